Context: an optimization exercise on an open-source flow, tuned for small area, a short achievable clock period and few clock cycles per item. The choices shown serve that exercise and are no tape-out recipe.
Function was checked by simulation only, so behaviour that the tests miss may differ from the original.
The runs stand in the order in which they began. Some may have run side by side, so a run need not build on the results above it, and the first need not be the original design.
Some runs may be left out. An edit can pass the tests and still lose a function that they never use.
Power is estimated from default activity; no workload was simulated.

$ cat flow/design.v
`timescale 1ns / 1ps
`default_nettype none
package alm_pkg;
   localparam int SAMPLE_WIDTH = 24;
   localparam int ENERGY_WIDTH = 48;
   localparam int COEF_WIDTH   = 32;
   localparam int GAIN_WIDTH   = 32;
   localparam int GAIN_OUT_WIDTH = 31;
   localparam int BOOT_WIDTH   = 17;
   localparam int CSR_INDEX_WIDTH = 3;
   localparam int CSR_DATA_WIDTH  = 48;
   localparam logic [CSR_INDEX_WIDTH-1:0] CSR_ENERGY_COEF    = 3'd0;
   localparam logic [CSR_INDEX_WIDTH-1:0] CSR_ACTIVITY_COEF  = 3'd1;
   localparam logic [CSR_INDEX_WIDTH-1:0] CSR_GAIN_UP_COEF   = 3'd2;
   localparam logic [CSR_INDEX_WIDTH-1:0] CSR_GAIN_DOWN_COEF = 3'd3;
   localparam logic [CSR_INDEX_WIDTH-1:0] CSR_BOOT_COEF      = 3'd4;
   localparam logic [CSR_INDEX_WIDTH-1:0] CSR_BOOT_LENGTH    = 3'd5;
   localparam logic [CSR_INDEX_WIDTH-1:0] CSR_GATE_ENERGY    = 3'd6;
   localparam logic [COEF_WIDTH-1:0]   RST_ENERGY_COEF    = 32'd4294862000;
   localparam logic [COEF_WIDTH-1:0]   RST_ACTIVITY_COEF  = 32'd4293849000;
   localparam logic [COEF_WIDTH-1:0]   RST_GAIN_UP_COEF   = 32'd4294868000;
   localparam logic [COEF_WIDTH-1:0]   RST_GAIN_DOWN_COEF = 32'd4294768000;
   localparam logic [COEF_WIDTH-1:0]   RST_BOOT_COEF      = 32'd4294154000;
   localparam logic [BOOT_WIDTH-1:0]   RST_BOOT_LENGTH    = 17'd16800;
   localparam logic [ENERGY_WIDTH-1:0] RST_GATE_ENERGY    = 48'd22250000;
   localparam logic [GAIN_WIDTH-1:0] UNITY_GAIN = 32'd1073741824;
   localparam int MUL_M_WIDTH = 50;
   localparam int MUL_N_WIDTH = 32;
   localparam int PROD_WIDTH  = MUL_M_WIDTH + 1 + MUL_N_WIDTH;
   localparam int RATIO_WIDTH = ENERGY_WIDTH + 1;
   localparam int ROOT_WIDTH  = 31;
   localparam int QUO_WIDTH   = 2 * ROOT_WIDTH;
   typedef struct packed {
      logic signed [SAMPLE_WIDTH-1:0] ref_left;
      logic signed [SAMPLE_WIDTH-1:0] ref_right;
      logic signed [SAMPLE_WIDTH-1:0] proc_left;
      logic signed [SAMPLE_WIDTH-1:0] proc_right;
   } req_type;
   typedef struct packed {
      logic signed [SAMPLE_WIDTH-1:0] out_left;
      logic signed [SAMPLE_WIDTH-1:0] out_right;
      logic [GAIN_OUT_WIDTH-1:0]      gain_now;
   } rsp_type;
   typedef struct packed {
      logic                          start;
      logic signed [MUL_M_WIDTH-1:0] mcand;
      logic [MUL_N_WIDTH-1:0]        mplier;
   } mul_req_type;
   typedef struct packed {
      logic                   start;
      logic [RATIO_WIDTH-1:0] num;
      logic [RATIO_WIDTH-1:0] den;
   } ds_req_type;
endpackage
`default_nettype wire
`timescale 1ns / 1ps
`default_nettype none
import alm_pkg::*;
module alm_mul (
   input  wire logic                         clock,
   input  wire logic                         reset,
   input  alm_pkg::mul_req_type                  mul_req,
   output logic                              done,
   output logic signed [PROD_WIDTH-1:0]      product
);
   localparam int CNT_WIDTH = $clog2(MUL_N_WIDTH);
   logic signed [MUL_M_WIDTH:0]   hi_ff, hi_in;
   logic [MUL_N_WIDTH-1:0]        lo_ff, lo_in;
   logic signed [MUL_M_WIDTH-1:0] mcand_ff, mcand_in;
   logic [CNT_WIDTH-1:0]          count_ff, count_in;
   logic                          run_ff, run_in;
   logic                          done_ff, done_in;
   logic signed [MUL_M_WIDTH+1:0] sum;
   always_comb begin
      sum = (MUL_M_WIDTH+2)'(hi_ff) +
            (lo_ff[0] ? (MUL_M_WIDTH+2)'(mcand_ff) : '0);
      hi_in    = hi_ff;
      lo_in    = lo_ff;
      mcand_in = mcand_ff;
      count_in = count_ff;
      run_in   = run_ff;
      done_in  = 1'b0;
      if (run_ff) begin
         hi_in    = sum[MUL_M_WIDTH+1:1];
         lo_in    = {sum[0], lo_ff[MUL_N_WIDTH-1:1]};
         count_in = count_ff + CNT_WIDTH'(1);
         if (count_ff == CNT_WIDTH'(MUL_N_WIDTH - 1)) begin
            run_in  = 1'b0;
            done_in = 1'b1;
         end
      end else if (mul_req.start) begin
         hi_in    = '0;
         lo_in    = mul_req.mplier;
         mcand_in = mul_req.mcand;
         count_in = '0;
         run_in   = 1'b1;
      end
   end
   always_ff @(posedge clock) begin
      if (reset) begin
         run_ff  <= 1'b0;
         done_ff <= 1'b0;
      end else begin
         run_ff  <= run_in;
         done_ff <= done_in;
      end
      hi_ff    <= hi_in;
      lo_ff    <= lo_in;
      mcand_ff <= mcand_in;
      count_ff <= count_in;
   end
   assign done    = done_ff;
   assign product = {hi_ff, lo_ff};
endmodule
`default_nettype wire
`timescale 1ns / 1ps
`default_nettype none
import alm_pkg::*;
module alm_divsqrt (
   input  wire logic                   clock,
   input  wire logic                   reset,
   input  alm_pkg::ds_req_type             ds_req,
   output logic                        done,
   output logic [ROOT_WIDTH-1:0]       root
);
   localparam int DIV_WIDTH = RATIO_WIDTH + 2;
   localparam int REM_WIDTH = ROOT_WIDTH + 3;
   localparam int CNT_WIDTH = $clog2(QUO_WIDTH);
   localparam logic [1:0] PH_IDLE = 2'd0;
   localparam logic [1:0] PH_DIV  = 2'd1;
   localparam logic [1:0] PH_SQRT = 2'd2;
   logic [1:0]            phase_ff, phase_in;
   logic [CNT_WIDTH-1:0]  count_ff, count_in;
   logic [DIV_WIDTH-1:0]  rem_ff, rem_in;
   logic [DIV_WIDTH-1:0]  dvs_ff, dvs_in;
   logic [QUO_WIDTH-1:0]  quo_ff, quo_in;
   logic [REM_WIDTH-1:0]  sq_rem_ff, sq_rem_in;
   logic [ROOT_WIDTH-1:0] root_ff, root_in;
   logic                  done_ff, done_in;
   logic [DIV_WIDTH:0]    shifted, div_diff;
   logic                  div_ge;
   logic [REM_WIDTH+1:0]  sq_cat, trial, sq_diff;
   logic                  sq_ge;
   always_comb begin
      shifted  = {rem_ff, 1'b0};
      div_ge   = shifted >= {1'b0, dvs_ff};
      div_diff = shifted - {1'b0, dvs_ff};
      sq_cat   = {sq_rem_ff, quo_ff[QUO_WIDTH-1 -: 2]};
      trial    = (REM_WIDTH+2)'({root_ff, 2'b01});
      sq_ge    = sq_cat >= trial;
      sq_diff  = sq_cat - trial;
      phase_in  = phase_ff;
      count_in  = count_ff;
      rem_in    = rem_ff;
      dvs_in    = dvs_ff;
      quo_in    = quo_ff;
      sq_rem_in = sq_rem_ff;
      root_in   = root_ff;
      done_in   = 1'b0;
      case (phase_ff)
         PH_IDLE: begin
            if (ds_req.start) begin
               rem_in   = DIV_WIDTH'(ds_req.num);
               dvs_in   = {ds_req.den, 2'b00};
               quo_in   = '0;
               count_in = '0;
               phase_in = PH_DIV;
            end
         end
         PH_DIV: begin
            rem_in   = div_ge ? div_diff[DIV_WIDTH-1:0] : shifted[DIV_WIDTH-1:0];
            quo_in   = {quo_ff[QUO_WIDTH-2:0], div_ge};
            count_in = count_ff + CNT_WIDTH'(1);
            if (count_ff == CNT_WIDTH'(QUO_WIDTH - 1)) begin
               count_in  = '0;
               sq_rem_in = '0;
               root_in   = '0;
               phase_in  = PH_SQRT;
            end
         end
         PH_SQRT: begin
            sq_rem_in = sq_ge ? sq_diff[REM_WIDTH-1:0] : sq_cat[REM_WIDTH-1:0];
            root_in   = {root_ff[ROOT_WIDTH-2:0], sq_ge};
            quo_in    = {quo_ff[QUO_WIDTH-3:0], 2'b00};
            count_in  = count_ff + CNT_WIDTH'(1);
            if (count_ff == CNT_WIDTH'(ROOT_WIDTH - 1)) begin
               phase_in = PH_IDLE;
               done_in  = 1'b1;
            end
         end
         default: begin
            phase_in = PH_IDLE;
         end
      endcase
   end
   always_ff @(posedge clock) begin
      if (reset) begin
         phase_ff <= PH_IDLE;
         done_ff  <= 1'b0;
      end else begin
         phase_ff <= phase_in;
         done_ff  <= done_in;
      end
      count_ff  <= count_in;
      rem_ff    <= rem_in;
      dvs_ff    <= dvs_in;
      quo_ff    <= quo_in;
      sq_rem_ff <= sq_rem_in;
      root_ff   <= root_in;
   end
   assign done = done_ff;
   assign root = root_ff;
endmodule
`default_nettype wire
`timescale 1ns / 1ps
`default_nettype none
import alm_pkg::*;
module auto_level_match_gain_core #(
   parameter int unsigned MIN_GAIN = 760151010,
   parameter int unsigned MAX_GAIN = 1516700552
) (
   input  wire logic                        clock,
   input  wire logic                        reset,
   input  wire logic                        req_valid,
   output logic                             req_ready,
   input  wire logic [4*SAMPLE_WIDTH-1:0] req_data,
   output logic                             rsp_valid,
   input  wire logic                        rsp_ready,
   output logic [2*SAMPLE_WIDTH+GAIN_OUT_WIDTH-1:0]       rsp_data,
   input  wire logic                        csr_wr_en,
   input  wire logic [CSR_INDEX_WIDTH-1:0]  csr_index,
   input  wire logic [CSR_DATA_WIDTH-1:0]   csr_wdata
);
   localparam logic [GAIN_WIDTH-1:0] MIN_G = GAIN_WIDTH'(MIN_GAIN);
   localparam logic [GAIN_WIDTH-1:0] MAX_G = GAIN_WIDTH'(MAX_GAIN);
   localparam int FRAC = 2 * (SAMPLE_WIDTH - 1);
   localparam int ESHR = (FRAC >= 46) ? FRAC - 46 : 0;
   localparam int ESHL = (FRAC < 46) ? 46 - FRAC : 0;
   localparam int SQ_WIDTH = 2 * MUL_N_WIDTH + 1;
   localparam int Y_WIDTH = PROD_WIDTH - 30;
   localparam longint SAT_HI = (longint'(1) <<< (SAMPLE_WIDTH - 1)) - 1;
   localparam longint SAT_LO = -SAT_HI - 1;
   localparam logic [3:0] S_IDLE  = 4'd0;
   localparam logic [3:0] S_ISSUE = 4'd1;
   localparam logic [3:0] S_WAIT  = 4'd2;
   localparam logic [3:0] S_GATE  = 4'd3;
   localparam logic [3:0] S_ROOT  = 4'd4;
   localparam logic [3:0] S_COEF  = 4'd5;
   localparam logic [3:0] S_OUT   = 4'd6;
   localparam logic [3:0] OP_SQ_RL    = 4'd0;
   localparam logic [3:0] OP_SQ_RR    = 4'd1;
   localparam logic [3:0] OP_SQ_PL    = 4'd2;
   localparam logic [3:0] OP_SQ_PR    = 4'd3;
   localparam logic [3:0] OP_BL_REF   = 4'd4;
   localparam logic [3:0] OP_BL_PROC  = 4'd5;
   localparam logic [3:0] OP_BL_ACT   = 4'd6;
   localparam logic [3:0] OP_BL_GAIN  = 4'd7;
   localparam logic [3:0] OP_SC_LEFT  = 4'd8;
   localparam logic [3:0] OP_SC_RIGHT = 4'd9;
   function automatic logic [SAMPLE_WIDTH-1:0] mag(input logic signed [SAMPLE_WIDTH-1:0] s);
      mag = s[SAMPLE_WIDTH-1] ? (~s + SAMPLE_WIDTH'(1)) : s;
   endfunction
   function automatic logic [ENERGY_WIDTH-1:0] energy_of(input logic [SQ_WIDTH-1:0] s);
      logic [SQ_WIDTH-1:0] h;
      h = s >> 1;
      energy_of = ENERGY_WIDTH'((h >> ESHR) << ESHL);
   endfunction
   function automatic logic [SAMPLE_WIDTH-1:0] saturate(input logic signed [Y_WIDTH-1:0] y);
      if (longint'(y) > SAT_HI) begin
         saturate = SAMPLE_WIDTH'(SAT_HI);
      end else if (longint'(y) < SAT_LO) begin
         saturate = SAMPLE_WIDTH'(SAT_LO);
      end else begin
         saturate = y[SAMPLE_WIDTH-1:0];
      end
   endfunction
   logic [COEF_WIDTH-1:0]   energy_coef_ff, energy_coef_in;
   logic [COEF_WIDTH-1:0]   activity_coef_ff, activity_coef_in;
   logic [COEF_WIDTH-1:0]   gain_up_coef_ff, gain_up_coef_in;
   logic [COEF_WIDTH-1:0]   gain_down_coef_ff, gain_down_coef_in;
   logic [COEF_WIDTH-1:0]   boot_coef_ff, boot_coef_in;
   logic [BOOT_WIDTH-1:0]   boot_length_ff, boot_length_in;
   logic [ENERGY_WIDTH-1:0] gate_energy_ff, gate_energy_in;
   logic [ENERGY_WIDTH-1:0] ref_energy_ff, ref_energy_in;
   logic [ENERGY_WIDTH-1:0] proc_energy_ff, proc_energy_in;
   logic [ENERGY_WIDTH-1:0] act_ff, act_in;
   logic [GAIN_WIDTH-1:0]   gain_ff, gain_in;
   logic [BOOT_WIDTH-1:0]   boot_left_ff, boot_left_in;
   logic [3:0]              state_ff, state_in;
   logic [3:0]              op_ff, op_in;
   alm_pkg::req_type req_ff, req_in;
   logic [SQ_WIDTH-1:0]     sq_ff, sq_in;
   logic [ENERGY_WIDTH-1:0] ref_inst_ff, ref_inst_in;
   logic [ENERGY_WIDTH-1:0] proc_inst_ff, proc_inst_in;
   logic                    active_ff, active_in;
   logic [GAIN_WIDTH-1:0]   target_ff, target_in;
   logic [COEF_WIDTH-1:0]   coef_ff, coef_in;
   logic [SAMPLE_WIDTH-1:0] out_left_ff, out_left_in;
   logic                    rsp_valid_ff, rsp_valid_in;
   alm_pkg::rsp_type rsp_data_ff, rsp_data_in;
   alm_pkg::mul_req_type mul_req;
   logic                          mul_done;
   logic signed [PROD_WIDTH-1:0]  mul_product;
   alm_pkg::ds_req_type ds_req;
   logic                          ds_done;
   logic [ROOT_WIDTH-1:0]         ds_root;
   logic [ENERGY_WIDTH:0]         bl_diff;
   logic [ENERGY_WIDTH-1:0]       bl_base;
   logic signed [ENERGY_WIDTH+2:0] bl_sum;
   logic [ENERGY_WIDTH-1:0]       bl_val;
   logic [SQ_WIDTH-1:0]           sq_now;
   logic [PROD_WIDTH-1:0]         scaled;
   logic [GAIN_WIDTH-1:0]         snapped;
   logic [GAIN_WIDTH-1:0]         root_ext;
   logic [RATIO_WIDTH-1:0]        num, den;
   alm_mul u_mul (
      .clock   (clock),
      .reset   (reset),
      .mul_req (mul_req),
      .done    (mul_done),
      .product (mul_product)
   );
   alm_divsqrt u_divsqrt (
      .clock  (clock),
      .reset  (reset),
      .ds_req (ds_req),
      .done   (ds_done),
      .root   (ds_root)
   );
   always_comb begin
      case (op_ff)
         OP_BL_REF: begin
            bl_base = ref_inst_ff;
            bl_diff = {1'b0, ref_energy_ff} - {1'b0, ref_inst_ff};
         end
         OP_BL_PROC: begin
            bl_base = proc_inst_ff;
            bl_diff = {1'b0, proc_energy_ff} - {1'b0, proc_inst_ff};
         end
         OP_BL_ACT: begin
            bl_base = '0;
            bl_diff = {1'b0, act_ff};
         end
         default: begin
            bl_base = ENERGY_WIDTH'(target_ff);
            bl_diff = (ENERGY_WIDTH+1)'(signed'({1'b0, gain_ff} - {1'b0, target_ff}));
         end
      endcase
      bl_sum  = signed'((ENERGY_WIDTH+3)'(bl_base)) +
                (ENERGY_WIDTH+3)'(signed'(mul_product[PROD_WIDTH-1:32]));
      bl_val  = bl_sum[ENERGY_WIDTH-1:0];
      sq_now  = SQ_WIDTH'(mul_product[2*MUL_N_WIDTH-1:0]);
      scaled  = mul_product + PROD_WIDTH'(64'd536870912);
      snapped = (bl_val[GAIN_WIDTH-1:0] >= UNITY_GAIN - GAIN_WIDTH'(1) &&
                 bl_val[GAIN_WIDTH-1:0] <= UNITY_GAIN + GAIN_WIDTH'(1)) ?
                UNITY_GAIN : bl_val[GAIN_WIDTH-1:0];
      root_ext = GAIN_WIDTH'(ds_root);
      num = {1'b0, ref_energy_ff} + RATIO_WIDTH'(1);
      den = {1'b0, proc_energy_ff} + RATIO_WIDTH'(1);
   end
   always_comb begin
      energy_coef_in    = energy_coef_ff;
      activity_coef_in  = activity_coef_ff;
      gain_up_coef_in   = gain_up_coef_ff;
      gain_down_coef_in = gain_down_coef_ff;
      boot_coef_in      = boot_coef_ff;
      boot_length_in    = boot_length_ff;
      gate_energy_in    = gate_energy_ff;
      ref_energy_in     = ref_energy_ff;
      proc_energy_in    = proc_energy_ff;
      act_in            = act_ff;
      gain_in           = gain_ff;
      boot_left_in      = boot_left_ff;
      state_in          = state_ff;
      op_in             = op_ff;
      req_in            = req_ff;
      sq_in             = sq_ff;
      ref_inst_in       = ref_inst_ff;
      proc_inst_in      = proc_inst_ff;
      active_in         = active_ff;
      target_in         = target_ff;
      coef_in           = coef_ff;
      out_left_in       = out_left_ff;
      rsp_valid_in      = rsp_valid_ff;
      rsp_data_in       = rsp_data_ff;
      mul_req           = '0;
      ds_req            = '0;
      if (csr_wr_en) begin
         case (csr_index)
            CSR_ENERGY_COEF:    energy_coef_in    = csr_wdata[COEF_WIDTH-1:0];
            CSR_ACTIVITY_COEF:  activity_coef_in  = csr_wdata[COEF_WIDTH-1:0];
            CSR_GAIN_UP_COEF:   gain_up_coef_in   = csr_wdata[COEF_WIDTH-1:0];
            CSR_GAIN_DOWN_COEF: gain_down_coef_in = csr_wdata[COEF_WIDTH-1:0];
            CSR_BOOT_COEF:      boot_coef_in      = csr_wdata[COEF_WIDTH-1:0];
            CSR_BOOT_LENGTH:    boot_length_in    = csr_wdata[BOOT_WIDTH-1:0];
            CSR_GATE_ENERGY:    gate_energy_in    = csr_wdata[ENERGY_WIDTH-1:0];
            default: begin
            end
         endcase
      end
      if (rsp_valid_ff && rsp_ready) begin
         rsp_valid_in = 1'b0;
      end
      case (state_ff)
         S_IDLE: begin
            if (req_valid) begin
               req_in   = req_data;
               op_in    = OP_SQ_RL;
               state_in = S_ISSUE;
            end
         end
         S_ISSUE: begin
            mul_req.start = 1'b1;
            state_in      = S_WAIT;
            case (op_ff)
               OP_SQ_RL: begin
                  mul_req.mcand  = MUL_M_WIDTH'(mag(req_ff.ref_left));
                  mul_req.mplier = MUL_N_WIDTH'(mag(req_ff.ref_left));
               end
               OP_SQ_RR: begin
                  mul_req.mcand  = MUL_M_WIDTH'(mag(req_ff.ref_right));
                  mul_req.mplier = MUL_N_WIDTH'(mag(req_ff.ref_right));
               end
               OP_SQ_PL: begin
                  mul_req.mcand  = MUL_M_WIDTH'(mag(req_ff.proc_left));
                  mul_req.mplier = MUL_N_WIDTH'(mag(req_ff.proc_left));
               end
               OP_SQ_PR: begin
                  mul_req.mcand  = MUL_M_WIDTH'(mag(req_ff.proc_right));
                  mul_req.mplier = MUL_N_WIDTH'(mag(req_ff.proc_right));
               end
               OP_BL_REF, OP_BL_PROC: begin
                  mul_req.mcand  = MUL_M_WIDTH'(signed'(bl_diff));
                  mul_req.mplier = energy_coef_ff;
               end
               OP_BL_ACT: begin
                  mul_req.mcand  = MUL_M_WIDTH'(signed'(bl_diff));
                  mul_req.mplier = activity_coef_ff;
               end
               OP_BL_GAIN: begin
                  mul_req.mcand  = MUL_M_WIDTH'(signed'(bl_diff));
                  mul_req.mplier = coef_ff;
               end
               OP_SC_LEFT: begin
                  mul_req.mcand  = MUL_M_WIDTH'(req_ff.proc_left);
                  mul_req.mplier = gain_ff;
               end
               default: begin
                  mul_req.mcand  = MUL_M_WIDTH'(req_ff.proc_right);
                  mul_req.mplier = gain_ff;
               end
            endcase
         end
         S_WAIT: begin
            if (mul_done) begin
               state_in = S_ISSUE;
               case (op_ff)
                  OP_SQ_RL: begin
                     sq_in = sq_now;
                     op_in = OP_SQ_RR;
                  end
                  OP_SQ_RR: begin
                     ref_inst_in = energy_of(sq_ff + sq_now);
                     op_in       = OP_SQ_PL;
                  end
                  OP_SQ_PL: begin
                     sq_in = sq_now;
                     op_in = OP_SQ_PR;
                  end
                  OP_SQ_PR: begin
                     proc_inst_in = energy_of(sq_ff + sq_now);
                     op_in        = OP_BL_REF;
                  end
                  OP_BL_REF: begin
                     ref_energy_in = bl_val;
                     op_in         = OP_BL_PROC;
                  end
                  OP_BL_PROC: begin
                     proc_energy_in = bl_val;
                     op_in          = OP_BL_ACT;
                  end
                  OP_BL_ACT: begin
                     act_in   = (ref_inst_ff > bl_val) ? ref_inst_ff : bl_val;
                     state_in = S_GATE;
                  end
                  OP_BL_GAIN: begin
                     gain_in = snapped;
                     op_in   = OP_SC_LEFT;
                  end
                  OP_SC_LEFT: begin
                     out_left_in = saturate(signed'(scaled[PROD_WIDTH-1:30]));
                     op_in       = OP_SC_RIGHT;
                  end
                  default: begin
                     state_in = S_OUT;
                  end
               endcase
            end
         end
         S_GATE: begin
            active_in = act_ff > gate_energy_ff;
            state_in  = S_COEF;
            if (act_ff > gate_energy_ff) begin
               if ({2'b00, num} >= {den, 2'b00}) begin
                  target_in = MAX_G;
               end else if ({num, 2'b00} < {2'b00, den}) begin
                  target_in = MIN_G;
               end else begin
                  ds_req.start = 1'b1;
                  ds_req.num   = num;
                  ds_req.den   = den;
                  state_in     = S_ROOT;
               end
            end else begin
               ref_energy_in  = '0;
               proc_energy_in = '0;
               boot_left_in   = boot_length_ff;
               target_in      = UNITY_GAIN;
            end
         end
         S_ROOT: begin
            if (ds_done) begin
               if (root_ext < MIN_G) begin
                  target_in = MIN_G;
               end else if (root_ext > MAX_G) begin
                  target_in = MAX_G;
               end else begin
                  target_in = root_ext;
               end
               state_in = S_COEF;
            end
         end
         S_COEF: begin
            if (active_ff && boot_left_ff != '0) begin
               boot_left_in = boot_left_ff - BOOT_WIDTH'(1);
               coef_in      = boot_coef_ff;
            end else begin
               coef_in = (target_ff > gain_ff) ? gain_up_coef_ff : gain_down_coef_ff;
            end
            op_in    = OP_BL_GAIN;
            state_in = S_ISSUE;
         end
         S_OUT: begin
            if (!rsp_valid_ff || rsp_ready) begin
               rsp_data_in.out_right = saturate(signed'(scaled[PROD_WIDTH-1:30]));
               rsp_data_in.out_left  = out_left_ff;
               rsp_data_in.gain_now  = gain_ff[GAIN_OUT_WIDTH-1:0];
               rsp_valid_in          = 1'b1;
               state_in              = S_IDLE;
            end
         end
         default: begin
            state_in = S_IDLE;
         end
      endcase
   end
   always_ff @(posedge clock) begin
      if (reset) begin
         energy_coef_ff    <= RST_ENERGY_COEF;
         activity_coef_ff  <= RST_ACTIVITY_COEF;
         gain_up_coef_ff   <= RST_GAIN_UP_COEF;
         gain_down_coef_ff <= RST_GAIN_DOWN_COEF;
         boot_coef_ff      <= RST_BOOT_COEF;
         boot_length_ff    <= RST_BOOT_LENGTH;
         gate_energy_ff    <= RST_GATE_ENERGY;
         ref_energy_ff     <= '0;
         proc_energy_ff    <= '0;
         act_ff            <= '0;
         gain_ff           <= UNITY_GAIN;
         boot_left_ff      <= RST_BOOT_LENGTH;
         state_ff          <= S_IDLE;
         rsp_valid_ff      <= 1'b0;
      end else begin
         energy_coef_ff    <= energy_coef_in;
         activity_coef_ff  <= activity_coef_in;
         gain_up_coef_ff   <= gain_up_coef_in;
         gain_down_coef_ff <= gain_down_coef_in;
         boot_coef_ff      <= boot_coef_in;
         boot_length_ff    <= boot_length_in;
         gate_energy_ff    <= gate_energy_in;
         ref_energy_ff     <= ref_energy_in;
         proc_energy_ff    <= proc_energy_in;
         act_ff            <= act_in;
         gain_ff           <= gain_in;
         boot_left_ff      <= boot_left_in;
         state_ff          <= state_in;
         rsp_valid_ff      <= rsp_valid_in;
      end
      op_ff        <= op_in;
      req_ff       <= req_in;
      sq_ff        <= sq_in;
      ref_inst_ff  <= ref_inst_in;
      proc_inst_ff <= proc_inst_in;
      active_ff    <= active_in;
      target_ff    <= target_in;
      coef_ff      <= coef_in;
      out_left_ff  <= out_left_in;
      rsp_data_ff  <= rsp_data_in;
   end
   assign req_ready = (state_ff == S_IDLE);
   assign rsp_valid = rsp_valid_ff;
   assign rsp_data  = rsp_data_ff;
endmodule
`default_nettype wire
$ cat flow/run.sh
#!/bin/bash
# synth_recipe.tcl (not shown) runs the flow's synth.tcl, then flattens the netlist and writes it again
# the make line also repeats each setting of config.mk as NAME=value (left out here)
make -C /OpenROAD-flow-scripts/flow DESIGN_CONFIG=/design/flow/config.mk WORK_HOME=/design/flow/orfs CLKGATE_MAP_FILE= SYNTH_SCRIPT=/design/flow/synth_recipe.tcl finish
$ cat flow/config.mk
export PLATFORM = sky130hd
export DESIGN_NAME = auto_level_match_gain_core
export DESIGN_NICKNAME = auto_level_match_gain_core
export VERILOG_FILES = /design/flow/design.v
export SDC_FILE = /design/flow/constraint.sdc
export NUM_CORES = 4
export LEC_CHECK = 0
export CAP_MARGIN = 20
export CORE_MARGIN = 2
export CORE_UTILIZATION = 40
export SLEW_MARGIN = 20
$ cat flow/constraint.sdc
create_clock -name core_clock -period 10.0 [get_ports {clock}]
set_input_delay 2.0000 -clock core_clock [delete_from_list [all_inputs] [get_ports {clock}]]
set_output_delay 2.0000 -clock core_clock [all_outputs]
set_load 0.01 [all_outputs]
==> results of run 1 <==
[Yosys cell counts, drive strengths merged, types with 66 or more instances]
cell and n:
inv 435, and3 77, clkbuf 323, o22ai 109, nor3 120, xor2 234, a21oi 686, and2 87
ha 559, dfxtp 427, edfxtp 782, a22o 119, nand2 999, mux2i 163, nor2 639, nand4 120
nand3 375, o21a 70, a21o 267, a31oi 66, nand2b 98, a211oi 101, xnor2 271, o21ai 361
[sequential cells by signal, indices dropped and copies added (netlist names), 34 cells and up]
| name | cells |
|---|---|
| u_divsqrt.dvs_ff | 49 |
| rsp_data_ff | 79 |
| u_divsqrt.rem_ff | 51 |
| act_ff | 48 |
| proc_inst_ff | 48 |
| u_mul.hi_ff | 51 |
| gate_energy_ff | 48 |
| ref_inst_ff | 48 |
| u_divsqrt.quo_ff | 62 |
| ref_energy_ff | 48 |
| proc_energy_ff | 48 |
| u_divsqrt.sq_rem_ff | 34 |
| req_ff | 96 |
| sq_ff | 49 |
| u_mul.mcand_ff | 49 |
[metal layers]
metal	global-route usage	part of all wire
met5	0	0.00019
met4	0.1614	0.060
met3	0.05674	0.069
met2	0.5089	0.46
met1	0.3968	0.41
[critical path, delay by kind of cell (launching register included)]
kind,cells,cell delay [ns]
xor gates and xnor gates,1,0.42
adders and majority gates,3,1.00
muxes,1,0.38
buffers and inverters,4,1.05
DFF,1,0.61
AOI/OAI and AO/OA,16,3.49
and+or+nand+nor,5,1.54
[where the power goes]
part           switching, mW  internal [mW]
sequential             0.524           5.81
clock                   2.38           3.28
combinational           4.17           2.06
total                   7.08           11.1
[metrics by stage]
stage / power (mW) / hold WS (ns) / worst slack (ns) / std cells / cell area (µm²)
global route: 18.92 / 0.4174 / 0.9090 / 11150 / 87340
finish: 18.23 / 0.4161 / 1.363 / 11160 / 87350
floorplan: 10.08 / 0.4003 / 2.274 / 8380 / 77040
CTS: 18.16 / 0.4129 / 1.568 / 11150 / 87290
global placement: 12.48 / 0.4024 / 1.631 / 10890 / 82200
detailed placement: 12.48 / 0.4045 / 1.600 / 10890 / 82200
[kinds of logic (layout without fill, tap and decap cells)]
family                     Yosys count  in the layout  share of synthesized area
xor gates and xnor gates           506            506                    0.05809
and+or+nand+nor                   2808           2808                     0.1705
DFF                               1209           1209                     0.4158
other                                0              3                          0
buffers and inverters              814           1061                    0.04140
muxes                              178            178                    0.02410
AOI/OAI and AO/OA                 2298           2298                     0.1974
adders and majority gates          567            567                    0.09275
[final cells by class]
cell class / count / area share
multi-input cells: 6357 / 0.4823
clock inverters: 96 / 0.01447
repair buffers: 356 / 0.03759
flip-flops and latches: 1209 / 0.3667
diodes: 3 / 0.00008595
clock buffers: 170 / 0.04378
well taps: 2526 / 0.03618
inverters: 439 / 0.01889
[how the worst max path moves through the flow]
stage	to	depth (start not counted)	from
6_report	act_ff[37]	30	op_ff[2]
5_1_grt	act_ff[32]	30	op_ff[2]
4_1_cts	act_ff[37]	30	op_ff[2]
3_5_place_dp	act_ff[37]	30	op_ff[2]
3_3_place_gp	act_ff[37]	30	op_ff[2]
2_1_floorplan	u_divsqrt.count_ff[0]	20	proc_energy_ff[13]
==> impl_results.md, run 1 <==
- CP max-delay cell: nor3_4
- Die H: between 400 and 500 µm
- Pleak: 34.28 nW
- Count of input and output buffers: about 230
- Max-slew violations: 0
- Fin util: 0.4550
- CTS resizes: 0
- Peak VDD IR: between 0.1 and 0.15 mV
- Effective utilization at floorplan: 0.4013
- FF-to-FF path depth: 30
- Reg-to-Reg Start: op_ff[2]
- CP startpoint kind: register
- FP Rows: between 150 and 200
- MaxCap Viol Count: 0
- # nets final: 9226
- CP endpoint kind: register
- Largest net degree at the start of global routing: about 130
- DRT Pass-1 Iters: 6
- Area delta synth->final: 13.37%
- Total Routed Length: about 320 mm
- CTS tree: done
- Clock latency (worst-skew pair): 0.84 ns
- Total track usage: 0.3129
- Mapped Avg Cell Area: ~9.2 µm²
- Async SR Flop Fraction: 0
- Seq/Total Area, Yosys: 0.4158
- # H-tree levels: 4
- Mapped Nets: 9098
- First-pass GRT wire length: 449.9 mm
- CTS max path bufs: 3
- FMAX: approximately 120 MHz
- Final Cycle Share: 0.8637
- Worst path max stage delay: around 0.86 ns
- Worst R2R Setup Slack: 1.36 ns
- Top Ports: 233
- Post-DRT Antenna Nets: 0
- Min-Delay Endpoint: rsp_data_ff[70]
- Synthesis-stage register bit count: 1209
- Number of buffers created by CTS: 145
- Initial antenna violation count: 11
- Tmin final: 8.637 ns
- Clk slew on worst S/H paths: around 0.07 ns
- Vias per cell: ~6
- Slew margin rel.: 0.1163
- Vias in the first global route: 63.70k
- Hold Path Class: reg2reg
- Clk root buf: clkbuf_16
- Filler cell count: 18.39k
- Worst flop-to-flop path endpoint: act_ff[37]
- Worst path required time: 10.74 ns
- Cells after synthesis: 8380
- YS warnings: 3
- Pin slew with the least headroom to its limit: 1.317 ns
- Final TNS setup: 0 ns
- CTS Hold Bufs: 0
- Status: finished clean
- Setup violators final: 0
- Fraction of layout cells with a size suffix above 1: 0.06016
- Hold Path Stages: 0
- Mapped Area: 0.07704 mm²
- Wire per inst: 28.39 µm
- Critical path type: reg2reg
- Top FF cell, synth: edfxtp_1
- Crit path arrival time: 9.38 ns
- Clock sinks: roughly 1.2k
- Multi-input gate area: 0.04212 mm²
- Commonest cells after routing, fill and taps aside: nand2_1 (997), edfxtp_1 (782), a21oi_1 (682)
- Most common cell after layout, fill and taps aside: nand2_1
- Final count of hold timing violations: 0
- Die Area: 0.1961 mm²
- RSZ-0062 raised after global routing: false
- Routability cong.: 1.034
- Most used cell along the critical path: a21o_1
- DRC viols: 0
- Clock Skews: 0.04924 ns
- Die X: 442.9 µm
- Share of the synthesized area in the top cell type: 0.3048
- PwrDens: 208.7 mW/mm²
- Vias post-DR: roughly 67k
- Grt total ovfl: 0
- Hold Path Origin: out_left_ff[15]
- FF/Latch Area: 0.03203 mm²
- Distinct cell type count after synthesis: 115
- Worst Path Max Fanout: 40
- Number of flops mapped to enable cells by yosys: 782
- Core Region: about 0.19 mm²
- Yosys top cell by area: edfxtp_1
- Post-DP HPWL: 248.2 mm
- Drt initial violations: 7104
- Post-CTS Setup Bufs: 0
- Synth area leaders: edfxtp_1 (30%), dfxtp_1 (11%), ha_1 (9.1%), nand2_1 (4.9%), a21oi_1 (4.4%)
Testbench counts, summed over its fixed seeds: cycles 961,060, items 2,400.
==> run 2, diff against run 1 <==
==> flow/design.v (replaced) <==
`timescale 1ns / 1ps
`default_nettype none
package alm_pkg;
   localparam int SAMPLE_WIDTH = 24;
   localparam int ENERGY_WIDTH = 48;
   localparam int COEF_WIDTH   = 32;
   localparam int GAIN_WIDTH   = 32;
   localparam int GAIN_OUT_WIDTH = 31;
   localparam int BOOT_WIDTH   = 17;
   localparam int CSR_INDEX_WIDTH = 3;
   localparam int CSR_DATA_WIDTH  = 48;
   localparam logic [CSR_INDEX_WIDTH-1:0] CSR_ENERGY_COEF    = 3'd0;
   localparam logic [CSR_INDEX_WIDTH-1:0] CSR_ACTIVITY_COEF  = 3'd1;
   localparam logic [CSR_INDEX_WIDTH-1:0] CSR_GAIN_UP_COEF   = 3'd2;
   localparam logic [CSR_INDEX_WIDTH-1:0] CSR_GAIN_DOWN_COEF = 3'd3;
   localparam logic [CSR_INDEX_WIDTH-1:0] CSR_BOOT_COEF      = 3'd4;
   localparam logic [CSR_INDEX_WIDTH-1:0] CSR_BOOT_LENGTH    = 3'd5;
   localparam logic [CSR_INDEX_WIDTH-1:0] CSR_GATE_ENERGY    = 3'd6;
   localparam logic [COEF_WIDTH-1:0]   RST_ENERGY_COEF    = 32'd4294862000;
   localparam logic [COEF_WIDTH-1:0]   RST_ACTIVITY_COEF  = 32'd4293849000;
   localparam logic [COEF_WIDTH-1:0]   RST_GAIN_UP_COEF   = 32'd4294868000;
   localparam logic [COEF_WIDTH-1:0]   RST_GAIN_DOWN_COEF = 32'd4294768000;
   localparam logic [COEF_WIDTH-1:0]   RST_BOOT_COEF      = 32'd4294154000;
   localparam logic [BOOT_WIDTH-1:0]   RST_BOOT_LENGTH    = 17'd16800;
   localparam logic [ENERGY_WIDTH-1:0] RST_GATE_ENERGY    = 48'd22250000;
   localparam logic [GAIN_WIDTH-1:0] UNITY_GAIN = 32'd1073741824;
   localparam int MUL_M_WIDTH = 50;
   localparam int MUL_N_WIDTH = 32;
   localparam int PROD_WIDTH  = MUL_M_WIDTH + 1 + MUL_N_WIDTH;
   localparam int RATIO_WIDTH = ENERGY_WIDTH + 1;
   localparam int ROOT_WIDTH  = 31;
   localparam int QUO_WIDTH   = 2 * ROOT_WIDTH;
   typedef struct packed {
      logic signed [SAMPLE_WIDTH-1:0] ref_left;
      logic signed [SAMPLE_WIDTH-1:0] ref_right;
      logic signed [SAMPLE_WIDTH-1:0] proc_left;
      logic signed [SAMPLE_WIDTH-1:0] proc_right;
   } req_type;
   typedef struct packed {
      logic signed [SAMPLE_WIDTH-1:0] out_left;
      logic signed [SAMPLE_WIDTH-1:0] out_right;
      logic [GAIN_OUT_WIDTH-1:0]      gain_now;
   } rsp_type;
   typedef struct packed {
      logic                          start;
      logic signed [MUL_M_WIDTH-1:0] mcand;
      logic [MUL_N_WIDTH-1:0]        mplier;
   } mul_req_type;
   typedef struct packed {
      logic                   start;
      logic [RATIO_WIDTH-1:0] num;
      logic [RATIO_WIDTH-1:0] den;
   } ds_req_type;
endpackage
`default_nettype wire
`timescale 1ns / 1ps
`default_nettype none
module alm_mul #(
   parameter int W = 49,
   parameter int K = 4
) (
   input  wire logic                clock,
   input  wire logic                clr,
   input  wire logic                en,
   input  wire logic signed [W-1:0] x,
   input  wire logic [K-1:0]        m,
   input  wire logic [1:0]          ci,     
   output logic signed [W-1:0]      acc,
   output logic [K-1:0]             lo
);
   localparam int SW = W + K;
   logic [SW-1:0] ops [K+1];
   logic [SW-1:0] s, c;
   logic [SW-1:0] sum;
   always_comb begin
      ops[0] = SW'(acc);
      for (int i = 0; i < K; i++) begin
         ops[i+1] = m[i] ? SW'(SW'(x) << i) : '0;
      end
      s = ops[0];
      c = ops[1];
      for (int i = 2; i <= K; i++) begin
         logic [SW-1:0] t;
         t = s ^ c ^ ops[i];
         c = ((s & c) | (s & ops[i]) | (c & ops[i])) << 1;
         if (i <= 3) c[0] = ci[i-2];
         s = t;
      end
      sum = s + c;
   end
   always_ff @(posedge clock) begin
      if (clr) begin
         acc <= '0;
      end else if (en) begin
         acc <= sum[SW-1:K];
         lo  <= sum[K-1:0];
      end
   end
endmodule
`default_nettype wire
`default_nettype none
module alm_add5 #(
   parameter int W = 28
) (
   input  wire logic [W-1:0] a,
   input  wire logic [W-1:0] b,
   input  wire logic [W-1:0] c,
   input  wire logic [W-1:0] d,
   input  wire logic [W-1:0] e,
   input  wire logic [1:0]   ci,       
   output logic [W-1:0]      y
);
   logic [W-1:0] s1, c1, s2, c2, s3, c3;
   always_comb begin
      s1 = a ^ b ^ c;
      c1 = {((a & b) | (a & c) | (b & c)), ci[0]};
      s2 = s1 ^ c1 ^ d;
      c2 = {((s1 & c1) | (s1 & d) | (c1 & d)), ci[1]};
      s3 = s2 ^ c2 ^ e;
      c3 = ((s2 & c2) | (s2 & e) | (c2 & e)) << 1;
      y  = s3 + c3;
   end
endmodule
`default_nettype wire
`timescale 1ns / 1ps
`default_nettype none
module alm_divsqrt #(
   parameter logic [30:0] MIN_G = 31'd760151010,
   parameter logic [30:0] MAX_G = 31'd1516700552,
   parameter logic [30:0] UNITY = 31'd1073741824
) (
   input  wire logic        clock,
   input  wire logic        reset,
   input  wire logic        load,      
   input  wire logic        active,
   input  wire logic [48:0] num,       
   input  wire logic [48:0] den,       
   input  wire logic        take,      
   output logic             busy,      
   output logic             done,
   output logic [30:0]      target
);
   logic        setup_ff, run_ff;
   logic [4:0]  cnt_ff;
   logic        act_ff;
   logic [50:0] rem_ff, d4_ff;
   logic [52:0] d12_ff;
   logic [33:0] sq_rem_ff;
   logic [30:0] root_ff;
   logic [1:0]  qd_ff;
   logic [52:0] rem4, d4x, d8x;
   logic [53:0] s1, s2, s3;
   logic        c1, c2, c3;
   logic [1:0]  q;
   logic [52:0] rem_nx;
   logic [35:0] sq_cat, trial;
   logic [36:0] sq_diff;
   logic        sq_ge;
   always_comb begin
      rem4 = {rem_ff, 2'b00};
      d4x  = {2'b00, d4_ff};
      d8x  = {1'b0, d4_ff, 1'b0};
      s1   = {1'b0, rem4} - {1'b0, d4x};
      s2   = {1'b0, rem4} - {1'b0, d8x};
      s3   = {1'b0, rem4} - {1'b0, d12_ff};
      c1   = !s1[53];
      c2   = !s2[53];
      c3   = !s3[53];
      q    = c3 ? 2'd3 : c2 ? 2'd2 : c1 ? 2'd1 : 2'd0;
      rem_nx = c3 ? s3[52:0] : c2 ? s2[52:0] : c1 ? s1[52:0] : rem4;
      sq_cat  = {sq_rem_ff, qd_ff};
      trial   = {3'b000, root_ff, 2'b01};
      sq_diff = {1'b0, sq_cat} - {1'b0, trial};
      sq_ge   = !sq_diff[36];
   end
   always_ff @(posedge clock) begin
      if (reset) begin
         busy     <= 1'b0;
         done     <= 1'b0;
         setup_ff <= 1'b0;
         run_ff   <= 1'b0;
      end else if (load) begin
         busy     <= 1'b1;
         done     <= 1'b0;
         setup_ff <= 1'b1;
         run_ff   <= 1'b0;
      end else if (take) begin
         busy     <= 1'b0;
         done     <= 1'b0;
      end else if (setup_ff) begin
         setup_ff <= 1'b0;
         if (!act_ff || rem_ff >= d4_ff ||
             {rem_ff, 2'b00} < {4'b0000, d4_ff[50:2]}) begin
            done <= 1'b1;
         end else begin
            run_ff <= 1'b1;
         end
      end else if (run_ff) begin
         if (cnt_ff == 5'd31) begin
            run_ff <= 1'b0;
            done   <= 1'b1;
         end
      end
      if (load) begin
         act_ff <= active;
         rem_ff <= {2'b00, num};
         d4_ff  <= {den, 2'b00};
      end else if (setup_ff) begin
         d12_ff    <= {2'b00, d4_ff} + {1'b0, d4_ff, 1'b0};
         cnt_ff    <= '0;
         sq_rem_ff <= '0;
         if (!act_ff)                                     root_ff <= UNITY;
         else if (rem_ff >= d4_ff)      root_ff <= MAX_G;
         else if ({rem_ff, 2'b00} < {4'b0000, d4_ff[50:2]}) root_ff <= MIN_G;
         else                                             root_ff <= '0;
      end else if (run_ff) begin
         cnt_ff <= cnt_ff + 5'd1;
         if (cnt_ff != 5'd31) begin
            rem_ff <= rem_nx[50:0];
            qd_ff  <= q;
         end
         if (cnt_ff != 5'd0) begin
            sq_rem_ff <= sq_ge ? sq_diff[33:0] : sq_cat[33:0];
            root_ff   <= {root_ff[29:0], sq_ge};
         end
      end
   end
   assign target = (root_ff < MIN_G) ? MIN_G : (root_ff > MAX_G) ? MAX_G : root_ff;
endmodule
`default_nettype wire
`timescale 1ns / 1ps
`default_nettype none
import alm_pkg::*;
module auto_level_match_gain_core #(
   parameter int unsigned MIN_GAIN = 760151010,
   parameter int unsigned MAX_GAIN = 1516700552
) (
   input  wire logic                        clock,
   input  wire logic                        reset,
   input  wire logic                        req_valid,
   output logic                             req_ready,
   input  wire logic [4*SAMPLE_WIDTH-1:0] req_data,
   output logic                             rsp_valid,
   input  wire logic                        rsp_ready,
   output logic [2*SAMPLE_WIDTH+GAIN_OUT_WIDTH-1:0]       rsp_data,
   input  wire logic                        csr_wr_en,
   input  wire logic [CSR_INDEX_WIDTH-1:0]  csr_index,
   input  wire logic [CSR_DATA_WIDTH-1:0]   csr_wdata
);
   localparam logic [30:0] MIN_G = 31'(MIN_GAIN);
   localparam logic [30:0] MAX_G = 31'(MAX_GAIN);
   localparam logic [30:0] UNITY = 31'd1073741824;
   logic [31:0] energy_coef_ff, activity_coef_ff, gain_up_coef_ff, gain_down_coef_ff;
   logic [31:0] boot_coef_ff;
   logic [16:0] boot_length_ff;
   logic [47:0] gate_energy_ff;
   logic [48:0] ref_n_ff, proc_n_ff;
   logic [47:0] act_ff;
   logic [30:0] gain_ff;
   logic [16:0] boot_left_ff;
   logic        a_v_ff;
   logic [4:0]  a_cnt_ff;
   logic [23:0] a_rl_ff, a_rr_ff, a_pl_ff, a_pr_ff;
   logic        a_active_ff, a_boot_ff;
   logic [1:0]  a_crl_ff, a_crr_ff, a_cpl_ff, a_cpr_ff;
   logic signed [25:0] sqr_acc_ff, sqp_acc_ff;
   logic [23:0] sqr_lo_ff, sqp_lo_ff;
   logic [3:0]  a_ce_ff, a_ca_ff;    
   logic        a_sq_last_ff;
   logic signed [48:0] blr_x_ff, blp_x_ff;
   logic signed [48:0] blr_acc, blp_acc;
   logic [3:0]  blr_lo, blp_lo;
   logic        a_done, a_hand, accept;
   logic        a_s0, a_sq, a_act_step, a_bl_load, a_bl_step, a_fin;
   logic [3:0]  a_sq_nx;
   logic [4:0]  a_bl_nx;
   logic [27:0] sqr_sum, sqp_sum;
   logic [47:0] ref_now, proc_now;
   logic [48:0] ref_new, proc_new;
   logic        blr_clr, blr_en;
   logic signed [48:0] blr_x_in;
   logic        b_busy, b_done, b_take;
   logic [30:0] b_target;
   logic [23:0] b_pl_ff, b_pr_ff;
   logic        b_boot_ff;
   logic        c_v_ff;
   logic [4:0]  c_cnt_ff;
   logic [30:0] c_tgt_ff;
   logic        c_boot_ff;
   logic signed [23:0] c_pl_ff, c_pr_ff;
   logic signed [32:0] c_gd_ff;
   logic [31:0] c_coef_ff;
   logic [3:0]  c_gc_ff;
   logic signed [32:0] g_acc;
   logic [3:0]  g_lo;
   logic signed [23:0] ol_acc, or_acc;
   logic [3:0]  ol_lo, or_lo;
   logic        c_fin;
   logic [30:0] g_sum, g_new;
   logic [25:0] yl, yr;
   logic [23:0] sat_l, sat_r;
   assign b_take    = b_done && !c_v_ff;
   assign a_done    = a_v_ff && (a_cnt_ff == 5'd22);
   assign a_hand    = a_done && (!b_busy || b_take);
   assign req_ready = !a_v_ff || a_hand;
   assign accept    = req_valid && req_ready;
   assign a_s0       = a_v_ff && (a_cnt_ff == 5'd0);
   assign a_sq       = a_v_ff && (a_cnt_ff <= 5'd11);
   assign a_act_step = a_v_ff && (a_cnt_ff <= 5'd7);
   assign a_bl_load  = a_v_ff && (a_cnt_ff == 5'd12);
   assign a_bl_step  = a_v_ff && (a_cnt_ff >= 5'd13) && (a_cnt_ff <= 5'd20);
   assign a_fin      = a_v_ff && (a_cnt_ff == 5'd21);
   assign a_sq_nx    = 4'(a_cnt_ff + 5'd1);    
   assign a_bl_nx    = a_cnt_ff - 5'd12;       
   logic [27:0] rl1, rl2, rr1, rr2, pl1, pl2, pr1, pr2;
   logic [1:0]  sqr_ci, sqp_ci;
   always_comb begin
      rl1 = a_crl_ff[0] ? 28'(signed'(a_rl_ff)) : 28'd0;
      rr1 = a_crr_ff[0] ? 28'(signed'(a_rr_ff)) : 28'd0;
      pl1 = a_cpl_ff[0] ? 28'(signed'(a_pl_ff)) : 28'd0;
      pr1 = a_cpr_ff[0] ? 28'(signed'(a_pr_ff)) : 28'd0;
      rl2 = a_crl_ff[1] ? (28'(signed'(a_rl_ff)) << 1) : 28'd0;
      rr2 = a_crr_ff[1] ? (28'(signed'(a_rr_ff)) << 1) : 28'd0;
      pl2 = a_cpl_ff[1] ? (28'(signed'(a_pl_ff)) << 1) : 28'd0;
      pr2 = a_cpr_ff[1] ? (28'(signed'(a_pr_ff)) << 1) : 28'd0;
      sqr_ci = '0;
      sqp_ci = '0;
      if (a_sq_last_ff) begin
         rl2 = a_crl_ff[1] ? ~rl2 : 28'd0;
         rr2 = a_crr_ff[1] ? ~rr2 : 28'd0;
         pl2 = a_cpl_ff[1] ? ~pl2 : 28'd0;
         pr2 = a_cpr_ff[1] ? ~pr2 : 28'd0;
         sqr_ci = {a_crr_ff[1], a_crl_ff[1]};
         sqp_ci = {a_cpr_ff[1], a_cpl_ff[1]};
      end
   end
   alm_add5 #(.W(28)) u_sqr_add (
      .a (28'(sqr_acc_ff)), .b (rl1), .c (rl2), .d (rr1), .e (rr2), .ci (sqr_ci),
      .y (sqr_sum)
   );
   alm_add5 #(.W(28)) u_sqp_add (
      .a (28'(sqp_acc_ff)), .b (pl1), .c (pl2), .d (pr1), .e (pr2), .ci (sqp_ci),
      .y (sqp_sum)
   );
   always_comb begin
      ref_now  = {1'b0, sqr_acc_ff[23:0], sqr_lo_ff[23:1]};
      proc_now = {1'b0, sqp_acc_ff[23:0], sqp_lo_ff[23:1]};
      ref_new  = {1'b0, ref_now} + 49'(blr_acc) + 49'd1;
      proc_new = {1'b0, proc_now} + 49'(blp_acc) + 49'd1;
   end
   assign blr_clr  = a_s0 || a_bl_load;
   assign blr_en   = a_act_step || a_bl_step;
   alm_mul #(.W(49), .K(4)) u_blr (
      .clock (clock), .clr (blr_clr), .en (blr_en), .x (blr_x_ff), .m (a_ca_ff), .ci (2'b00),
      .acc (blr_acc), .lo (blr_lo)
   );
   alm_mul #(.W(49), .K(4)) u_blp (
      .clock (clock), .clr (a_bl_load), .en (a_bl_step), .x (blp_x_ff), .m (a_ce_ff), .ci (2'b00),
      .acc (blp_acc), .lo (blp_lo)
   );
   always_ff @(posedge clock) begin
      if (accept) begin
         a_rl_ff  <= req_data[95:72];
         a_rr_ff  <= req_data[71:48];
         a_pl_ff  <= req_data[47:24];
         a_pr_ff  <= req_data[23:0];
         a_crl_ff <= req_data[73:72];
         a_crr_ff <= req_data[49:48];
         a_cpl_ff <= req_data[25:24];
         a_cpr_ff <= req_data[1:0];
      end else if (a_sq) begin
         a_crl_ff <= a_rl_ff[2*a_sq_nx +: 2];
         a_crr_ff <= a_rr_ff[2*a_sq_nx +: 2];
         a_cpl_ff <= a_pl_ff[2*a_sq_nx +: 2];
         a_cpr_ff <= a_pr_ff[2*a_sq_nx +: 2];
      end
      if (accept) begin
         sqr_acc_ff <= '0;
         sqp_acc_ff <= '0;
      end else if (a_sq) begin
         sqr_acc_ff <= 26'(signed'(sqr_sum) >>> 2);
         sqp_acc_ff <= 26'(signed'(sqp_sum) >>> 2);
         sqr_lo_ff  <= {sqr_sum[1:0], sqr_lo_ff[23:2]};
         sqp_lo_ff  <= {sqp_sum[1:0], sqp_lo_ff[23:2]};
      end
      if (accept) begin
         blr_x_ff <= signed'({1'b0, act_ff});
         a_ca_ff  <= activity_coef_ff[3:0];
      end else if (a_act_step) begin
         a_ca_ff  <= activity_coef_ff[4*(a_cnt_ff + 5'd1) +: 4];
      end else if (a_bl_load) begin
         a_ca_ff  <= energy_coef_ff[3:0];
      end else if (a_bl_step) begin
         a_ca_ff  <= energy_coef_ff[4*a_bl_nx +: 4];
      end
      a_sq_last_ff <= a_v_ff && !accept && (a_cnt_ff == 5'd10);
      if (a_bl_load) begin
         blr_x_ff <= signed'(ref_n_ff + ~{1'b0, ref_now});
         blp_x_ff <= signed'(proc_n_ff + ~{1'b0, proc_now});
         a_ce_ff  <= energy_coef_ff[3:0];
      end else if (a_bl_step) begin
         a_ce_ff  <= energy_coef_ff[4*a_bl_nx +: 4];
      end
      if (a_v_ff && a_cnt_ff == 5'd13) begin
         a_active_ff <= act_ff > gate_energy_ff;
      end
   end
   alm_divsqrt #(.MIN_G(MIN_G), .MAX_G(MAX_G), .UNITY(UNITY)) u_divsqrt (
      .clock  (clock),
      .reset  (reset),
      .load   (a_hand),
      .active (a_active_ff),
      .num    (ref_n_ff),
      .den    (proc_n_ff),
      .take   (b_take),
      .busy   (b_busy),
      .done   (b_done),
      .target (b_target)
   );
   always_ff @(posedge clock) begin
      if (a_hand) begin
         b_pl_ff   <= a_pl_ff;
         b_pr_ff   <= a_pr_ff;
         b_boot_ff <= a_boot_ff;
      end
   end
   logic c_s0, c_gstep, c_gfin, c_ostep, c_olast_ff;
   logic [1:0] c_oci;
   logic [2:0] c_onx;
   assign c_s0    = c_v_ff && (c_cnt_ff == 5'd0);
   assign c_gstep = c_v_ff && (c_cnt_ff >= 5'd1) && (c_cnt_ff <= 5'd8);
   assign c_gfin  = c_v_ff && (c_cnt_ff == 5'd9);
   assign c_ostep = c_v_ff && (c_cnt_ff >= 5'd10) && (c_cnt_ff <= 5'd17);
   assign c_fin   = c_v_ff && (c_cnt_ff == 5'd18);
   assign c_oci   = {c_olast_ff, c_olast_ff};
   assign c_onx   = 3'(c_cnt_ff - 5'd9);
   alm_mul #(.W(33), .K(4)) u_gmul (
      .clock (clock), .clr (c_s0), .en (c_gstep), .x (c_gd_ff), .m (c_coef_ff[3:0]), .ci (2'b00),
      .acc (g_acc), .lo (g_lo)
   );
   alm_mul #(.W(24), .K(4)) u_olmul (
      .clock (clock), .clr (c_gfin), .en (c_ostep), .x (c_pl_ff), .m (c_gc_ff), .ci (c_oci),
      .acc (ol_acc), .lo (ol_lo)
   );
   alm_mul #(.W(24), .K(4)) u_ormul (
      .clock (clock), .clr (c_gfin), .en (c_ostep), .x (c_pr_ff), .m (c_gc_ff), .ci (c_oci),
      .acc (or_acc), .lo (or_lo)
   );
   always_comb begin
      g_sum = c_tgt_ff + 31'(g_acc);
      g_new = (g_sum >= UNITY - 31'd1 && g_sum <= UNITY + 31'd1) ? UNITY : g_sum;
      yl = {ol_acc, ol_lo[3:2]};
      yr = {or_acc, or_lo[3:2]};
      sat_l = (signed'(yl) > 26'sd8388607) ? 24'h7FFFFF :
              (signed'(yl) < -26'sd8388608) ? 24'h800000 : yl[23:0];
      sat_r = (signed'(yr) > 26'sd8388607) ? 24'h7FFFFF :
              (signed'(yr) < -26'sd8388608) ? 24'h800000 : yr[23:0];
   end
   always_ff @(posedge clock) begin
      if (b_take) begin
         c_tgt_ff  <= b_target;
         c_boot_ff <= b_boot_ff;
         c_pl_ff   <= b_pl_ff;
         c_pr_ff   <= b_pr_ff;
      end
      if (c_s0) begin
         c_gd_ff   <= signed'({2'b00, gain_ff} - {2'b00, c_tgt_ff});
         c_coef_ff <= c_boot_ff ? boot_coef_ff :
                      (c_tgt_ff > gain_ff) ? gain_up_coef_ff : gain_down_coef_ff;
      end else if (c_gstep) begin
         c_coef_ff <= c_coef_ff >> 4;
      end
      c_olast_ff <= c_v_ff && (c_cnt_ff == 5'd16);
      if (c_gfin) begin
         c_gc_ff <= g_new[3:0];
      end else if (c_ostep) begin
         c_gc_ff <= 4'({1'b0, gain_ff} >> (4 * c_onx));
      end
   end
   assign rsp_data = {sat_l, sat_r, gain_ff};
   always_ff @(posedge clock) begin
      if (reset) begin
         energy_coef_ff    <= RST_ENERGY_COEF;
         activity_coef_ff  <= RST_ACTIVITY_COEF;
         gain_up_coef_ff   <= RST_GAIN_UP_COEF;
         gain_down_coef_ff <= RST_GAIN_DOWN_COEF;
         boot_coef_ff      <= RST_BOOT_COEF;
         boot_length_ff    <= RST_BOOT_LENGTH;
         gate_energy_ff    <= RST_GATE_ENERGY;
         ref_n_ff          <= 49'd1;
         proc_n_ff         <= 49'd1;
         act_ff            <= '0;
         gain_ff           <= UNITY;
         boot_left_ff      <= RST_BOOT_LENGTH;
         a_v_ff            <= 1'b0;
         c_v_ff            <= 1'b0;
         rsp_valid         <= 1'b0;
      end else begin
         if (csr_wr_en) begin
            case (csr_index)
               CSR_ENERGY_COEF:    energy_coef_ff    <= csr_wdata[31:0];
               CSR_ACTIVITY_COEF:  activity_coef_ff  <= csr_wdata[31:0];
               CSR_GAIN_UP_COEF:   gain_up_coef_ff   <= csr_wdata[31:0];
               CSR_GAIN_DOWN_COEF: gain_down_coef_ff <= csr_wdata[31:0];
               CSR_BOOT_COEF:      boot_coef_ff      <= csr_wdata[31:0];
               CSR_BOOT_LENGTH:    boot_length_ff    <= csr_wdata[16:0];
               CSR_GATE_ENERGY:    gate_energy_ff    <= csr_wdata[47:0];
               default: begin
               end
            endcase
         end
         if (accept) begin
            a_v_ff   <= 1'b1;
            a_cnt_ff <= '0;
         end else if (a_hand) begin
            a_v_ff   <= 1'b0;
         end else if (a_v_ff && !a_done) begin
            a_cnt_ff <= a_cnt_ff + 5'd1;
         end
         if (a_bl_load) begin
            act_ff <= (ref_now > 48'(blr_acc)) ? ref_now : 48'(blr_acc);
         end
         if (a_fin) begin
            if (a_active_ff) begin
               ref_n_ff       <= ref_new;
               proc_n_ff      <= proc_new;
               if (boot_left_ff != '0) begin
                  boot_left_ff <= boot_left_ff - 17'd1;
                  a_boot_ff    <= 1'b1;
               end else begin
                  a_boot_ff    <= 1'b0;
               end
            end else begin
               ref_n_ff       <= 49'd1;
               proc_n_ff      <= 49'd1;
               boot_left_ff   <= boot_length_ff;
               a_boot_ff      <= 1'b0;
            end
         end
         if (b_take) begin
            c_v_ff   <= 1'b1;
            c_cnt_ff <= '0;
         end else if (c_fin) begin
            if (rsp_ready) c_v_ff <= 1'b0;
         end else if (c_v_ff) begin
            c_cnt_ff <= c_cnt_ff + 5'd1;
         end
         if (c_gfin) begin
            gain_ff <= g_new;
         end
         if (c_v_ff && c_cnt_ff == 5'd17) begin
            rsp_valid <= 1'b1;
         end else if (rsp_ready) begin
            rsp_valid <= 1'b0;
         end
      end
   end
endmodule
`default_nettype wire
--- a/flow/config.mk
+++ b/flow/config.mk
@@ -7,5 +7,6 @@
 export LEC_CHECK = 0
 export CAP_MARGIN = 20
 export CORE_MARGIN = 2
-export CORE_UTILIZATION = 40
+export CORE_UTILIZATION = 45
+export SETUP_SLACK_MARGIN = 4
 export SLEW_MARGIN = 20
==> run 2 against run 1 <==
  * Clock skew is 0.038 ns higher
  * Register-to-register slack better by 2.8 ns
  * Die area is 31% higher
  * Via count is 41% higher
  * Flip-flop and latch count is 143 higher
  * Critical path type unchanged
  * Highest routed layer unchanged
==> impl_results.md, run 2 <==
- Vias per cell: 5.701
- Commonest cells after routing, fill and taps aside: nand2_1 (1651), inv_1 (1485), a21oi_1 (1110)
- RSZ-0062 raised after global routing: true
- Vias post-DR: between 90k and 100k
- Routability cong.: 0.9512
- Grt total ovfl: 0
- Tmin final: 5.867 ns
- Post-DRT Antenna Nets: 0
- Top Ports: around 230
- Top cells by count, synth: nand2_1 (1660), inv_1 (1490), a21oi_1 (1124), ha_1 (927), nor2_1 (883)
- Total track usage: 0.2770
- Placement Setup Slack: 2.646 ns
- Clock Skews: 0.08741 ns
- PwrDens: between 200 and 250 mW/mm²
- CTS tree: done
- Setup slack after layout: 4.133 ns
- Die Area: around 0.26 mm²
- FF-to-FF path depth: 25
- Distinct cell type count after synthesis: just over 100
- Pleak: 56.15 nW
- Pin slew with the least headroom to its limit: about 1.2 ns
- Die X: 507.6 µm
- CP startpoint kind: register
- Cells after synthesis: 13.00k
- Final Cycle Share: 0.5867
- Count of input and output buffers: 232
- Drt initial violations: 7811
- Die H: slightly above 500 µm
- First-pass GRT wire length: ~560 mm
- Number of buffers created by CTS: 169
- Non-Filler Instances: 16.61k
- Worst path required time: 10.70 ns
- CTS max path bufs: 3
- Slew margin rel.: 0.1476
- YS warnings: 9
- Most common cell after layout, fill and taps aside: nand2_1
- Final count of hold timing violations: 0
- Largest net degree at the start of global routing: roughly 110
- Effective utilization at floorplan: 0.4530
- Clock sinks: 1352
- Critical path endpoint: u_blp.acc[45]
- Placed Cells: 16.21k
- Status: finished clean
- Clk root buf: clkbuf_16
- Post-DP HPWL: 280.4 mm
- Yosys top cell by area: edfxtp_1
- Fin util: 0.5051
- Mapped Avg Cell Area: around 9 µm²
- Total Routed Length: approximately 360 mm
- Vias in the first global route: 91.90k
- Area delta synth->final: 11.50%
- Critical Path Source: a_ce_ff[0]
- Crit path arrival time: 6.56 ns
- Worst flop-to-flop path endpoint: u_blp.acc[45]
- Max-slew violations: 0
- Fraction of layout cells with a size suffix above 1: 0.05373
- Setup violators final: 0
- WHS: 0.4125 ns
- Async SR Flop Fraction: 0
- Peak VDD IR: 0.2278 mV
- Core Region: 0.2519 mm²
- Seq/Total Area, Yosys: 0.2978
- FP Rows: approximately 180
- Largest registers: u_divsqrt.d12_ff (51), u_divsqrt.rem_ff (51)
- DRC viols: 0
- Final Cell Area: 0.1272 mm²
- MaxCap Viol Count: 0
- # H-tree levels: 4
- Synthesis-stage register bit count: 1352
- Placed Area: ~0.12 mm²
- Wire per inst: around 22 µm
- Mapped Area: 0.1141 mm²
- FMAX: about 170 MHz
- Most numerous cell in the Yosys netlist: nand2_1
- Initial antenna violation count: 22
- Final TNS setup: 0 ns
- Clock latency (worst-skew pair): 0.88 ns
- Top FF cell, synth: edfxtp_1
- Clk slew on worst S/H paths: approximately 0.06 ns
- # nets final: 14.89k
- Worst R2R Setup Slack: 4.13 ns
- Critical path type: reg2reg
- Final Power: 31.34 mW
- Number of flops mapped to enable cells by yosys: 691
- Hold Path Class: reg2reg
- Mapped Nets: roughly 15k
- CTS Hold Bufs: 0
- Share of the synthesized area in the top cell type: 0.1819
- Synth area leaders: edfxtp_1 (18%), fa_1 (12%), dfxtp_1 (12%), ha_1 (10%), nand2_1 (5.5%)
- Worst Path Max Fanout: 12
- Reg-to-Reg Start: a_ce_ff[0]
- DRT Pass-1 Iters: 6
- CP endpoint kind: register
==> run 2: worst max-delay path: stages, from the launching register on <==
cell      delay, ns
edfxtp_1       0.45
buf_12         0.18
and2_1         0.15
fa_1           0.51
inv_1          0.07
fa_1           0.54
fa_1           0.41
or2_4          0.27
nor3_4         0.13
inv_1          0.07
fa_2           0.34
nor2b_2        0.14
o21a_1         0.16
o21ai_2        0.09
a21oi_2        0.21
a21oi_4        0.11
o31a_1         0.37
buf_4          0.16
o31ai_4        0.28
a211oi_2       0.13
o21ai_0        0.21
a21o_1         0.19
a311oi_2       0.13
o21ai_1        0.17
xnor2_1        0.14
a21oi_1        0.08
==> run 2: final cells by class <==
class / count / area, µm²
inverter: 1494 / 5625
clock inverter: 106 / 1401
tap: 3348 / 4189
multi-input combinational: 9669 / 73420
sequential: 1352 / 33990
fill: 23710 / 124600
timing repair buffer: 419 / 3911
clock buffer: 212 / 4667
antenna: 9 / 22.52
==> run 2: worst min path at each step <==
| stage | from | cells after the start | slack (ns) | end |
|---|---|---|---|---|
| after floorplan | a_boot_ff | 0 | 0.40 | b_boot_ff |
| after global placement | b_pl_ff[5] | 0 | 0.40 | c_pl_ff[5] |
| after detailed placement | b_pl_ff[6] | 0 | 0.40 | c_pl_ff[6] |
| after CTS | b_pl_ff[9] | 0 | 0.42 | c_pl_ff[9] |
| after global routing | b_pl_ff[11] | 0 | 0.42 | c_pl_ff[11] |
| final | b_pl_ff[9] | 0 | 0.41 | c_pl_ff[9] |
==> run 2: what timing repair did <==
action | CTS | global route
setup endpoints to repair | 63 | 70
setup buffers | 22 | 42
gates cloned | 0 | 2
gates resized for setup | 37 | 85
hold endpoints to repair | 0 | 0
pin swaps | 14 | 36
==> run 2: cell families after synthesis <==
group	share of synthesized area
buffers and inverters	0.06553
adder cells (fa/ha/maj)	0.2253
AND/OR/NAND/NOR	0.1682
multiplexers	0.01608
AO/OA/AOI/OAI	0.1710
XOR/XNOR	0.05603
flip-flops	0.2978
==> run 2: routing by layer <==
metal  vias up  GRT usage  wire length (µm)
met3       612    0.03730             22750
met4         4     0.1226             18100
met2      3005     0.4357            162600
met1     46350     0.3805            160400
met5         -          0                23
li1      44710          -                 -
==> run 2: where the power goes <==
group | total [mW] | internal, mW | switching, mW
Clock | 6.70 | 3.89 | 2.81
Combinational | 17.4 | 7.38 | 9.98
Sequential | 7.29 | 6.39 | 0.907
Total | 31.3 | 17.7 | 13.7
Testbench counts for the RTL of run 2, summed over its fixed seeds: cycles 71,288, items 2,400.
==> run 3, diff against run 2 <==
==> flow/design.v (replaced) <==
`timescale 1ns / 1ps
`default_nettype none
package alm_pkg;
   localparam int SAMPLE_WIDTH = 24;
   localparam int ENERGY_WIDTH = 48;
   localparam int COEF_WIDTH   = 32;
   localparam int GAIN_WIDTH   = 32;
   localparam int GAIN_OUT_WIDTH = 31;
   localparam int BOOT_WIDTH   = 17;
   localparam int CSR_INDEX_WIDTH = 3;
   localparam int CSR_DATA_WIDTH  = 48;
   localparam logic [CSR_INDEX_WIDTH-1:0] CSR_ENERGY_COEF    = 3'd0;
   localparam logic [CSR_INDEX_WIDTH-1:0] CSR_ACTIVITY_COEF  = 3'd1;
   localparam logic [CSR_INDEX_WIDTH-1:0] CSR_GAIN_UP_COEF   = 3'd2;
   localparam logic [CSR_INDEX_WIDTH-1:0] CSR_GAIN_DOWN_COEF = 3'd3;
   localparam logic [CSR_INDEX_WIDTH-1:0] CSR_BOOT_COEF      = 3'd4;
   localparam logic [CSR_INDEX_WIDTH-1:0] CSR_BOOT_LENGTH    = 3'd5;
   localparam logic [CSR_INDEX_WIDTH-1:0] CSR_GATE_ENERGY    = 3'd6;
   localparam logic [COEF_WIDTH-1:0]   RST_ENERGY_COEF    = 32'd4294862000;
   localparam logic [COEF_WIDTH-1:0]   RST_ACTIVITY_COEF  = 32'd4293849000;
   localparam logic [COEF_WIDTH-1:0]   RST_GAIN_UP_COEF   = 32'd4294868000;
   localparam logic [COEF_WIDTH-1:0]   RST_GAIN_DOWN_COEF = 32'd4294768000;
   localparam logic [COEF_WIDTH-1:0]   RST_BOOT_COEF      = 32'd4294154000;
   localparam logic [BOOT_WIDTH-1:0]   RST_BOOT_LENGTH    = 17'd16800;
   localparam logic [ENERGY_WIDTH-1:0] RST_GATE_ENERGY    = 48'd22250000;
   localparam logic [GAIN_WIDTH-1:0] UNITY_GAIN = 32'd1073741824;
   localparam int MUL_M_WIDTH = 50;
   localparam int MUL_N_WIDTH = 32;
   localparam int PROD_WIDTH  = MUL_M_WIDTH + 1 + MUL_N_WIDTH;
   localparam int RATIO_WIDTH = ENERGY_WIDTH + 1;
   localparam int ROOT_WIDTH  = 31;
   localparam int QUO_WIDTH   = 2 * ROOT_WIDTH;
   typedef struct packed {
      logic signed [SAMPLE_WIDTH-1:0] ref_left;
      logic signed [SAMPLE_WIDTH-1:0] ref_right;
      logic signed [SAMPLE_WIDTH-1:0] proc_left;
      logic signed [SAMPLE_WIDTH-1:0] proc_right;
   } req_type;
   typedef struct packed {
      logic signed [SAMPLE_WIDTH-1:0] out_left;
      logic signed [SAMPLE_WIDTH-1:0] out_right;
      logic [GAIN_OUT_WIDTH-1:0]      gain_now;
   } rsp_type;
   typedef struct packed {
      logic                          start;
      logic signed [MUL_M_WIDTH-1:0] mcand;
      logic [MUL_N_WIDTH-1:0]        mplier;
   } mul_req_type;
   typedef struct packed {
      logic                   start;
      logic [RATIO_WIDTH-1:0] num;
      logic [RATIO_WIDTH-1:0] den;
   } ds_req_type;
endpackage
`default_nettype wire
`timescale 1ns / 1ps
`default_nettype none
module alm_booth_row #(
   parameter int W = 49,
   parameter int SW = 56
) (
   input  wire logic signed [W-1:0] x,
   input  wire logic [2:0]          d,
   output logic [SW-1:0]            row,
   output logic                     neg
);
   always_comb begin
      neg = d[2];
      row = (d[0] ? SW'(x) : '0) | (d[1] ? (SW'(x) << 1) : '0);
      if (neg) row = ~row;
   end
endmodule
module alm_mul #(
   parameter int W = 49
) (
   input  wire logic                clock,
   input  wire logic                clr,
   input  wire logic                en,
   input  wire logic signed [W-1:0] x,
   input  wire logic [8:0]          dig,
   input  wire logic                rnd,
   output logic signed [W-1:0]      acc,
   output logic [5:0]               lo
);
   localparam int SW = W + 7;
   logic [SW-1:0] r0, r1, r2, row0, row1, row2;
   logic          n0, n1, n2;
   logic [SW-1:0] s1, c1, s2, c2, sum;
   alm_booth_row #(.W(W), .SW(SW)) u_b0 (.x (x), .d (dig[2:0]), .row (r0), .neg (n0));
   alm_booth_row #(.W(W), .SW(SW)) u_b1 (.x (x), .d (dig[5:3]), .row (r1), .neg (n1));
   alm_booth_row #(.W(W), .SW(SW)) u_b2 (.x (x), .d (dig[8:6]), .row (r2), .neg (n2));
   always_comb begin
      row0 = r0;
      row1 = {r1[SW-3:0], n1 ? 2'b11 : {rnd, 1'b0}};
      row2 = {r2[SW-5:0], {4{n2}}};
      s1  = SW'(acc) ^ row0 ^ row1;
      c1  = {((SW'(acc) & row0) | (SW'(acc) & row1) | (row0 & row1)), n0};
      s2  = s1 ^ c1 ^ row2;
      c2  = {((s1 & c1) | (s1 & row2) | (c1 & row2)), n1};
      sum = s2 + c2 + SW'(n2);
   end
   always_ff @(posedge clock) begin
      if (clr) begin
         acc   <= '0;
      end else if (en) begin
         acc   <= SW'(signed'(sum) >>> 6);
         lo    <= sum[5:0];
      end
   end
endmodule
module alm_sqsum (
   input  wire logic               clock,
   input  wire logic               clr,
   input  wire logic               en,
   input  wire logic signed [23:0] a,
   input  wire logic signed [23:0] b,
   input  wire logic [5:0]         da,
   input  wire logic [5:0]         db,
   output logic signed [25:0]      acc,
   output logic [23:0]             lo
);
   localparam int SW = 30;
   logic [SW-1:0] ra0, ra1, rb0, rb1, row1, row3;
   logic          na0, na1, nb0, nb1;
   logic [SW-1:0] s1, c1, s2, c2, s3, c3, sum;
   alm_booth_row #(.W(24), .SW(SW)) u_a0 (.x (a), .d (da[2:0]), .row (ra0), .neg (na0));
   alm_booth_row #(.W(24), .SW(SW)) u_a1 (.x (a), .d (da[5:3]), .row (ra1), .neg (na1));
   alm_booth_row #(.W(24), .SW(SW)) u_b0 (.x (b), .d (db[2:0]), .row (rb0), .neg (nb0));
   alm_booth_row #(.W(24), .SW(SW)) u_b1 (.x (b), .d (db[5:3]), .row (rb1), .neg (nb1));
   always_comb begin
      row1 = {ra1[SW-3:0], {2{na1}}};
      row3 = {rb1[SW-3:0], {2{nb1}}};
      s1  = SW'(acc) ^ ra0 ^ row1;
      c1  = {((SW'(acc) & ra0) | (SW'(acc) & row1) | (ra0 & row1)), na0};
      s2  = s1 ^ c1 ^ rb0;
      c2  = {((s1 & c1) | (s1 & rb0) | (c1 & rb0)), na1};
      s3  = s2 ^ c2 ^ row3;
      c3  = {((s2 & c2) | (s2 & row3) | (c2 & row3)), nb0};
      sum = s3 + c3 + SW'(nb1);
   end
   always_ff @(posedge clock) begin
      if (clr) begin
         acc    <= '0;
      end else if (en) begin
         acc    <= 26'(signed'(sum) >>> 4);
         lo     <= {sum[3:0], lo[23:4]};
      end
   end
endmodule
`default_nettype wire
`timescale 1ns / 1ps
`default_nettype none
module alm_divsqrt (
   input  wire logic        clock,
   input  wire logic        reset,
   input  wire logic        load,      
   input  wire logic        ld_run,    
   input  wire logic [30:0] ld_root,   
   input  wire logic [48:0] num,       
   input  wire logic [48:0] den,       
   input  wire logic [52:0] den12,     
   input  wire logic        take,      
   output logic             busy,      
   output logic             avail,     
   output logic [30:0]      root
);
   logic        run_ff, done_ff;
   logic [4:0]  cnt_ff;
   logic [50:0] rem_ff, d4_ff;
   logic [52:0] d12_ff;
   logic [33:0] sq_rem_ff;
   logic [30:0] root_ff;
   logic [1:0]  qd_ff;
   logic [52:0] rem4, d4x, d8x;
   logic [53:0] s1, s2, s3;
   logic        c1, c2, c3;
   logic [1:0]  q;
   logic [52:0] rem_nx;
   logic [35:0] sq_cat, trial;
   logic [36:0] sq_diff;
   logic        sq_ge;
   logic [30:0] root_nx;
   logic        last;
   always_comb begin
      rem4 = {rem_ff, 2'b00};
      d4x  = {2'b00, d4_ff};
      d8x  = {1'b0, d4_ff, 1'b0};
      s1   = {1'b0, rem4} - {1'b0, d4x};
      s2   = {1'b0, rem4} - {1'b0, d8x};
      s3   = {1'b0, rem4} - {1'b0, d12_ff};
      c1   = !s1[53];
      c2   = !s2[53];
      c3   = !s3[53];
      q    = c3 ? 2'd3 : c2 ? 2'd2 : c1 ? 2'd1 : 2'd0;
      rem_nx = c3 ? s3[52:0] : c2 ? s2[52:0] : c1 ? s1[52:0] : rem4;
      sq_cat  = {sq_rem_ff, qd_ff};
      trial   = {3'b000, root_ff, 2'b01};
      sq_diff = {1'b0, sq_cat} - {1'b0, trial};
      sq_ge   = !sq_diff[36];
      root_nx = {root_ff[29:0], sq_ge};
      last    = run_ff && (cnt_ff == 5'd31);
   end
   assign avail = done_ff;
   assign root  = root_ff;
   always_ff @(posedge clock) begin
      if (reset) begin
         busy    <= 1'b0;
         done_ff <= 1'b0;
         run_ff  <= 1'b0;
      end else if (load) begin
         busy    <= 1'b1;
         done_ff <= !ld_run;
         run_ff  <= ld_run;
      end else if (take) begin
         busy    <= 1'b0;
         done_ff <= 1'b0;
         run_ff  <= 1'b0;
      end else if (last) begin
         run_ff  <= 1'b0;
         done_ff <= 1'b1;
      end
      if (load) begin
         rem_ff    <= {2'b00, num};
         d4_ff     <= {den, 2'b00};
         d12_ff    <= den12;
         cnt_ff    <= '0;
         sq_rem_ff <= '0;
         root_ff   <= ld_run ? 31'd0 : ld_root;
      end else if (run_ff) begin
         cnt_ff <= cnt_ff + 5'd1;
         if (!last) begin
            rem_ff <= rem_nx[50:0];
            qd_ff  <= q;
         end
         if (cnt_ff != 5'd0) begin
            sq_rem_ff <= sq_ge ? sq_diff[33:0] : sq_cat[33:0];
            root_ff   <= root_nx;
         end
      end
   end
endmodule
`default_nettype wire
`timescale 1ns / 1ps
`default_nettype none
import alm_pkg::*;
module auto_level_match_gain_core #(
   parameter int unsigned MIN_GAIN = 760151010,
   parameter int unsigned MAX_GAIN = 1516700552
) (
   input  wire logic                        clock,
   input  wire logic                        reset,
   input  wire logic                        req_valid,
   output logic                             req_ready,
   input  wire logic [4*SAMPLE_WIDTH-1:0] req_data,
   output logic                             rsp_valid,
   input  wire logic                        rsp_ready,
   output logic [2*SAMPLE_WIDTH+GAIN_OUT_WIDTH-1:0]       rsp_data,
   input  wire logic                        csr_wr_en,
   input  wire logic [CSR_INDEX_WIDTH-1:0]  csr_index,
   input  wire logic [CSR_DATA_WIDTH-1:0]   csr_wdata
);
   localparam logic [30:0] MIN_G = 31'(MIN_GAIN);
   localparam logic [30:0] MAX_G = 31'(MAX_GAIN);
   localparam logic [30:0] UNITY = 31'd1073741824;
   function automatic logic [5:0] bdec2(input logic [3:0] m, input logic mp);
      logic [4:0] e;
      e = {m, mp};
      for (int i = 0; i < 2; i++) begin
         bdec2[3*i]   = e[2*i+1] ^ e[2*i];
         bdec2[3*i+1] = (e[2*i+2] & ~e[2*i+1] & ~e[2*i]) | (~e[2*i+2] & e[2*i+1] & e[2*i]);
         bdec2[3*i+2] = e[2*i+2];
      end
   endfunction
   function automatic logic [8:0] bdec3(input logic [5:0] m, input logic mp);
      logic [6:0] e;
      e = {m, mp};
      for (int i = 0; i < 3; i++) begin
         bdec3[3*i]   = e[2*i+1] ^ e[2*i];
         bdec3[3*i+1] = (e[2*i+2] & ~e[2*i+1] & ~e[2*i]) | (~e[2*i+2] & e[2*i+1] & e[2*i]);
         bdec3[3*i+2] = e[2*i+2];
      end
   endfunction
   logic [31:0] energy_coef_ff, activity_coef_ff, gain_up_coef_ff, gain_down_coef_ff;
   logic [31:0] boot_coef_ff;
   logic [16:0] boot_length_ff;
   logic [47:0] gate_energy_ff;
   logic [48:0] ref_n_ff, proc_n_ff;
   logic [47:0] act_ff;
   logic [30:0] gain_ff;
   logic [16:0] boot_left_ff;
   logic        a_v_ff;
   logic [3:0]  a_cnt_ff;
   logic signed [23:0] a_rl_ff, a_rr_ff, a_pl_ff, a_pr_ff;
   logic [5:0]  a_drl_ff, a_drr_ff, a_dpl_ff, a_dpr_ff;    
   logic        a_trl_ff, a_trr_ff, a_tpl_ff, a_tpr_ff;    
   logic [3:0]  a_nrl, a_nrr, a_npl, a_npr;
   logic        a_active_ff, a_boot_ff;
   logic [8:0]  a_dr_ff, a_dp_ff;      
   logic        a_tr_ff, a_tp_ff;
   logic [5:0]  a_nr, a_np;
   logic signed [48:0] blr_x_ff, blp_x_ff;
   logic        a_done, a_hand, accept;
   logic        a_sq, a_act_step, a_bl_load, a_bl_step, a_fin;
   logic [2:0]  a_sq_nx, a_bl_nx;
   logic signed [25:0] sqr_acc, sqp_acc;
   logic [23:0] sqr_lo, sqp_lo;
   logic signed [48:0] blr_acc, blp_acc;
   logic [5:0]  blr_lo, blp_lo;
   logic [47:0] ref_now, proc_now, released;
   logic [48:0] ref_new, proc_new;
   logic [35:0] act_m, en_m;
   logic        b_ptr_in_ff, b_ptr_out_ff;     
   logic [1:0]  b_busy, b_avail, b_load, b_take;
   logic [30:0] b_root [2];
   logic signed [23:0] b_pl_ff [2];
   logic signed [23:0] b_pr_ff [2];
   logic [1:0]  b_boot_ff;
   logic        b_free, b_take_any;
   logic [30:0] b_root_sel;
   logic        ld_hi, ld_lo, ld_run;
   logic [30:0] ld_root;
   logic [52:0] ld_den12;
   logic        c_v_ff;
   logic [3:0]  c_cnt_ff;
   logic [30:0] c_tgt_ff;
   logic        c_boot_ff;
   logic signed [23:0] c_pl_ff, c_pr_ff;
   logic signed [32:0] c_gd_ff;
   logic [35:0] c_m_ff;
   logic [8:0]  c_gdig_ff, c_odig_ff;
   logic        c_otop_ff;
   logic [35:0] coef_m;
   logic [5:0]  c_onext;
   logic        c_olast_ff;
   logic signed [32:0] g_acc;
   logic [5:0]  g_lo;
   logic signed [23:0] ol_acc, or_acc;
   logic [5:0]  ol_lo, or_lo;
   logic        c_s0, c_gstep, c_gfin, c_ostep, c_fin;
   logic [2:0]  c_onx;
   logic [30:0] g_sum, g_new;
   logic [32:0] gain_m;
   logic [27:0] yl, yr;
   logic [23:0] sat_l, sat_r;
   assign b_free     = !b_busy[b_ptr_in_ff] || b_take[b_ptr_in_ff];
   assign b_take_any = b_avail[b_ptr_out_ff] && !c_v_ff;
   assign b_take     = {b_take_any && b_ptr_out_ff, b_take_any && !b_ptr_out_ff};
   assign a_done     = a_v_ff && (a_cnt_ff == 4'd14);
   assign a_hand     = a_done && b_free;
   assign b_load     = {a_hand && b_ptr_in_ff, a_hand && !b_ptr_in_ff};
   assign req_ready  = !a_v_ff || a_hand;
   assign accept     = req_valid && req_ready;
   assign a_sq       = a_v_ff && (a_cnt_ff <= 4'd5);
   assign a_act_step = a_sq;
   assign a_bl_load  = a_v_ff && (a_cnt_ff == 4'd6);
   assign a_bl_step  = a_v_ff && (a_cnt_ff >= 4'd7) && (a_cnt_ff <= 4'd12);
   assign a_fin      = a_v_ff && (a_cnt_ff == 4'd13);
   assign a_sq_nx    = 3'(a_cnt_ff + 4'd1);    
   assign a_bl_nx    = 3'(a_cnt_ff - 4'd6);    
   assign act_m = {1'b0, activity_coef_ff, 3'b000};
   assign en_m  = {1'b0, energy_coef_ff, 3'b000};
   alm_sqsum u_sqr (
      .clock (clock), .clr (accept), .en (a_sq), .a (a_rl_ff), .b (a_rr_ff),
      .da (a_drl_ff), .db (a_drr_ff), .acc (sqr_acc), .lo (sqr_lo)
   );
   alm_sqsum u_sqp (
      .clock (clock), .clr (accept), .en (a_sq), .a (a_pl_ff), .b (a_pr_ff),
      .da (a_dpl_ff), .db (a_dpr_ff), .acc (sqp_acc), .lo (sqp_lo)
   );
   alm_mul #(.W(49)) u_blr (
      .clock (clock), .clr (accept || a_bl_load), .en (a_act_step || a_bl_step),
      .x (blr_x_ff), .dig (a_dr_ff), .rnd (1'b0), .acc (blr_acc), .lo (blr_lo)
   );
   alm_mul #(.W(49)) u_blp (
      .clock (clock), .clr (a_bl_load), .en (a_bl_step),
      .x (blp_x_ff), .dig (a_dp_ff), .rnd (1'b0), .acc (blp_acc), .lo (blp_lo)
   );
   always_comb begin
      a_nrl = 4'(a_rl_ff >> (4 * a_sq_nx));
      a_nrr = 4'(a_rr_ff >> (4 * a_sq_nx));
      a_npl = 4'(a_pl_ff >> (4 * a_sq_nx));
      a_npr = 4'(a_pr_ff >> (4 * a_sq_nx));
      a_nr  = a_act_step ? 6'(act_m >> (6 * a_sq_nx)) : 6'(en_m >> (6 * a_bl_nx));
      a_np  = 6'(en_m >> (6 * a_bl_nx));
      ref_now  = {1'b0, sqr_acc[23:0], sqr_lo[23:1]};
      proc_now = {1'b0, sqp_acc[23:0], sqp_lo[23:1]};
      released = 48'({blr_acc, blr_lo[5]});
      ref_new  = {1'b0, ref_now} + 49'({blr_acc, blr_lo[5]}) + 49'd1;
      proc_new = {1'b0, proc_now} + 49'({blp_acc, blp_lo[5]}) + 49'd1;
   end
   always_ff @(posedge clock) begin
      if (accept) begin
         a_rl_ff  <= req_data[95:72];
         a_rr_ff  <= req_data[71:48];
         a_pl_ff  <= req_data[47:24];
         a_pr_ff  <= req_data[23:0];
         a_drl_ff <= bdec2(req_data[75:72], 1'b0);
         a_drr_ff <= bdec2(req_data[51:48], 1'b0);
         a_dpl_ff <= bdec2(req_data[27:24], 1'b0);
         a_dpr_ff <= bdec2(req_data[3:0], 1'b0);
         a_trl_ff <= req_data[75];
         a_trr_ff <= req_data[51];
         a_tpl_ff <= req_data[27];
         a_tpr_ff <= req_data[3];
      end else if (a_sq) begin
         a_drl_ff <= bdec2(a_nrl, a_trl_ff);
         a_drr_ff <= bdec2(a_nrr, a_trr_ff);
         a_dpl_ff <= bdec2(a_npl, a_tpl_ff);
         a_dpr_ff <= bdec2(a_npr, a_tpr_ff);
         a_trl_ff <= a_nrl[3];
         a_trr_ff <= a_nrr[3];
         a_tpl_ff <= a_npl[3];
         a_tpr_ff <= a_npr[3];
      end
      if (accept) begin
         blr_x_ff <= signed'({1'b0, act_ff});
         a_dr_ff  <= bdec3(act_m[5:0], 1'b0);
         a_tr_ff  <= act_m[5];
      end else if (a_bl_load) begin
         a_dr_ff  <= bdec3(en_m[5:0], 1'b0);
         a_tr_ff  <= en_m[5];
      end else if (a_act_step || a_bl_step) begin
         a_dr_ff  <= bdec3(a_nr, a_tr_ff);
         a_tr_ff  <= a_nr[5];
      end
      if (a_bl_load) begin
         blr_x_ff <= signed'(ref_n_ff + ~{1'b0, ref_now});
         blp_x_ff <= signed'(proc_n_ff + ~{1'b0, proc_now});
         a_dp_ff  <= bdec3(en_m[5:0], 1'b0);
         a_tp_ff  <= en_m[5];
      end else if (a_bl_step) begin
         a_dp_ff  <= bdec3(a_np, a_tp_ff);
         a_tp_ff  <= a_np[5];
      end
      if (a_v_ff && a_cnt_ff == 4'd7) begin
         a_active_ff <= act_ff > gate_energy_ff;
      end
   end
   always_comb begin
      ld_hi    = {2'b00, ref_n_ff} >= {proc_n_ff, 2'b00};
      ld_lo    = {ref_n_ff, 2'b00} < {2'b00, proc_n_ff};
      ld_run   = a_active_ff && !ld_hi && !ld_lo;
      ld_root  = !a_active_ff ? UNITY : ld_hi ? MAX_G : MIN_G;
      ld_den12 = {2'b00, proc_n_ff, 2'b00} + {1'b0, proc_n_ff, 3'b000};
   end
   for (genvar i = 0; i < 2; i++) begin : g_b
      alm_divsqrt u_divsqrt (
         .clock   (clock),
         .reset   (reset),
         .load    (b_load[i]),
         .ld_run  (ld_run),
         .ld_root (ld_root),
         .num     (ref_n_ff),
         .den     (proc_n_ff),
         .den12   (ld_den12),
         .take   (b_take[i]),
         .busy   (b_busy[i]),
         .avail  (b_avail[i]),
         .root   (b_root[i])
      );
      always_ff @(posedge clock) begin
         if (b_load[i]) begin
            b_pl_ff[i]   <= a_pl_ff;
            b_pr_ff[i]   <= a_pr_ff;
            b_boot_ff[i] <= a_boot_ff;
         end
      end
   end
   assign b_root_sel = b_root[b_ptr_out_ff];
   assign c_s0    = c_v_ff && (c_cnt_ff == 4'd0);
   assign c_gstep = c_v_ff && (c_cnt_ff >= 4'd1) && (c_cnt_ff <= 4'd6);
   assign c_gfin  = c_v_ff && (c_cnt_ff == 4'd7);
   assign c_ostep = c_v_ff && (c_cnt_ff >= 4'd8) && (c_cnt_ff <= 4'd13);
   assign c_fin   = c_v_ff && (c_cnt_ff == 4'd14);
   assign c_onx   = 3'(c_cnt_ff - 4'd7);
   assign gain_m = {gain_ff, 2'b00};
   alm_mul #(.W(33)) u_gmul (
      .clock (clock), .clr (c_s0), .en (c_gstep), .x (c_gd_ff), .dig (c_gdig_ff),
      .rnd (1'b0), .acc (g_acc), .lo (g_lo)
   );
   alm_mul #(.W(24)) u_olmul (
      .clock (clock), .clr (c_gfin), .en (c_ostep), .x (c_pl_ff), .dig (c_odig_ff),
      .rnd (c_olast_ff), .acc (ol_acc), .lo (ol_lo)
   );
   alm_mul #(.W(24)) u_ormul (
      .clock (clock), .clr (c_gfin), .en (c_ostep), .x (c_pr_ff), .dig (c_odig_ff),
      .rnd (c_olast_ff), .acc (or_acc), .lo (or_lo)
   );
   always_comb begin
      coef_m  = {1'b0, (c_boot_ff ? boot_coef_ff :
                        (c_tgt_ff > gain_ff) ? gain_up_coef_ff : gain_down_coef_ff), 3'b000};
      c_onext = 6'(gain_m >> (6 * c_onx));
      g_sum = c_tgt_ff + 31'({g_acc, g_lo[5]});
      g_new = (g_sum >= UNITY - 31'd1 && g_sum <= UNITY + 31'd1) ? UNITY : g_sum;
      yl = {ol_acc, ol_lo[5:2]};
      yr = {or_acc, or_lo[5:2]};
      sat_l = (signed'(yl) > 28'sd8388607) ? 24'h7FFFFF :
              (signed'(yl) < -28'sd8388608) ? 24'h800000 : yl[23:0];
      sat_r = (signed'(yr) > 28'sd8388607) ? 24'h7FFFFF :
              (signed'(yr) < -28'sd8388608) ? 24'h800000 : yr[23:0];
   end
   always_ff @(posedge clock) begin
      if (b_take_any) begin
         c_tgt_ff  <= (b_root_sel < MIN_G) ? MIN_G : (b_root_sel > MAX_G) ? MAX_G : b_root_sel;
         c_boot_ff <= b_boot_ff[b_ptr_out_ff];
         c_pl_ff   <= b_pl_ff[b_ptr_out_ff];
         c_pr_ff   <= b_pr_ff[b_ptr_out_ff];
      end
      if (c_s0) begin
         c_gd_ff   <= signed'({2'b00, gain_ff} - {2'b00, c_tgt_ff});
         c_m_ff    <= coef_m;
         c_gdig_ff <= bdec3(coef_m[5:0], 1'b0);
      end else if (c_gstep) begin
         c_m_ff    <= c_m_ff >> 6;
         c_gdig_ff <= bdec3(c_m_ff[11:6], c_m_ff[5]);
      end
      c_olast_ff <= c_v_ff && (c_cnt_ff == 4'd12);
      if (c_gfin) begin
         c_odig_ff <= bdec3({g_new[3:0], 2'b00}, 1'b0);
         c_otop_ff <= g_new[3];
      end else if (c_ostep) begin
         c_odig_ff <= bdec3(c_onext, c_otop_ff);
         c_otop_ff <= c_onext[5];
      end
   end
   assign rsp_data = {sat_l, sat_r, gain_ff};
   always_ff @(posedge clock) begin
      if (reset) begin
         energy_coef_ff    <= RST_ENERGY_COEF;
         activity_coef_ff  <= RST_ACTIVITY_COEF;
         gain_up_coef_ff   <= RST_GAIN_UP_COEF;
         gain_down_coef_ff <= RST_GAIN_DOWN_COEF;
         boot_coef_ff      <= RST_BOOT_COEF;
         boot_length_ff    <= RST_BOOT_LENGTH;
         gate_energy_ff    <= RST_GATE_ENERGY;
         ref_n_ff          <= 49'd1;
         proc_n_ff         <= 49'd1;
         act_ff            <= '0;
         gain_ff           <= UNITY;
         boot_left_ff      <= RST_BOOT_LENGTH;
         a_v_ff            <= 1'b0;
         b_ptr_in_ff       <= 1'b0;
         b_ptr_out_ff      <= 1'b0;
         c_v_ff            <= 1'b0;
         rsp_valid         <= 1'b0;
      end else begin
         if (csr_wr_en) begin
            case (csr_index)
               CSR_ENERGY_COEF:    energy_coef_ff    <= csr_wdata[31:0];
               CSR_ACTIVITY_COEF:  activity_coef_ff  <= csr_wdata[31:0];
               CSR_GAIN_UP_COEF:   gain_up_coef_ff   <= csr_wdata[31:0];
               CSR_GAIN_DOWN_COEF: gain_down_coef_ff <= csr_wdata[31:0];
               CSR_BOOT_COEF:      boot_coef_ff      <= csr_wdata[31:0];
               CSR_BOOT_LENGTH:    boot_length_ff    <= csr_wdata[16:0];
               CSR_GATE_ENERGY:    gate_energy_ff    <= csr_wdata[47:0];
               default: begin
               end
            endcase
         end
         if (accept) begin
            a_v_ff   <= 1'b1;
            a_cnt_ff <= '0;
         end else if (a_hand) begin
            a_v_ff   <= 1'b0;
         end else if (a_v_ff && !a_done) begin
            a_cnt_ff <= a_cnt_ff + 4'd1;
         end
         if (a_bl_load) begin
            act_ff <= (ref_now > released) ? ref_now : released;
         end
         if (a_fin) begin
            if (a_active_ff) begin
               ref_n_ff       <= ref_new;
               proc_n_ff      <= proc_new;
               if (boot_left_ff != '0) begin
                  boot_left_ff <= boot_left_ff - 17'd1;
                  a_boot_ff    <= 1'b1;
               end else begin
                  a_boot_ff    <= 1'b0;
               end
            end else begin
               ref_n_ff       <= 49'd1;
               proc_n_ff      <= 49'd1;
               boot_left_ff   <= boot_length_ff;
               a_boot_ff      <= 1'b0;
            end
         end
         if (a_hand)     b_ptr_in_ff  <= !b_ptr_in_ff;
         if (b_take_any) b_ptr_out_ff <= !b_ptr_out_ff;
         if (b_take_any) begin
            c_v_ff   <= 1'b1;
            c_cnt_ff <= '0;
         end else if (c_fin) begin
            if (rsp_ready) c_v_ff <= 1'b0;
         end else if (c_v_ff) begin
            c_cnt_ff <= c_cnt_ff + 4'd1;
         end
         if (c_gfin) begin
            gain_ff <= g_new;
         end
         if (c_v_ff && c_cnt_ff == 4'd13) begin
            rsp_valid <= 1'b1;
         end else if (rsp_ready) begin
            rsp_valid <= 1'b0;
         end
      end
   end
endmodule
`default_nettype wire
--- a/flow/config.mk
+++ b/flow/config.mk
@@ -8,5 +8,5 @@
 export CAP_MARGIN = 20
 export CORE_MARGIN = 2
 export CORE_UTILIZATION = 45
-export SETUP_SLACK_MARGIN = 4
+export SETUP_SLACK_MARGIN = 5
 export SLEW_MARGIN = 20
==> run 3 against run 2 <==
  * Flip-flop and latch count is 317 higher
  * Clock skew is 0.010 ns lower
  * Hold slack better by 0.040 ns
  * Total power is 67% higher
  * Critical path type unchanged
  * Largest power group unchanged
  * Highest routed layer unchanged
==> impl_results.md, run 3 <==
- Core Region: ~0.31 mm²
- Crit path arrival time: a little over 6 ns
- WHS: 0.4521 ns
- PwrDens: between 300 and 400 mW/mm²
- Final TNS setup: 0 ns
- Hold Path Class: reg2reg
- DRT Pass-1 Iters: 8
- Filler cell count: slightly below 30k
- Number of flops mapped to enable cells by yosys: 910
- Area delta synth->final: 12.07%
- Setup violators final: 0
- NetSw: 23.91 mW
- Mapped Avg Cell Area: about 9 µm²
- Post-DP HPWL: 344.4 mm
- Max-slew violations: 0
- Mapped Nets: about 18k
- Final Power: 52.19 mW
- Clk root buf: clkbuf_16
- Drt initial violations: 10.92k
- Internal: 28.28 mW
- Slew margin rel.: 0.2427
- CP endpoint kind: register
- Total Routed Length: roughly 460 mm
- YS warnings: 15
- Top cells by count, synth: inv_1 (1397), nand2_1 (1327), a21oi_1 (1279), ha_1 (1128), xnor2_1 (1055)
- Seq/Total Area, Yosys: 0.3014
- Top Ports: 233
- FF-to-FF path depth: 19
- FMAX: 185.4 MHz
- Placement Setup Slack: 3.545 ns
- Register share of total power: 0.173
- Commonest cells after routing, fill and taps aside: inv_1 (1388), nand2_1 (1318), a21oi_1 (1248)
- Worst Path Max Fanout: 7
- Combinational power share: 0.678
- Most common cell after layout, fill and taps aside: inv_1
- Vias post-DR: 118.6k
- CTS max path bufs: 4
- Distinct cell type count after synthesis: 105
- MaxCap Viol Count: 0
- Final Cycle Share: 0.5394
- Vias per cell: 5.903
- Effective utilization at floorplan: 0.4524
- Clock Skews: 0.07734 ns
- Synthesis-stage register bit count: 1669
- Wire per inst: ~23 µm
- Vias in the first global route: 112.8k
- First-pass GRT wire length: between 600 and 700 mm
- Count of input and output buffers: 232
- Mapped Area: between 0.1 and 0.15 mm²
- Die H: 564.0 µm
- Die Area: 0.3181 mm²
- Clk slew on worst S/H paths: roughly 0.06 ns
- Worst path required time: 10.74 ns
- Status: finished clean
- Tmin final: approximately 5.4 ns
- Max reg flops: 102
- Grt total ovfl: 0
- Largest net degree at the start of global routing: 111
- # nets final: 17.61k
- Biggest register: g_b.u_divsqrt.rem_ff
- Initial antenna violation count: 29
- Most numerous cell in the Yosys netlist: inv_1
- Final count of hold timing violations: 0
- Pin slew with the least headroom to its limit: 1.136 ns
- Fraction of layout cells with a size suffix above 1: 0.07398
- Die X: 564.0 µm
- Share of the synthesized area in the top cell type: 0.1937
- CP startpoint kind: register
- Clock sinks: about 1.7k
- Total track usage: 0.2807
- Async SR Flop Fraction: 0
- CTS Hold Bufs: 0
- Yosys top cell by area: edfxtp_1
- Largest registers: g_b.u_divsqrt.rem_ff (102), g_b.u_divsqrt.d12_ff (100), g_b.u_divsqrt.d4_ff (98)
- Cells after synthesis: 15.73k
- Clock latency (worst-skew pair): between 0.9 and 1 ns
- Hold Path Stages: 2
- Critical path type: reg2reg
- RSZ-0062 raised after global routing: true
- Top FF cell, synth: edfxtp_1
- Routability cong.: ~0.95
- FP Rows: just over 200
- DRC viols: 0
- Setup slack after layout: 4.606 ns
- Peak VDD IR: 0.4451 mV
- Clock Power Share: 0.149
- # H-tree levels: 4
- Post-DRT Antenna Nets: 0
- Sw Share: 0.4582
- Pleak: approximately 66 nW
- Number of buffers created by CTS: 206
- Synth area leaders: edfxtp_1 (19%), dfxtp_1 (11%), ha_1 (10%), fa_1 (8.1%), xnor2_1 (6.5%)
- CTS tree: done
## run 3: cell types whose count changed in the layout (fill, tap and decap cells not counted), sizes merged, moves of 89 or more
cell,before,now
buf,185,328
edfxtp,691,910
fa,705,574
dfxtp,661,759
xnor2,412,1055
nand2,1660,1327
a22oi,59,763
mux2i,76,180
nand3,176,265
o21ai,499,855
xor2,318,527
ha,927,1128
and2,477,68
a21oi,1127,1280
## run 3: cell type report
| type | instances | area (µm²) | area share |
|---|---|---|---|
| clock inverters | 105 | 1062 | 0.006718 |
| repair inverters | 1 | 8.758 | 0.00005539 |
| well taps | 4140 | 5180 | 0.03276 |
| repair buffers | 568 | 5550 | 0.03510 |
| clock buffers | 279 | 5852 | 0.03701 |
| diodes | 14 | 35.03 | 0.0002216 |
| multi-input cells | 11900 | 92460 | 0.5847 |
| inverters | 1412 | 5418 | 0.03426 |
| flip-flops and latches | 1669 | 42560 | 0.2692 |
## run 3: per-stage QoR
stage / instance area, µm² / instances / utilization
after floorplan: 141300 / 15730 / -
after global placement: 147500 / 19540 / 0.4730
after detailed placement: 147600 / 19540 / 0.4731
after CTS: 156400 / 20020 / 0.5014
after global routing: 158100 / 20080 / 0.5069
final: 158100 / 20090 / 0.5070
## run 3: logic make-up (layout without fill, tap and decap cells)
| group | Yosys count | after routing | share of synthesized area |
|---|---|---|---|
| and+or+nand+nor | 3568 | 3568 | 0.1189 |
| AOI/OAI and AO/OA | 4778 | 4778 | 0.2199 |
| DFF | 1669 | 1669 | 0.3014 |
| muxes | 272 | 272 | 0.02211 |
| buffers and inverters | 2161 | 2365 | 0.05804 |
| other | 0 | 14 | 0 |
| xor gates and xnor gates | 1582 | 1582 | 0.09820 |
| adders and majority gates | 1702 | 1702 | 0.1815 |
## run 3: final timing paths
kind	startpoint	slack [ns]	endpoint
setup / recovery	a_drl_ff[1]	4.61	u_sqr.acc[24]
hold / removal	gain_up_coef_ff[6]	0.45	gain_up_coef_ff[6]
setup reg to reg	a_drl_ff[1]	4.61	u_sqr.acc[24]
hold reg to reg	gain_up_coef_ff[6]	0.45	gain_up_coef_ff[6]
## run 3: worst max-delay path: stages, from the launching register on
cell      delay (ns)
edfxtp_1        0.55
a22oi_2         0.27
xor2_2          0.10
fa_1            0.52
fa_1            0.53
inv_2           0.04
fa_2            0.47
fa_2            0.41
a21o_1          0.16
a21o_1          0.19
a21oi_2         0.15
o21a_1          0.19
o31ai_4         0.09
a221o_1         0.41
a21oi_4         0.18
o221ai_2        0.13
or4_4           0.44
a31oi_4         0.17
xor2_1          0.15
o21ai_1         0.06
## run 3: repair_timing
action | 4_1_cts | 5_1_grt
cloned | 3 | 8
gates resized for setup | 245 | 218
pin swaps | 73 | 115
endpoints found under the setup margin | 282 | 160
setup buffers | 91 | 48
## run 3: per-layer routing
metal	up-vias	part of all wire	wire, µm	global-route usage
li1	56260	-	-	-
met1	57440	0.44	201800	0.3849
met2	4074	0.45	209800	0.4518
met3	818	0.068	31560	0.03767
met4	12	0.041	18920	0.1002
met5	-	0.00014	65	0
## run 3: power groups by stage
stage	clock (mW)	sequential (mW)	combinational (mW)
6_report	7.76	9.04	35.4
3_5_place_dp	0	9.19	30.5
2_1_floorplan	0	8.56	23.8
4_1_cts	7.88	9.02	32.8
5_1_grt	8.12	9.08	39.1
3_3_place_gp	0	9.20	30.5
Testbench counts for the RTL of run 3, summed over its fixed seeds: cycles 39,310, items 2,400.
==> run 4, diff against run 3 <==
--- a/flow/design.v
+++ b/flow/design.v
@@ -111,7 +111,8 @@
 module alm_sqsum (
    input  wire logic               clock,
    input  wire logic               clr,
-   input  wire logic               en,
+   input  wire logic               en1,
+   input  wire logic               en2,
    input  wire logic signed [23:0] a,
    input  wire logic signed [23:0] b,
    input  wire logic [5:0]         da,
@@ -123,6 +124,8 @@
    logic [SW-1:0] ra0, ra1, rb0, rb1, row1, row3;
    logic          na0, na1, nb0, nb1;
    logic [SW-1:0] s1, c1, s2, c2, s3, c3, sum;
+   logic [SW-1:0] ps_ff, pc_ff;
+   logic [1:0]    pn_ff;
    alm_booth_row #(.W(24), .SW(SW)) u_a0 (.x (a), .d (da[2:0]), .row (ra0), .neg (na0));
    alm_booth_row #(.W(24), .SW(SW)) u_a1 (.x (a), .d (da[5:3]), .row (ra1), .neg (na1));
    alm_booth_row #(.W(24), .SW(SW)) u_b0 (.x (b), .d (db[2:0]), .row (rb0), .neg (nb0));
@@ -130,20 +133,25 @@
    always_comb begin
       row1 = {ra1[SW-3:0], {2{na1}}};
       row3 = {rb1[SW-3:0], {2{nb1}}};
-      s1  = SW'(acc) ^ ra0 ^ row1;
-      c1  = {((SW'(acc) & ra0) | (SW'(acc) & row1) | (ra0 & row1)), na0};
-      s2  = s1 ^ c1 ^ rb0;
-      c2  = {((s1 & c1) | (s1 & rb0) | (c1 & rb0)), na1};
-      s3  = s2 ^ c2 ^ row3;
-      c3  = {((s2 & c2) | (s2 & row3) | (c2 & row3)), nb0};
-      sum = s3 + c3 + SW'(nb1);
+      s1  = ra0 ^ row1 ^ rb0;
+      c1  = {((ra0 & row1) | (ra0 & rb0) | (row1 & rb0)), na0};
+      s2  = s1 ^ c1 ^ row3;
+      c2  = {((s1 & c1) | (s1 & row3) | (c1 & row3)), na1};
+      s3  = SW'(acc) ^ ps_ff ^ pc_ff;
+      c3  = {((SW'(acc) & ps_ff) | (SW'(acc) & pc_ff) | (ps_ff & pc_ff)), pn_ff[0]};
+      sum = s3 + c3 + SW'(pn_ff[1]);
    end
    always_ff @(posedge clock) begin
+      if (en1) begin
+         ps_ff <= s2;
+         pc_ff <= c2;
+         pn_ff <= {nb1, nb0};
+      end
       if (clr) begin
-         acc    <= '0;
-      end else if (en) begin
-         acc    <= 26'(signed'(sum) >>> 4);
-         lo     <= {sum[3:0], lo[23:4]};
+         acc <= '0;
+      end else if (en2) begin
+         acc <= 26'(signed'(sum) >>> 4);
+         lo  <= {sum[3:0], lo[23:4]};
       end
    end
 endmodule
@@ -300,7 +308,7 @@
    logic [5:0]  a_nr, a_np;
    logic signed [48:0] blr_x_ff, blp_x_ff;
    logic        a_done, a_hand, accept;
-   logic        a_sq, a_act_step, a_bl_load, a_bl_step, a_fin;
+   logic        a_sq, a_sq2, a_act_step, a_bl_load, a_bl_step, a_fin;
    logic [2:0]  a_sq_nx, a_bl_nx;
    logic signed [25:0] sqr_acc, sqp_acc;
    logic [23:0] sqr_lo, sqp_lo;
@@ -345,26 +353,27 @@
    assign b_free     = !b_busy[b_ptr_in_ff] || b_take[b_ptr_in_ff];
    assign b_take_any = b_avail[b_ptr_out_ff] && !c_v_ff;
    assign b_take     = {b_take_any && b_ptr_out_ff, b_take_any && !b_ptr_out_ff};
-   assign a_done     = a_v_ff && (a_cnt_ff == 4'd14);
+   assign a_done     = a_v_ff && (a_cnt_ff == 4'd15);
    assign a_hand     = a_done && b_free;
    assign b_load     = {a_hand && b_ptr_in_ff, a_hand && !b_ptr_in_ff};
    assign req_ready  = !a_v_ff || a_hand;
    assign accept     = req_valid && req_ready;
    assign a_sq       = a_v_ff && (a_cnt_ff <= 4'd5);
+   assign a_sq2      = a_v_ff && (a_cnt_ff >= 4'd1) && (a_cnt_ff <= 4'd6);
    assign a_act_step = a_sq;
-   assign a_bl_load  = a_v_ff && (a_cnt_ff == 4'd6);
-   assign a_bl_step  = a_v_ff && (a_cnt_ff >= 4'd7) && (a_cnt_ff <= 4'd12);
-   assign a_fin      = a_v_ff && (a_cnt_ff == 4'd13);
+   assign a_bl_load  = a_v_ff && (a_cnt_ff == 4'd7);
+   assign a_bl_step  = a_v_ff && (a_cnt_ff >= 4'd8) && (a_cnt_ff <= 4'd13);
+   assign a_fin      = a_v_ff && (a_cnt_ff == 4'd14);
    assign a_sq_nx    = 3'(a_cnt_ff + 4'd1);    
-   assign a_bl_nx    = 3'(a_cnt_ff - 4'd6);    
+   assign a_bl_nx    = 3'(a_cnt_ff - 4'd7);    
    assign act_m = {1'b0, activity_coef_ff, 3'b000};
    assign en_m  = {1'b0, energy_coef_ff, 3'b000};
    alm_sqsum u_sqr (
-      .clock (clock), .clr (accept), .en (a_sq), .a (a_rl_ff), .b (a_rr_ff),
+      .clock (clock), .clr (accept), .en1 (a_sq), .en2 (a_sq2), .a (a_rl_ff), .b (a_rr_ff),
       .da (a_drl_ff), .db (a_drr_ff), .acc (sqr_acc), .lo (sqr_lo)
    );
    alm_sqsum u_sqp (
-      .clock (clock), .clr (accept), .en (a_sq), .a (a_pl_ff), .b (a_pr_ff),
+      .clock (clock), .clr (accept), .en1 (a_sq), .en2 (a_sq2), .a (a_pl_ff), .b (a_pr_ff),
       .da (a_dpl_ff), .db (a_dpr_ff), .acc (sqp_acc), .lo (sqp_lo)
    );
    alm_mul #(.W(49)) u_blr (
@@ -432,7 +441,7 @@
          a_dp_ff  <= bdec3(a_np, a_tp_ff);
          a_tp_ff  <= a_np[5];
       end
-      if (a_v_ff && a_cnt_ff == 4'd7) begin
+      if (a_v_ff && a_cnt_ff == 4'd8) begin
          a_active_ff <= act_ff > gate_energy_ff;
       end
    end
--- a/flow/config.mk
+++ b/flow/config.mk
@@ -7,6 +7,6 @@
 export LEC_CHECK = 0
 export CAP_MARGIN = 20
 export CORE_MARGIN = 2
-export CORE_UTILIZATION = 45
+export CORE_UTILIZATION = 52
 export SETUP_SLACK_MARGIN = 5
 export SLEW_MARGIN = 20
==> run 4 against run 3 <==
  * Via count increased by 3.5%
  * Count of clock-buffer cells in the layout increased by 8
  * Still clean
  * Fmax increased by 7.7%
  * Synthesized area increased by 2.5%
  * Highest routed layer unchanged
  * Critical path depth decreased by 6
  * Clock skew decreased by 0.0029 ns
  * Sequential power increased by 9.2%
  * First-iteration DRC count increased by 10%
==> impl_results.md, run 4 <==
- Mapped Area: 0.1446 mm²
- Worst Path Max Fanout: 7
- Max reg flops: 102
- Synth area leaders: edfxtp_1 (21%), dfxtp_1 (11%), ha_1 (9.7%), fa_1 (8.0%), xnor2_1 (6.8%)
- Peak VDD IR: 0.3011 mV
- Synthesis-stage register bit count: 1787
- Yosys top cell by area: edfxtp_1
- Clock sinks: 1787
- PwrDens: between 200 and 300 mW/mm²
- CP endpoint kind: register
- Slew margin rel.: 0.1660
- Async SR Flop Fraction: 0
- FF-to-FF path depth: 13
- Initial antenna violation count: 18
- Vias per cell: a little over 6
- MaxCap Viol Count: 0
- Core Region: roughly 0.28 mm²
- FF/Latch Area: 0.04611 mm²
- Grt total ovfl: 0
- FMAX: 199.6 MHz
- WL met2: 221.8 mm
- Worst path required time: 10.60 ns
- Worst flop-to-flop path endpoint: g_b[1].u_divsqrt.root_ff[9]
- Clk root buf: clkbuf_16
- Met3 WL: about 35 mm
- CTS max path bufs: 4
- Pin slew with the least headroom to its limit: approximately 1.3 ns
- WP buf/inv: 1
- # nets final: 17.69k
- Total Routed Length: 489.1 mm
- Final TNS setup: 0 ns
- Most common cell after layout, fill and taps aside: nand2_1
- Critical path endpoint: g_b[1].u_divsqrt.root_ff[9]
- Vias in the first global route: 118.7k
- Final count of hold timing violations: 0
- Share of the synthesized area in the top cell type: 0.2135
- Top Ports: 233
- Largest registers: g_b.u_divsqrt.rem_ff (102), g_b.u_divsqrt.d12_ff (100), g_b.u_divsqrt.d4_ff (98)
- Number of flops mapped to enable cells by yosys: around 1.0k
- Status: finished clean
- Wire per inst: 24.79 µm
- Crit path arrival time: 5.61 ns
- Clock Skews: 0.07446 ns
- Final Cycle Share: 0.5009
- Setup violators final: 0
- Multi-input gate area: 0.09218 mm²
- Post-DP HPWL: 361.9 mm
- Post-DRT Antenna Nets: 0
- CTS tree: done
- Clock latency (worst-skew pair): 0.95 ns
- CP startpoint kind: register
- First-pass GRT wire length: ~730 mm
- Critical Path Source: proc_n_ff[3]
- DRC viols: 0
- Total track usage: 0.3331
- Mapped Nets: 17.71k
- Most numerous cell in the Yosys netlist: nand2_1
- Tmin final: about 5.0 ns
- Die Area: 0.2823 mm²
- Cells after synthesis: 15.86k
- FP Rows: 193
- Count of input and output buffers: ~230
- WP depth: 13
- # H-tree levels: 4
- CP max-delay cell: dfxtp_1
- WHS: 0.4501 ns
- RSZ-0062 raised after global routing: true
- Sequence of cells on the critical path: inv_1 -> ha_1 -> o21a_1 -> o21a_1 -> o21ai_0 -> a2111oi_0 -> o21ai_1 -> o211ai_1 -> a41oi_1 -> a21o_1 -> or2_2 -> nand3_1 -> o21ai_0
- Reg-to-Reg Start: proc_n_ff[3]
- Worst path max stage delay: roughly 0.84 ns
- Effective utilization at floorplan: 0.5229
- Distinct cell type count after synthesis: 90
- Clk slew on worst S/H paths: ~0.060 ns
- Delay-heaviest family, CP: compound AO/OA/AOI/OAI gates
- Commonest cells after routing, fill and taps aside: nand2_1 (1344), a21oi_1 (1266), inv_1 (1261)
- CTS Hold Bufs: 0
- Seq/Total Area, Yosys: 0.3186
- Hold Path Class: reg2reg
- Pleak: 66.57 nW
- Largest net degree at the start of global routing: 168
- Met1 WL: 206.8 mm
- Drt initial violations: 12.03k
- Top cells by count, synth: nand2_1 (1356), a21oi_1 (1287), inv_1 (1268), xnor2_1 (1129), ha_1 (1125)
- YS warnings: 15
- Die X: 531.3 µm
- Mapped Avg Cell Area: slightly above 9 µm²
- Fraction of layout cells with a size suffix above 1: 0.06419
- Area delta synth->final: 10.97%
- Max-slew violations: 0
- Routability cong.: 0.9824
- DRT Pass-1 Iters: 6
- Final Power: between 40 and 50 mW
- Filler cell count: 24.12k
- Vias post-DR: between 100k and 150k
- Number of buffers created by CTS: ~210
- Biggest register: g_b.u_divsqrt.rem_ff
- Highest Signal Layer: met5
- Top FF cell, synth: edfxtp_1
- Worst R2R Setup Slack: ~5 ns
- Critical path type: reg2reg
- Die H: 531.3 µm
## run 4: cell types whose count changed after synthesis, sizes merged, moves of 29 or more
cell    change
inv       -130
edfxtp    +118
xor2       -81
xnor2      +74
nor2       +72
mux2i      +52
o211ai     +51
clkbuf     +44
o22ai      -37
nand3      +35
nand2      +29
## run 4: what timing repair did
| action | in CTS | in global routing |
|---|---|---|
| hold endpoints to repair | 0 | 0 |
| pin swaps | 12 | 51 |
| resized for setup | 125 | 204 |
| setup endpoints to repair | 311 | 161 |
| cloned | 3 | 18 |
| setup buffers | 25 | 57 |
## run 4: tightest hold or removal path, delay by kind of cell (launching register included)
family / cells / cell delay, ns
flops: 1 / 0.31
simple gates: 1 / 0.05
compound gates: 1 / 0.05
## run 4: final cells by class
type	count	share of cell area
Antenna cell	7	0.0001092
Clock buffer	287	0.03704
Clock inverter	109	0.008243
Inverter	1280	0.03038
Multi-Input combinational cell	12020	0.5745
Sequential cell	1787	0.2874
Tap cell	3705	0.02889
Timing Repair Buffer	528	0.03329
Timing Repair inverter	1	0.00007019
## run 4: per-layer routing
| layer | up-vias | global-route usage |
|---|---|---|
| met5 | - | 0 |
| met4 | 6 | 0.1477 |
| met3 | 1001 | 0.04176 |
| met2 | 5065 | 0.5332 |
| met1 | 59900 | 0.4514 |
| li1 | 56780 | - |
## run 4: kinds of logic (layout without fill, tap and decap cells)
logic type	Yosys count	after routing	share of synthesized area
XOR/XNOR	1575	1575	0.09541
flip-flops	1787	1787	0.3186
buffers and inverters	2050	2205	0.05337
adder cells (fa/ha/maj)	1701	1701	0.1771
AND/OR/NAND/NOR	3700	3700	0.1195
other	0	7	0
multiplexers	324	324	0.02518
AO/OA/AOI/OAI	4721	4722	0.2108
## run 4: worst min path at each step
stage                                   start                              to  slack (ns)  cells past startpoint
5_1_grt                    gain_up_coef_ff[7]              gain_up_coef_ff[7]        0.47                      2
3_3_place_gp             gain_down_coef_ff[5]            gain_down_coef_ff[5]        0.44                      2
6_report       g_b[1].u_divsqrt.sq_rem_ff[32]  g_b[1].u_divsqrt.sq_rem_ff[32]        0.45                      2
3_5_place_dp   g_b[1].u_divsqrt.sq_rem_ff[32]  g_b[1].u_divsqrt.sq_rem_ff[32]        0.45                      2
4_1_cts                    gain_up_coef_ff[8]              gain_up_coef_ff[8]        0.45                      2
2_1_floorplan  g_b[1].u_divsqrt.sq_rem_ff[33]  g_b[1].u_divsqrt.sq_rem_ff[33]        0.42                      2
## run 4: where the power goes
| part | internal [mW] | switching, mW |
|---|---|---|
| sequential | 8.81 | 1.06 |
| combinational | 12.0 | 15.7 |
| clock | 4.74 | 3.43 |
## run 4: stage by stage
step	utilization	std cells	setup WS (ns)	instance area [µm²]
finish	0.5802	19730	4.991	160400
global route	0.5802	19720	4.932	160400
CTS	0.5734	19640	4.971	158600
detailed placement	0.5443	19220	3.595	150500
global placement	0.5442	19220	3.612	150500
floorplan	-	15860	5.026	144600
Testbench counts for the RTL of run 4, summed over its fixed seeds: cycles 39,380, items 2,400.
==> run 5, diff against run 4 <==
--- a/flow/design.v
+++ b/flow/design.v
@@ -208,8 +208,8 @@
       root_nx = {root_ff[29:0], sq_ge};
       last    = run_ff && (cnt_ff == 5'd31);
    end
-   assign avail = done_ff;
-   assign root  = root_ff;
+   assign avail = done_ff || last;
+   assign root  = run_ff ? root_nx : root_ff;
    always_ff @(posedge clock) begin
       if (reset) begin
          busy    <= 1'b0;
--- a/flow/config.mk
+++ b/flow/config.mk
@@ -7,6 +7,6 @@
 export LEC_CHECK = 0
 export CAP_MARGIN = 20
 export CORE_MARGIN = 2
-export CORE_UTILIZATION = 52
+export CORE_UTILIZATION = 58
 export SETUP_SLACK_MARGIN = 5
 export SLEW_MARGIN = 20
==> run 5 against run 4 <==
  * Hold slack better by 0.0014 ns
  * Non-clock buffer count up 66
  * Wire length down 0.71%
  * Setup slack worse by 0.014 ns
  * Synthesized cell count down 1.5%
  * Critical path type unchanged
  * Largest cell class unchanged
==> impl_results.md, run 5 <==
- Tmin final: approximately 5 ns
- Slew margin rel.: 0.2472
- DRT Pass-1 Iters: 9
- Fraction of layout cells with a size suffix above 1: 0.07678
- Core Region: 0.2457 mm²
- Clock sinks: 1787
- Top Ports: about 230
- Share of the synthesized area in the top cell type: 0.2154
- Reg-to-Reg Start: a_dr_ff[4]
- YS warnings: 15
- Total track usage: 0.3716
- Die X: 501.1 µm
- Vias per cell: 6.463
- Register share of total power: 0.218
- Clk root buf: clkbuf_16
- Max-slew violations: 0
- Combinational power share: 0.605
- Min-Delay Endpoint: gate_energy_ff[7]
- Mapped Area: 0.1433 mm²
- Clock Skews: 0.09678 ns
- Initial antenna violation count: 17
- NetSw: approximately 20 mW
- Largest registers: g_b.u_divsqrt.rem_ff (102), g_b.u_divsqrt.d12_ff (100), g_b.u_divsqrt.d4_ff (98)
- Drt initial violations: roughly 13k
- Filler cell count: approximately 20k
- RSZ-0062 raised after global routing: true
- Worst R2R Setup Slack: 4.98 ns
- Die Area: between 0.2 and 0.3 mm²
- Vias in the first global route: 118.1k
- Cells after synthesis: 15.62k
- CTS tree: done
- Biggest register: g_b.u_divsqrt.rem_ff
- Internal: between 20 and 30 mW
- Seq/Total Area, Yosys: 0.3215
- # nets final: 17.54k
- Crit path arrival time: 5.74 ns
- Async SR Flop Fraction: 0
- Die H: 501.1 µm
- Most numerous cell in the Yosys netlist: nand2_1
- Worst flop-to-flop path endpoint: u_blr.acc[30]
- First-pass GRT wire length: ~720 mm
- Synthesis-stage register bit count: around 1.8k
- Final Cycle Share: 0.5023
- Sw Share: 0.4402
- Setup violators final: 0
- Max reg flops: slightly above 100
- Distinct cell type count after synthesis: 97
- Routability cong.: 1.004
- Yosys top cell by area: edfxtp_1
- Clock Power Share: 0.178
- Top FF cell, synth: edfxtp_1
- CP endpoint kind: register
- Synth area leaders: edfxtp_1 (22%), dfxtp_1 (11%), ha_1 (9.8%), fa_1 (8.0%), xnor2_1 (6.7%)
- Status: finished clean
- Peak VDD IR: around 0.31 mV
- Clock latency (worst-skew pair): 0.91 ns
- Critical path type: reg2reg
- # H-tree levels: 4
- Mapped Nets: ~17k
- Clk slew on worst S/H paths: 0.06 ns
- Hold Path Stages: 2
- Multi-input gate area: 0.09202 mm²
- Hold Path Origin: gate_energy_ff[7]
- Worst Path Max Fanout: 12
- FMAX: 199.1 MHz
- Number of buffers created by CTS: slightly above 200
- DRC viols: 0
- Vias post-DR: 123.4k
- Grt total ovfl: 0
- Pleak: approximately 67 nW
- CTS max path bufs: 3
- Count of input and output buffers: approximately 230
- Worst path required time: about 11 ns
- Area delta synth->final: 11.97%
- FF/Latch Area: around 0.046 mm²
- Pin slew with the least headroom to its limit: 1.119 ns
- Post-DP HPWL: 355.3 mm
- Final TNS setup: 0 ns
- Hold Path Class: reg2reg
- Largest net degree at the start of global routing: 246
- FP Rows: 182
- Post-DRT Antenna Nets: 0
- Wire per inst: 25.44 µm
- CP startpoint kind: register
- Final count of hold timing violations: 0
- Placement Setup Slack: ~3.5 ns
- Commonest cells after routing, fill and taps aside: nand2_1 (1284), inv_1 (1224), a21oi_1 (1220)
- Setup slack after layout: 4.977 ns
- Number of flops mapped to enable cells by yosys: between 1k and 1.5k
- PwrDens: 283.2 mW/mm²
- MaxCap Viol Count: 0
- Top cells by count, synth: nand2_1 (1305), a21oi_1 (1264), inv_1 (1231), ha_1 (1125), xnor2_1 (1092)
- Total Routed Length: roughly 500 mm
- Effective utilization at floorplan: 0.5832
- Most common cell after layout, fill and taps aside: nand2_1
- FF-to-FF path depth: 19
- Mapped Avg Cell Area: ~9 µm²
-- run 5: critical path, stage by stage, from the launching register on --
cell,delay (ns)
edfxtp_1,0.50
buf_6,0.19
clkbuf_16,0.19
a22oi_1,0.23
xnor2_1,0.18
fa_2,0.61
fa_1,0.46
ha_4,0.29
a21o_1,0.19
a21o_1,0.20
a21oi_2,0.15
o21ai_2,0.10
a21boi_2,0.17
nor4_2,0.07
or4b_4,0.53
a31oi_4,0.23
o41ai_4,0.10
a21oi_1,0.21
xor2_1,0.17
o22ai_1,0.10
-- run 5: layer usage --
| metal | up-vias | GRT usage | part of all wire |
|---|---|---|---|
| met3 | 1222 | 0.06126 | 0.087 |
| met1 | 60200 | 0.5003 | 0.41 |
| met4 | 12 | 0.2057 | 0.067 |
| li1 | 56090 | - | - |
| met2 | 5858 | 0.5702 | 0.44 |
| met5 | - | 0.001929 | 0.00029 |
-- run 5: cell type report --
class | count | share of cell area
Timing Repair inverter | 1 | 0.00005458
Clock inverter | 115 | 0.009341
Tap cell | 3220 | 0.02511
Inverter | 1248 | 0.02982
Sequential cell | 1787 | 0.2875
Multi-Input combinational cell | 11850 | 0.5735
Antenna cell | 9 | 0.0001404
Clock buffer | 268 | 0.03595
Timing Repair Buffer | 594 | 0.03864
-- run 5: worst max path at each step --
stage / from / to / slack, ns / depth (start not counted)
4_1_cts: g_b[1].u_divsqrt.cnt_ff[1] / req_ready / 4.77 / 10
3_5_place_dp: c_gdig_ff[5] / u_gmul.acc[27] / 3.50 / 19
2_1_floorplan: a_dp_ff[5] / u_blp.acc[46] / 5.00 / 20
3_3_place_gp: c_gdig_ff[5] / u_gmul.acc[27] / 3.70 / 21
6_report: a_dr_ff[4] / u_blr.acc[30] / 4.98 / 19
5_1_grt: a_dr_ff[4] / u_blr.acc[47] / 4.86 / 21
-- run 5: repair_timing --
action	CTS	global route
setup buffers	54	77
gates cloned	15	15
endpoints found under the setup margin	420	233
pin swaps	36	101
hold buffers	0	0
gates resized for setup	231	296
-- run 5: stage by stage --
stage,area [µm²],std cells,total power [mW],hold WS [ns],util
6_report,160500,19090,45.45,0.4515,0.6531
5_1_grt,160400,19090,48.61,0.4659,0.6530
4_1_cts,157800,18990,43.39,0.4530,0.6423
3_5_place_dp,148700,18530,34.35,0.4446,0.6052
3_3_place_gp,148700,18530,33.92,0.4398,0.6050
2_1_floorplan,143400,15620,28.18,0.4215,-
-- run 5: logic make-up (layout without fill, tap and decap cells) --
kind of cell	after synthesis	count (layout)	synth area share
compound gates	4649	4652	0.2095
xor+xnor	1567	1567	0.09577
fa+ha+maj	1701	1701	0.1787
buf+inv	1989	2226	0.05238
flops	1787	1787	0.3215
mux	300	300	0.02367
other cells	0	9	0
simple gates	3630	3630	0.1185
-- run 5: power groups by stage --
stage | registers (mW) | clock network (mW) | logic (mW)
after floorplan | 9.36 | 0 | 18.8
after global placement | 9.96 | 0 | 24.0
after detailed placement | 9.97 | 0 | 24.4
after CTS | 9.84 | 8.15 | 25.4
after global routing | 9.93 | 8.44 | 30.2
final | 9.89 | 8.08 | 27.5
Testbench counts for the RTL of run 5, summed over its fixed seeds: cycles 38,657, items 2,400.
==> run 6, diff against run 5 <==
--- a/flow/config.mk
+++ b/flow/config.mk
@@ -7,6 +7,8 @@
 export LEC_CHECK = 0
 export CAP_MARGIN = 20
 export CORE_MARGIN = 2
-export CORE_UTILIZATION = 58
+export CORE_UTILIZATION = 55
+export CTS_CLUSTER_DIAMETER = 90
+export CTS_CLUSTER_SIZE = 20
 export SETUP_SLACK_MARGIN = 5
 export SLEW_MARGIN = 20
==> run 6 against run 5 <==
  * Cell count up 0.13%
  * Hold slack better by 0.0055 ns
  * Synthesized area unchanged
  * Total power down 5.6%
  * Sequential power down 0.6%
  * Non-clock buffer count down 13
  * Global-route usage down 1.7 points
  * First-iteration DRC count down 2.7%
  * Critical endpoint is now g_b[0].u_divsqrt.d12_ff[40]
  * Still clean on timing, DRC and antenna
  * Clock power down 26%
  * Sequential share of layout area up 0.55 points
  * Highest routed layer unchanged
  * Clock skew down 0.055 ns
==> impl_results.md, run 6 <==
- Post-DP HPWL: 360.3 mm
- CP endpoint kind: register
- CP startpoint kind: register
- Worst R2R Setup Slack: approximately 5 ns
- MaxCap Viol Count: 0
- Worst path required time: 10.54 ns
- YS warnings: 15
- Clock Skews: 0.04195 ns
- Sequence of cells on the critical path: ha_1 -> nand4_1 -> o311ai_0 -> o211ai_1 -> nand3_1 -> a31oi_1 -> o21ai_0 -> a41o_1 -> o21ai_0 -> nor2b_1 -> o21bai_1 -> a21o_1 -> a21oi_1 -> xnor2_1
- Effective utilization at floorplan: 0.5523
- Count of input and output buffers: 232
- Status: finished clean
- # nets final: about 17k
- Seq/Total Area, Yosys: 0.3215
- Crit path arrival time: 5.58 ns
- Max-slew violations: 0
- Number of flops mapped to enable cells by yosys: 1028
- Mapped Nets: 17.48k
- WHS: 0.4569 ns
- Max reg flops: roughly 100
- Distinct cell type count after synthesis: between 90 and 100
- # H-tree levels: 4
- Pleak: 65.01 nW
- Total track usage: 0.3548
- Min-Delay Endpoint: gain_up_coef_ff[15]
- Fin util: 0.6066
- Initial antenna violation count: 20
- First-pass GRT wire length: 724.3 mm
- Slew margin rel.: 0.2429
- Worst flop-to-flop path endpoint: g_b[0].u_divsqrt.d12_ff[40]
- Routability cong.: 0.9998
- Most used cell along the critical path: o21ai_0
- Biggest register: g_b.u_divsqrt.rem_ff
- DRC viols: 0
- Synth area leaders: edfxtp_1 (22%), dfxtp_1 (11%), ha_1 (9.8%), fa_1 (8.0%), xnor2_1 (6.7%)
- Wire per inst: 25.45 µm
- Hold Path Origin: gain_up_coef_ff[15]
- Top Ports: 233
- Mapped Avg Cell Area: 9.172 µm²
- Peak VDD IR: 0.2760 mV
- Final Cycle Share: 0.5032
- Area delta synth->final: 9.832%
- Clk slew on worst S/H paths: 0.08 ns
- Cells after synthesis: between 15k and 20k
- FP Rows: roughly 190
- Die X: just over 500 µm
- FF-to-FF path depth: 14
- Die H: a little over 500 µm
- Critical path type: reg2reg
- Vias in the first global route: between 100k and 150k
- Final count of hold timing violations: 0
- Drt initial violations: 12.95k
- Non-Filler Instances: 19.12k
- Total Routed Length: 486.5 mm
- Setup violators final: 0
- RSZ-0062 raised after global routing: true
- Post-DRT Antenna Nets: 0
- Die Area: 0.2646 mm²
- Hold Path Stages: 2
- Most common cell after layout, fill and taps aside: nand2_1
- Worst path max stage delay: 0.77 ns
- Number of buffers created by CTS: 133
- Worst Path Max Fanout: 7
- CP max-delay cell: o311ai_0
- Clock latency (worst-skew pair): 0.85 ns
- Clk root buf: clkbuf_16
- CTS tree: done
- Largest net degree at the start of global routing: between 200 and 250
- Async SR Flop Fraction: 0
- Share of the synthesized area in the top cell type: 0.2154
- Most numerous cell in the Yosys netlist: nand2_1
- Commonest cells after routing, fill and taps aside: nand2_1 (1283), inv_1 (1227), a21oi_1 (1219)
- Fraction of layout cells with a size suffix above 1: 0.06805
- FMAX: roughly 200 MHz
- PwrDens: 272.6 mW/mm²
- Grt total ovfl: 0
- Placed Cells: 18.72k
- Largest registers: g_b.u_divsqrt.rem_ff (102), g_b.u_divsqrt.d12_ff (100), g_b.u_divsqrt.d4_ff (98)
- Tmin final: 5.032 ns
- Hold Path Class: reg2reg
- Clock sinks: 1787
- DRT Pass-1 Iters: 6
- Reg-to-Reg Start: proc_n_ff[5]
- Vias post-DR: 121.7k
- CTS max path bufs: 3
- Final TNS setup: 0 ns
- Pin slew with the least headroom to its limit: ~1.1 ns
- Top FF cell, synth: edfxtp_1
- Synthesis-stage register bit count: 1787
- Vias per cell: 6.368
- Core Region: 0.2595 mm²
- Top cells by count, synth: nand2_1 (1305), a21oi_1 (1264), inv_1 (1231), ha_1 (1125), xnor2_1 (1092)
- Yosys top cell by area: edfxtp_1
- Mapped Area: ~0.14 mm²
-- run 6: cell counts after synthesis --
Identical to the previous run, type by type.
-- run 6: logic make-up (layout without fill, tap and decap cells) --
family	after synthesis	in the layout	share of synthesized area
muxes	300	300	0.02367
buffers and inverters	1989	2072	0.05238
adders and majority gates	1701	1701	0.1787
other	0	7	0
xor gates and xnor gates	1567	1567	0.09577
AOI/OAI and AO/OA	4649	4651	0.2095
and+or+nand+nor	3630	3630	0.1185
DFF	1787	1787	0.3215
-- run 6: worst max path at each step --
stage                                    start                     endpoint  slack, ns  cells past startpoint
floorplan                           a_dp_ff[5]                u_blp.acc[46]       5.00                     20
global placement                  c_gdig_ff[5]               u_gmul.acc[27]       3.91                     19
detailed placement                  a_dp_ff[2]                u_blp.acc[46]       3.84                     19
CTS                 g_b[1].u_divsqrt.cnt_ff[0]                    req_ready       4.80                     10
global route                        a_dr_ff[4]                u_blr.acc[47]       4.80                     23
finish                            proc_n_ff[5]  g_b[0].u_divsqrt.d12_ff[40]       4.97                     14
-- run 6: layer usage --
metal | wire length (µm) | up-vias | global-route usage
met3 | 38860 | 979 | 0.05297
met4 | 27530 | 8 | 0.1679
met5 | 60 | - | 0
li1 | - | 55820 | -
met1 | 202500 | 59730 | 0.4807
met2 | 217600 | 5204 | 0.5576
-- run 6: layout make-up --
class	count	area [µm²]
Fill cell	22250	102100
Multi-Input combinational cell	11850	91800
Sequential cell	1787	46120
Timing Repair Buffer	581	5903
Inverter	1248	4730
Tap cell	3402	4257
Clock buffer	169	3590
Clock inverter	74	975.9
Antenna cell	7	17.52
-- run 6: through the flow --
stage / power (mW) / area [µm²] / setup WS (ns)
after floorplan: 28.18 / 143400 / 5.002
after global placement: 33.96 / 148900 / 3.915
after detailed placement: 34.35 / 149000 / 3.839
final: 42.91 / 157400 / 4.968
after CTS: 41.08 / 155200 / 4.797
after global routing: 46.02 / 157400 / 4.798
-- run 6: power breakdown --
group | internal (mW) | leakage (nW) | switching [mW] | total, mW
clock network | 2.84 | 2.18 | 3.12 | 5.96
logic | 11.8 | 47.2 | 15.3 | 27.1
registers | 8.77 | 15.6 | 1.06 | 9.83
-- run 6: timing repair --
item | 4_1_cts | 5_1_grt
setup buffers | 49 | 73
gates cloned | 13 | 10
pin swaps | 22 | 121
hold buffers | 0 | 0
resized for setup | 202 | 287
endpoints found under the setup margin | 442 | 264
-- run 6: worst max-delay path, delay by kind of cell, from the launching register on --
| family | cells | cell delay, ns |
|---|---|---|
| AOI/OAI and AO/OA | 9 | 2.60 |
| xor gates and xnor gates | 1 | 0.44 |
| adders and majority gates | 1 | 0.36 |
| DFF | 1 | 0.74 |
| and+or+nand+nor | 3 | 0.59 |
==> run 7, diff against run 6 <==
--- a/flow/config.mk
+++ b/flow/config.mk
@@ -8,7 +8,7 @@
 export CAP_MARGIN = 20
 export CORE_MARGIN = 2
 export CORE_UTILIZATION = 55
-export CTS_CLUSTER_DIAMETER = 90
-export CTS_CLUSTER_SIZE = 20
+export CTS_CLUSTER_DIAMETER = 70
+export CTS_CLUSTER_SIZE = 18
 export SETUP_SLACK_MARGIN = 5
 export SLEW_MARGIN = 20
==> run 7 against run 6 <==
  * Count of clock-buffer cells in the layout grew 32
  * Combinational power is essentially flat
  * Still clean
  * Hold slack lost 0.0016 ns
  * Utilization grew 0.36 points
  * Sequential power is essentially flat
  * Non-clock buffer count shrank 12
  * Clock skew grew 0.018 ns
==> impl_results.md, run 7 <==
- Routability cong.: 0.9998
- Effective utilization at floorplan: 0.5523
- Total track usage: 0.3554
- Min-Delay Endpoint: gate_energy_ff[37]
- Most common cell after layout, fill and taps aside: nand2_1
- FP Rows: roughly 190
- Die X: 514.4 µm
- Max-slew violations: 0
- Yosys top cell by area: edfxtp_1
- YS warnings: 15
- Cells after synthesis: ~16k
- Final Cell Area: ~0.16 mm²
- Top cells by count, synth: nand2_1 (1305), a21oi_1 (1264), inv_1 (1231), ha_1 (1125), xnor2_1 (1092)
- Post-DP HPWL: 360.3 mm
- Worst path max stage delay: 0.36 ns
- Top FF cell, synth: edfxtp_1
- Die H: a little over 500 µm
- Final Power: ~44 mW
- Worst Path Max Fanout: 5
- Filler cell count: 22.15k
- RSZ-0062 raised after global routing: true
- Drt initial violations: 12.61k
- Post-DRT Antenna Nets: 0
- Pin slew with the least headroom to its limit: 1.175 ns
- PwrDens: 276.6 mW/mm²
- Final TNS setup: 0 ns
- Mapped Area: ~0.14 mm²
- Register share of total power: 0.225
- Pleak: between 60 and 70 nW
- Clk root buf: clkbuf_16
- Final Cycle Share: 0.4999
- NetSw: 19.79 mW
- Mapped Nets: 17.48k
- Most numerous cell in the Yosys netlist: nand2_1
- Vias per cell: 6.374
- Number of buffers created by CTS: 165
- Async SR Flop Fraction: 0
- Distinct cell type count after synthesis: 97
- CTS max path bufs: 4
- Wire per inst: 25.43 µm
- Clock Power Share: 0.157
- Top Ports: around 230
- DRC viols: 0
- Placed Area: 0.1490 mm²
- Setup slack after layout: 5.001 ns
- Fin util: 0.6102
- Area delta synth->final: 10.49%
- Fraction of layout cells with a size suffix above 1: 0.07071
- CP max-delay cell: dfxtp_4
- CTS Hold Bufs: 0
- Clock latency (worst-skew pair): 0.92 ns
- CP startpoint kind: register
- MaxCap Viol Count: 0
- Clk slew on worst S/H paths: approximately 0.070 ns
- Clock Skews: around 0.060 ns
- Reg-to-Reg Start: g_b[1].u_divsqrt.rem_ff[16]
- Initial antenna violation count: 21
- Hold Path Class: reg2reg
- Slew margin rel.: 0.2167
- # H-tree levels: 4
- Worst path required time: 8.00 ns
- Core Region: 0.2595 mm²
- Combinational power share: 0.619
- Share of the synthesized area in the top cell type: 0.2154
- Synth area leaders: edfxtp_1 (22%), dfxtp_1 (11%), ha_1 (9.8%), fa_1 (8.0%), xnor2_1 (6.7%)
- Vias in the first global route: about 120k
- Final count of hold timing violations: 0
- Max reg flops: 102
- CP endpoint kind: output pin
- Hold Path Stages: 2
- FF-to-FF path depth: 16
- Placement Setup Slack: between 3 and 4 ns
- First-pass GRT wire length: 725.8 mm
- FMAX: 200.0 MHz
- Hold Path Origin: gate_energy_ff[37]
- Seq/Total Area, Yosys: 0.3215
- Clock sinks: 1787
- Peak VDD IR: 0.2573 mV
- Commonest cells after routing, fill and taps aside: nand2_1 (1284), inv_1 (1226), a21oi_1 (1218)
- Mapped Avg Cell Area: 9.172 µm²
- Die Area: around 0.26 mm²
- CTS tree: done
- Synthesis-stage register bit count: 1787
- Sw Share: 0.4518
- Worst flop-to-flop path endpoint: g_b[1].u_divsqrt.rem_ff[15]
- Critical path type: reg2out
- DRT Pass-1 Iters: 9
- Worst R2R Setup Slack: 5.04 ns
- Largest registers: g_b.u_divsqrt.rem_ff (102), g_b.u_divsqrt.d12_ff (100), g_b.u_divsqrt.d4_ff (98)
- Count of input and output buffers: 232
- Number of flops mapped to enable cells by yosys: 1028
- Internal: 24.01 mW
- Tmin final: 4.999 ns
- Status: finished clean
- Crit path arrival time: around 3.0 ns
- Sequence of cells on the critical path: ha_4 -> and3_4 -> ha_4 -> a21o_1 -> nand3b_1 -> nand2_1 -> buf_6 -> o21ai_4 -> nand2_4 -> buf_6
- Largest net degree at the start of global routing: 244
- # nets final: 17.47k
- Setup violators final: 0
- Grt total ovfl: 0
- Vias post-DR: between 100k and 150k
- Total Routed Length: 487.5 mm
- Biggest register: g_b.u_divsqrt.rem_ff
run 7: cell count changes in the layout (fill, tap and decap cells not counted), sizes merged:
cell	previous run	this run
bufbuf	9	10
buf	333	323
inv	1269	1286
bufinv	6	7
clkinvlp	8	11
diode	7	8
clkinv	39	45
clkbuf	178	207
run 7: cells by family (layout without fill, tap and decap cells):
group           count (synthesis)  count (layout)  share of synthesized area
mux                           300             300                    0.02367
xor+xnor                     1567            1567                    0.09577
other cells                     0               8                          0
flops                        1787            1787                     0.3215
simple gates                 3630            3630                     0.1185
fa+ha+maj                    1701            1701                     0.1787
buf+inv                      1989            2119                    0.05238
compound gates               4649            4651                     0.2095
run 7: per-stage QoR:
stage                     std cells  hold slack (ns)
after floorplan               15620           0.4215
after global placement        18720           0.4350
after detailed placement      18720           0.4453
after CTS                     19090           0.4571
after global routing          19160           0.4738
final                         19170           0.4554
run 7: power groups by stage:
stage	registers (mW)	logic, mW	clock network (mW)
after global routing	9.88	29.8	7.19
after floorplan	9.36	18.8	0
final	9.84	27.1	6.87
after global placement	9.96	24.0	0
after CTS	9.80	25.2	6.96
after detailed placement	9.97	24.4	0
run 7: worst max-delay path: cells and delay by family, from the launching register on:
| family | cells | cell delay, ns |
|---|---|---|
| compound gates | 2 | 0.40 |
| fa+ha+maj | 2 | 0.34 |
| buf+inv | 2 | 0.34 |
| flops | 1 | 0.36 |
| simple gates | 4 | 0.66 |
run 7: metal layers:
layer	share of wire	global-route usage	up-vias
met5	0.000051	0	-
met4	0.058	0.1802	4
met3	0.080	0.05224	1004
met2	0.45	0.5561	5215
met1	0.42	0.4794	60020
li1	-	-	55920
run 7: area by class of cell:
cell class              count  area [µm²]  area share
multi-input cells       11850       91770      0.5796
flip-flops and latches   1787       46120      0.2913
repair buffers            569        5766     0.03641
inverters                1248        4748     0.02999
clock buffers             201        4390     0.02773
well taps                3402        4257     0.02688
clock inverters           101        1261    0.007966
diodes                      8       20.02   0.0001264
run 7: worst max-delay path by stage:
stage	from	endpoint
final	g_b[0].u_divsqrt.cnt_ff[0]	req_ready
after global placement	c_gdig_ff[5]	u_gmul.acc[27]
after global routing	a_dr_ff[4]	u_blr.acc[47]
after CTS	g_b[1].u_divsqrt.cnt_ff[0]	req_ready
after detailed placement	a_dp_ff[2]	u_blp.acc[46]
after floorplan	a_dp_ff[5]	u_blp.acc[46]
run 7: what timing repair did:
item                                   in CTS  in global routing
gates resized for setup                   201                277
endpoints found under the hold margin       0                  0
pin swaps                                  23                111
gates cloned                               13                  7
setup buffers                              48                 65
setup endpoints to repair                 441                263

[afterwards: timing with drivers on the ports]
In the flow no input, the clock included, has a driving cell. The finished layouts below were timed again as built, in two steps.
Step 1 sets driving cells, clkbuf_16 on the clock port and buf_2 on the other inputs (assumed; they add their load-dependent delay and slew).
Step 2, shift: input delay + t, output delay - t, t = (earliest + latest rising clock arrival at the registers) / 2. This alone moves slack from input paths to output paths.
a / b / c = no drivers / after step 1 / after step 2; a / b = the first two.
run	t (ns)	slack for setup (ns)	hold WS [ns]	worst setup path after step 2	pins driven straight from the clock port
run 1	0.914	1.363 / 1.363 / 1.363	0.416 / 0.416 / 0.416	register to register	1
run 2	0.930	4.133 / 4.133 / 4.133	0.412 / 0.412 / 0.412	register to register	1
run 3	0.993	4.606 / 4.606 / 4.447	0.452 / 0.452 / 0.452	input to register	1
run 4	1.015	4.991 / 4.991 / 4.423	0.450 / 0.450 / 0.450	input to register	1
run 5	0.964	4.977 / 4.928 / 4.786	0.451 / 0.451 / 0.451	input to register	1
run 6	0.921	4.968 / 4.925 / 4.758	0.457 / 0.457 / 0.457	input to register	1
run 7	0.986	5.001 / 4.902 / 4.762	0.455 / 0.455 / 0.455	input to register	1
After both steps every run listed still meets setup and hold. The setup slack of run 4, which loses most, moves by 0.000 ns with the drivers and by -0.568 ns with both steps.
